This is an optimization exercise on Yosys and OpenROAD, whose aim is small area, not a production implementation.
The RTL was checked by simulation tests, not by an equivalence proof against the original design.
Order is by start time. A run may have started before the one above it ended, and the first run may already hold edits.
The series may have gaps, and a smaller design here may also do less where the tests do not look.
No activity file was given, so power comes from the tool's default toggle rates.

==> flow/design.v <==
package rv_isa_pkg;
  typedef enum logic [6:0] {
    OP_LOAD   = 7'b0000011,   
    OP_STORE  = 7'b0100011,   
    OP_REG    = 7'b0110011,   
    OP_IMM    = 7'b0010011,   
    OP_BRANCH = 7'b1100011,   
    OP_JAL    = 7'b1101111    
  } opcode_t;
  typedef enum logic [2:0] {
    F3_ADDSUB = 3'b000,
    F3_SLT    = 3'b010,
    F3_OR     = 3'b110,
    F3_AND    = 3'b111
  } funct3_alu_t;
  typedef struct packed {
    logic [6:0] funct7;     
    logic [4:0] rs2;
    logic [4:0] rs1;
    logic [2:0] funct3;
    logic [4:0] rd;
    opcode_t    opcode;
  } r_fmt_t;
  typedef struct packed {
    logic [11:0] imm_11_0;
    logic [4:0]  rs1;
    logic [2:0]  funct3;
    logic [4:0]  rd;
    opcode_t     opcode;
  } i_fmt_t;
  typedef struct packed {
    logic [6:0] imm_11_5;
    logic [4:0] rs2;
    logic [4:0] rs1;
    logic [2:0] funct3;
    logic [4:0] imm_4_0;    
    opcode_t    opcode;
  } s_fmt_t;
  typedef struct packed {
    logic       imm_12;     
    logic [5:0] imm_10_5;
    logic [4:0] rs2;
    logic [4:0] rs1;
    logic [2:0] funct3;
    logic [3:0] imm_4_1;
    logic       imm_11;
    opcode_t    opcode;
  } b_fmt_t;
  typedef struct packed {
    logic       imm_20;     
    logic [9:0] imm_10_1;
    logic       imm_11;
    logic [7:0] imm_19_12;
    logic [4:0] rd;
    opcode_t    opcode;
  } j_fmt_t;
  typedef union packed {
    r_fmt_t r;   
    i_fmt_t i;
    s_fmt_t s;
    b_fmt_t b;
    j_fmt_t j;
  } instr_t;
endpackage
package rv_ctrl_pkg;
  typedef enum logic [2:0] {
    ALU_ADD = 3'b000,
    ALU_SUB = 3'b001,
    ALU_AND = 3'b010,
    ALU_OR  = 3'b011,
    ALU_SLT = 3'b101    
  } alu_op_t;
  typedef enum logic [1:0] {
    IMM_I = 2'b00,
    IMM_S = 2'b01,
    IMM_B = 2'b10,
    IMM_J = 2'b11
  } imm_sel_t;
  typedef enum logic [1:0] {
    RES_ALU = 2'b00,   
    RES_MEM = 2'b01,   
    RES_PC4 = 2'b10    
  } result_sel_t;
  typedef struct packed {
    logic        reg_write;       
    imm_sel_t    imm_sel;         
    logic        alu_src_imm;     
    logic        mem_write;       
    result_sel_t result_sel;      
    logic        pc_src_target;   
    alu_op_t     alu_op;          
  } ctrl_t;
  typedef enum logic [1:0] {
    CLS_ADD   = 2'b00,
    CLS_SUB   = 2'b01,
    CLS_FUNCT = 2'b10
  } alu_class_t;
endpackage
`timescale 1ns/1ps
module rv_regfile (
  input  logic                      CLK,
  input  logic [5-1:0] rs1_addr,   
  input  logic [5-1:0] rs2_addr,   
  input  logic [5-1:0] rd_addr,    
  input  logic                      rd_we,      
  input  logic [32-1:0]       rd_data,    
  output logic [32-1:0]       rs1_data,
  output logic [32-1:0]       rs2_data
);
  logic [32-1:0] regs [32];
  assign rs1_data = (rs1_addr == '0) ? '0 : regs[rs1_addr];
  assign rs2_data = (rs2_addr == '0) ? '0 : regs[rs2_addr];
  always_ff @(posedge CLK) begin
    if (rd_we) begin
      regs[rd_addr] <= rd_data;   
    end
  end
endmodule
`timescale 1ns/1ps
module rv_imm_extend (
  input  rv_isa_pkg::instr_t    instr,     
  input  rv_ctrl_pkg::imm_sel_t imm_sel,   
  output logic [32-1:0]   imm        
);
  always_comb begin
    case (imm_sel)
      rv_ctrl_pkg::IMM_I: begin
        imm = {{(32-12){instr.i.imm_11_0[11]}}, instr.i.imm_11_0};
      end
      rv_ctrl_pkg::IMM_S: begin
        imm = {{(32-12){instr.s.imm_11_5[6]}},
               instr.s.imm_11_5, instr.s.imm_4_0};
      end
      rv_ctrl_pkg::IMM_B: begin   
        imm = {{(32-13){instr.b.imm_12}}, instr.b.imm_12, instr.b.imm_11,
               instr.b.imm_10_5, instr.b.imm_4_1, 1'b0};
      end
      rv_ctrl_pkg::IMM_J: begin   
        imm = {{(32-21){instr.j.imm_20}}, instr.j.imm_20, instr.j.imm_19_12,
               instr.j.imm_11, instr.j.imm_10_1, 1'b0};
      end
      default: imm = 'x;
    endcase
  end
endmodule
`timescale 1ns/1ps
module rv_alu (
  input  logic [32-1:0] a,        
  input  logic [32-1:0] b,        
  input  rv_ctrl_pkg::alu_op_t op,
  output logic [32-1:0] result,
  output logic                zero      
);
  logic                inv_b;    
  logic [32-1:0] b_add;    
  logic [32-1:0] sum;
  logic                ovf;      
  logic                lt;       
  assign inv_b = (op == rv_ctrl_pkg::ALU_SUB) || (op == rv_ctrl_pkg::ALU_SLT);
  assign b_add = inv_b ? ~b : b;
  assign sum   = a + b_add + {{(32-1){1'b0}}, inv_b};
  assign ovf = (a[32-1] ~^ b_add[32-1]) & (a[32-1] ^ sum[32-1]);
  assign lt  = sum[32-1] ^ ovf;   
  always_comb begin
    case (op)
      rv_ctrl_pkg::ALU_ADD: result = sum;
      rv_ctrl_pkg::ALU_SUB: result = sum;
      rv_ctrl_pkg::ALU_AND: result = a & b;
      rv_ctrl_pkg::ALU_OR:  result = a | b;
      rv_ctrl_pkg::ALU_SLT: result = {{(32-1){1'b0}}, lt};
      default:              result = 'x;
    endcase
  end
  assign zero = (result == '0);
endmodule
`timescale 1ns/1ps
module rv_control (
  input  rv_isa_pkg::instr_t  instr,      
  input  logic                alu_zero,   
  output rv_ctrl_pkg::ctrl_t  ctrl        
);
  logic                     reg_write;
  rv_ctrl_pkg::imm_sel_t    imm_sel;
  logic                     alu_src_imm;
  logic                     mem_write;
  rv_ctrl_pkg::result_sel_t result_sel;
  logic                     branch;       
  logic                     jump;         
  rv_ctrl_pkg::alu_class_t  alu_class;
  logic                     sub_r;        
  rv_ctrl_pkg::alu_op_t     alu_op;
  always_comb begin
    reg_write   = 1'b0;
    imm_sel     = rv_ctrl_pkg::IMM_I;
    alu_src_imm = 1'b0;
    mem_write   = 1'b0;
    result_sel  = rv_ctrl_pkg::RES_ALU;
    branch      = 1'b0;
    jump        = 1'b0;
    alu_class   = rv_ctrl_pkg::CLS_ADD;
    case (instr.r.opcode)
      rv_isa_pkg::OP_LOAD: begin
        reg_write   = 1'b1;
        alu_src_imm = 1'b1;                   
        result_sel  = rv_ctrl_pkg::RES_MEM;
      end
      rv_isa_pkg::OP_STORE: begin
        imm_sel     = rv_ctrl_pkg::IMM_S;
        alu_src_imm = 1'b1;
        mem_write   = 1'b1;
      end
      rv_isa_pkg::OP_REG: begin
        reg_write   = 1'b1;
        alu_class   = rv_ctrl_pkg::CLS_FUNCT;
      end
      rv_isa_pkg::OP_IMM: begin
        reg_write   = 1'b1;
        alu_src_imm = 1'b1;
        alu_class   = rv_ctrl_pkg::CLS_FUNCT;
      end
      rv_isa_pkg::OP_BRANCH: begin
        imm_sel     = rv_ctrl_pkg::IMM_B;
        branch      = 1'b1;
        alu_class   = rv_ctrl_pkg::CLS_SUB;   
      end
      rv_isa_pkg::OP_JAL: begin
        reg_write   = 1'b1;
        imm_sel     = rv_ctrl_pkg::IMM_J;
        result_sel  = rv_ctrl_pkg::RES_PC4;   
        jump        = 1'b1;
      end
      default: ;                              
    endcase
  end
  assign sub_r = instr.r.funct7[5] & (instr.r.opcode == rv_isa_pkg::OP_REG);
  always_comb begin
    case (alu_class)
      rv_ctrl_pkg::CLS_ADD: alu_op = rv_ctrl_pkg::ALU_ADD;
      rv_ctrl_pkg::CLS_SUB: alu_op = rv_ctrl_pkg::ALU_SUB;
      default: begin
        case (instr.r.funct3)
          rv_isa_pkg::F3_ADDSUB: alu_op = sub_r ? rv_ctrl_pkg::ALU_SUB : rv_ctrl_pkg::ALU_ADD;
          rv_isa_pkg::F3_SLT:    alu_op = rv_ctrl_pkg::ALU_SLT;
          rv_isa_pkg::F3_OR:     alu_op = rv_ctrl_pkg::ALU_OR;
          rv_isa_pkg::F3_AND:    alu_op = rv_ctrl_pkg::ALU_AND;
          default:               alu_op = rv_ctrl_pkg::ALU_ADD;
        endcase
      end
    endcase
  end
  assign ctrl = {
    reg_write,
    imm_sel,
    alu_src_imm,
    mem_write,
    result_sel,
    (branch & alu_zero) | jump,   
    alu_op
  };
endmodule
`timescale 1ns/1ps
module rv_datapath (
  input  logic                CLK,
  input  logic                RST,
  input  rv_isa_pkg::instr_t  instr,        
  input  rv_ctrl_pkg::ctrl_t  ctrl,         
  input  logic [32-1:0] mem_rdata,    
  output logic [32-1:0] pc,           
  output logic [32-1:0] alu_result,   
  output logic [32-1:0] write_data,   
  output logic                alu_zero
);
  logic [32-1:0] pc_plus4;
  logic [32-1:0] pc_target;   
  logic [32-1:0] pc_next;
  logic [32-1:0] imm_ext;
  logic [32-1:0] rs1_data;
  logic [32-1:0] alu_b;
  logic [32-1:0] result;      
  assign pc_plus4  = pc + 32'd4;
  assign pc_target = pc + imm_ext;                               
  assign pc_next   = ctrl.pc_src_target ? pc_target : pc_plus4;
  always_ff @(posedge CLK or posedge RST) begin
    if (RST) begin
      pc <= 32'h0000_0000;
    end else begin
      pc <= pc_next;
    end
  end
  rv_regfile u_regfile (
    .CLK      (CLK),
    .rs1_addr (instr.r.rs1),
    .rs2_addr (instr.r.rs2),
    .rd_addr  (instr.r.rd),
    .rd_we    (ctrl.reg_write),
    .rd_data  (result),
    .rs1_data (rs1_data),
    .rs2_data (write_data)    
  );
  rv_imm_extend u_imm_extend (
    .instr   (instr),
    .imm_sel (ctrl.imm_sel),
    .imm     (imm_ext)
  );
  assign alu_b = ctrl.alu_src_imm ? imm_ext : write_data;
  rv_alu u_alu (
    .a      (rs1_data),
    .b      (alu_b),
    .op     (ctrl.alu_op),
    .result (alu_result),
    .zero   (alu_zero)
  );
  always_comb begin
    case (ctrl.result_sel)
      rv_ctrl_pkg::RES_ALU: result = alu_result;
      rv_ctrl_pkg::RES_MEM: result = mem_rdata;
      rv_ctrl_pkg::RES_PC4: result = pc_plus4;     
      default:              result = 'x;
    endcase
  end
endmodule
`timescale 1ns/1ps
module rv_core (
  input  logic                CLK,
  input  logic                RST,
  input  rv_isa_pkg::instr_t  instr,        
  input  logic [32-1:0] mem_rdata,    
  output logic [32-1:0] pc,           
  output logic [32-1:0] alu_result,   
  output logic [32-1:0] write_data,   
  output logic                mem_write     
);
  rv_ctrl_pkg::ctrl_t ctrl;
  logic               alu_zero;   
  rv_control u_control (
    .instr    (instr),
    .alu_zero (alu_zero),
    .ctrl     (ctrl)
  );
  rv_datapath u_datapath (
    .CLK        (CLK),
    .RST        (RST),
    .instr      (instr),
    .ctrl       (ctrl),
    .mem_rdata  (mem_rdata),
    .pc         (pc),
    .alu_result (alu_result),
    .write_data (write_data),
    .alu_zero   (alu_zero)
  );
  assign mem_write = ctrl.mem_write;   
endmodule
==> flow/run.sh <==
#!/bin/bash
# synth_recipe.tcl (not shown) runs the flow's synth.tcl, then flattens the netlist and writes it again
# the make line also repeats each setting of config.mk as NAME=value (left out here)
make -C /OpenROAD-flow-scripts/flow DESIGN_CONFIG=/design/flow/config.mk WORK_HOME=/design/flow/orfs CLKGATE_MAP_FILE= SYNTH_SCRIPT=/design/flow/synth_recipe.tcl finish
==> flow/config.mk <==
export PLATFORM = sky130hd
export DESIGN_NAME = rv_core
export DESIGN_NICKNAME = rv_core
export VERILOG_FILES = /design/flow/design.v
export SDC_FILE = /design/flow/constraint.sdc
export NUM_CORES = 4
export LEC_CHECK = 0
export CAP_MARGIN = 20
export CORE_MARGIN = 2
export CORE_UTILIZATION = 40
export SLEW_MARGIN = 20
==> flow/constraint.sdc <==
create_clock -name core_clock -period 10.5 [get_ports {CLK}]
set_input_delay 2.1000 -clock core_clock [delete_from_list [all_inputs] [get_ports {CLK}]]
set_output_delay 2.1000 -clock core_clock [all_outputs]
set_load 0.01 [all_outputs]
==> summary.md, run 1 <==
| Metric | Value |
|---|---|
| Reg2Reg Capture Point | u_datapath.pc[27] |
| Gpl congestion | 1.03 |
| Post-route cell area | 64900 um2 |
| Reg2Reg Setup Slack | 2.79 ns |
| Max VDD drop | 0.000166 V |
| DR DRC count | 0 |
| Fin nets | 3962 |
| Synth async-reset ratio | 0.0303 |
| Slew margin rel. | 0.116 |
| CP startpoint kind | input pin |
| Share of total power in the clock network | 0.331 |
| Vias in the first global route | 36600 |
| Unique cell type count in the Yosys netlist | 84 |
| CTS Hold Buffers Added | 0 |
| Commonest non-fill, non-tap cell in the layout | edfxtp_1 |
| Vias | 38100 |
| Hold depth | 2 |
| Avg Cell Area, Syn | 15.8 um2 |
| Leak | 21.9 nW |
| I/O pin total | 163 |
| Setup crit end kind | primary output |
| Sum Neg Setup Slack | 0 ns |
| Final std cells w/o fill | 5713 |
| Routed wire per std cell | 36.3 um |
| Destination of the worst hold path | u_datapath.pc[1] |
| Largest net degree at the start of global routing | 79 |
| FF+latch count, synth | 1056 |
| Fin worst setup slack | 0.327 ns |
| Worst-Margin Slew | 1.33 ns |
| Placed Area | 61200 um2 |
| DRT Wirelength | 207000 um |
| Clock insertion delay at the later pin of the skew report | 0.77 ns |
| Sw Ratio | 0.297 |
| RR Startpoint | u_datapath.u_regfile.regs[21][10] |
| Fmax | 0.0983 GHz |
| Part of the power in registers | 0.445 |
| Slew Viols, Final | 0 |
| Die Width | 377 um |
| Fin crit period | 10.17 ns |
| Global-route wire length before repair | 288000 um |
| Synth Instances | 3522 |
| Outcome | timing/DRC/antenna clean |
| Clk slew on worst S/H paths | 0.06 ns |
| Num Clock Sinks | 1056 |
| WP data arrival | 8.07 ns |
| Die H | 377 um |
| Layout cell share with drive strength beyond 1 | 0.282 |
| Fillers | 11700 |
| Global route overflow | 0 |
| RSZ-0062 raised after global routing | false |
| Initial DRC count | 5954 |
| Row Count | 136 |
| Pwr dens | 182 nW/um2 |
| Root buf cell | clkbuf_16 |
| GRT Resource Usage Total | 0.290 |
| Placed Cells | 5506 |
| HP Start | u_datapath.pc[1] |
| Pre-CTS setup slack | 0.253 ns |
| Fin. Hold Viols | 0 |
| Data required time of the worst path | 8.40 ns |
| Post-synthesis sequential area ratio | 0.568 |
| Ys flop type | edfxtp_1 |
| Combinational share of power | 0.224 |
| Setup-failing EPs final | 0 |
| # port buffers | 162 |
| Net Switching | 3.50 mW |
| Ys Warns | 5 |
| # Max-Cap Violations | 0 |
| Core box area | 138000 um2 |
| Detailed Place HPWL | 135000 um |
| Final Cycle Share | 0.969 |
| 1st-pass router iterations | 6 |
| Worst Hold Class | flop to flop |
| Worst-path fanout max | 30 |
| Layout area overhead | 16.8% |
| Htree depth | 3 |
| Internal power | 8.30 mW |
| Initial Util | 0.404 |
| R2R depth | 30 |
| Most frequent cells in the layout | edfxtp_1 (1024), mux4_2 (492), buf_4 (245) |
| Number of synthesized flops with an enable pin | 1024 |
| CTS tree | built |
| CTS Buffer Depth | 3 |
| Die ar. | 142000 um2 |
| Worst Skew | 0.0689 ns |
| Detail Route Antenna Nets | 0 |
| Initial antenna violation count | 5 |
| Cts bufs inserted | 110 |
| Vias per cell | 6.67 |
| Final hold slack | 0.721 ns |
| Critical path type | input pin to primary output |
| Mapped Area | 55600 um2 |
-- kinds of logic (layout without fill, tap and decap cells) --
| family | count (synthesis) | after routing | synth area share |
|---|---|---|---|
| AND/OR/NAND/NOR | 698 | 698 | 0.0581 |
| other | 0 | 2 | 0 |
| buffers and inverters | 299 | 694 | 0.0255 |
| XOR/XNOR | 105 | 105 | 0.0165 |
| adder cells (fa/ha/maj) | 80 | 80 | 0.0179 |
| AO/OA/AOI/OAI | 552 | 552 | 0.0700 |
| flip-flops | 1056 | 1056 | 0.568 |
| multiplexers | 732 | 732 | 0.244 |
-- registers in the layout (all words and copies together) (netlist names) --
register                   count
u_datapath.u_regfile.regs   1024
u_datapath.pc                 32
-- layout make-up --
cell class / count / area [um2] / share of cell area
repair buffers: 449 / 4320 / 0.0666
diodes: 2 / 5.00 / 0.0000771
inverters: 45 / 171 / 0.00264
clock buffers: 130 / 2830 / 0.0436
well taps: 1794 / 2240 / 0.0346
clock inverters: 70 / 738 / 0.0114
multi-input cells: 2167 / 23000 / 0.355
flip-flops and latches: 1056 / 31600 / 0.486
-- metal layers --
metal,up-vias,share of wire,GRT usage
li1,15200,-,-
met2,2533,0.46,0.450
met3,457,0.12,0.0669
met1,20000,0.38,0.393
met5,-,0.000034,0
met4,2,0.045,0.120
-- per-stage QoR --
stage	total power, mW	util
floorplan	6.72	-
global placement	7.89	0.443
detailed placement	7.92	0.445
CTS	11.8	0.471
global route	12.1	0.471
finish	11.8	0.471
-- synth_stat cells (12+ instances only) --
cell type  number  area share
or3_1          19      0.0021
xnor2_1        74       0.012
a31oi_1        21      0.0024
a21oi_1       108      0.0097
nor2b_1        17      0.0019
nand2b_1       24      0.0027
mux4_2        492        0.20
nor2_1        257       0.017
a211oi_1       26      0.0035
o221ai_1       28      0.0044
a21o_1         39      0.0053
dfrtp_1        32       0.014
a221oi_1       61      0.0096
o211ai_1       16      0.0022
nand2_1       186       0.013
buf_6          17      0.0034
nand4_1        23      0.0026
maj3_1         12      0.0022
buf_4          28      0.0038
buf_2          48      0.0043
and3_1         22      0.0025
mux2_2         42      0.0085
edfxtp_1     1024        0.55
o21ai_0        72      0.0065
buf_1          47      0.0032
nand3_1        51      0.0046
ha_1           64       0.014
clkbuf_1      114      0.0077
o22ai_1        36      0.0041
o21ai_1        12      0.0011
mux2i_1       189       0.034
a211o_1        16      0.0025
xor2_1         31      0.0049
inv_1          42      0.0028
nor3_1         43      0.0039
-- worst max path at each step --
| stage | startpoint | cells after the start | slack [ns] | end |
|---|---|---|---|---|
| floorplan | instr[21] | 25 | 0.76 | alu_result[31] |
| global route | instr[20] | 23 | 0.03 | alu_result[0] |
| global placement | instr[0] | 24 | 0.26 | alu_result[0] |
| finish | instr[15] | 23 | 0.33 | alu_result[0] |
| CTS | instr[21] | 22 | 0.24 | alu_result[31] |
| detailed placement | instr[21] | 22 | 0.25 | alu_result[31] |
-- critical path: stages --
cell and delay [ns]:
buf_8 0.31, buf_12 0.33, mux4_2 0.53, a221oi_1 0.28
o21ai_0 0.23, nand3_1 0.29, inv_1 0.10, ha_1 0.30
nand4_1 0.16, nor3_2 0.26, inv_1 0.07, o32ai_1 0.28
buf_4 0.19, o211ai_1 0.12, a41oi_1 0.32, o22ai_1 0.18
or2_2 0.29, a21oi_1 0.21, nor2_1 0.09, fa_1 0.40
nor4b_1 0.15, a211o_1 0.30, clkdlybuf4s50_1 0.49
-- power groups by stage --
| stage | clock (mW) | sequential [mW] | combinational (mW) |
|---|---|---|---|
| after global placement | 0 | 5.34 | 2.55 |
| after global routing | 4.10 | 5.25 | 2.79 |
| final | 3.90 | 5.25 | 2.65 |
| after CTS | 3.93 | 5.25 | 2.58 |
| after detailed placement | 0 | 5.34 | 2.58 |
| after floorplan | 0 | 5.35 | 1.38 |
-- timing repair --
action | in CTS | in global routing
endpoints found under the setup margin | 0 | 2
setup buffers | 0 | 3
resized for setup | 0 | 8
==> run 2: changes to the inputs <==
==> flow/design.v (replaced) <==
package rv_isa_pkg;
  typedef enum logic [6:0] {
    OP_LOAD   = 7'b0000011,   
    OP_STORE  = 7'b0100011,   
    OP_REG    = 7'b0110011,   
    OP_IMM    = 7'b0010011,   
    OP_BRANCH = 7'b1100011,   
    OP_JAL    = 7'b1101111    
  } opcode_t;
  typedef enum logic [2:0] {
    F3_ADDSUB = 3'b000,
    F3_SLT    = 3'b010,
    F3_OR     = 3'b110,
    F3_AND    = 3'b111
  } funct3_alu_t;
  typedef struct packed {
    logic [6:0] funct7;     
    logic [4:0] rs2;
    logic [4:0] rs1;
    logic [2:0] funct3;
    logic [4:0] rd;
    opcode_t    opcode;
  } r_fmt_t;
  typedef struct packed {
    logic [11:0] imm_11_0;
    logic [4:0]  rs1;
    logic [2:0]  funct3;
    logic [4:0]  rd;
    opcode_t     opcode;
  } i_fmt_t;
  typedef struct packed {
    logic [6:0] imm_11_5;
    logic [4:0] rs2;
    logic [4:0] rs1;
    logic [2:0] funct3;
    logic [4:0] imm_4_0;    
    opcode_t    opcode;
  } s_fmt_t;
  typedef struct packed {
    logic       imm_12;     
    logic [5:0] imm_10_5;
    logic [4:0] rs2;
    logic [4:0] rs1;
    logic [2:0] funct3;
    logic [3:0] imm_4_1;
    logic       imm_11;
    opcode_t    opcode;
  } b_fmt_t;
  typedef struct packed {
    logic       imm_20;     
    logic [9:0] imm_10_1;
    logic       imm_11;
    logic [7:0] imm_19_12;
    logic [4:0] rd;
    opcode_t    opcode;
  } j_fmt_t;
  typedef union packed {
    r_fmt_t r;   
    i_fmt_t i;
    s_fmt_t s;
    b_fmt_t b;
    j_fmt_t j;
  } instr_t;
endpackage
package rv_ctrl_pkg;
  typedef enum logic [2:0] {
    ALU_ADD = 3'b000,
    ALU_SUB = 3'b001,
    ALU_AND = 3'b010,
    ALU_OR  = 3'b011,
    ALU_SLT = 3'b101    
  } alu_op_t;
  typedef enum logic [1:0] {
    IMM_I = 2'b00,
    IMM_S = 2'b01,
    IMM_B = 2'b10,
    IMM_J = 2'b11
  } imm_sel_t;
  typedef enum logic [1:0] {
    RES_ALU = 2'b00,   
    RES_MEM = 2'b01,   
    RES_PC4 = 2'b10    
  } result_sel_t;
  typedef struct packed {
    logic        reg_write;       
    imm_sel_t    imm_sel;         
    logic        alu_src_imm;     
    logic        mem_write;       
    result_sel_t result_sel;      
    logic        pc_src_target;   
    alu_op_t     alu_op;          
  } ctrl_t;
  typedef enum logic [1:0] {
    CLS_ADD   = 2'b00,
    CLS_SUB   = 2'b01,
    CLS_FUNCT = 2'b10
  } alu_class_t;
endpackage
`timescale 1ns/1ps
module rv_aoi222 (
  input  logic a0, s0, a1, s1, a2, s2,
  output logic y
);
  assign y = ~((a0 & s0) | (a1 & s1) | (a2 & s2));
endmodule
module rv_aoi22 (
  input  logic a0, s0, a1, s1,
  output logic y
);
  assign y = ~((a0 & s0) | (a1 & s1));
endmodule
module rv_nand2 (
  input  logic a, b,
  output logic y
);
  assign y = ~(a & b);
endmodule
module rv_nand3 (
  input  logic a, b, c,
  output logic y
);
  assign y = ~(a & b & c);
endmodule
module rv_nand4 (
  input  logic a, b, c, d,
  output logic y
);
  assign y = ~(a & b & c & d);
endmodule
module rv_or3 (
  input  logic a, b, c,
  output logic y
);
  assign y = a | b | c;
endmodule
module rv_rf_bit #(
  parameter bit HAS_ALT = 1'b0
) (
  input  logic [31:1] d,
  input  logic [31:1] s,
  input  logic        alt,
  input  logic        alt_s,
  output logic        y
);
  logic [10:0] t;   
  logic [2:0]  z;
  for (genvar k = 0; k < 10; k++) begin : g_aoi
    rv_aoi222 u_aoi (
      .a0 (d[3*k+1]), .s0 (s[3*k+1]),
      .a1 (d[3*k+2]), .s1 (s[3*k+2]),
      .a2 (d[3*k+3]), .s2 (s[3*k+3]),
      .y  (t[k])
    );
  end
  if (HAS_ALT) begin : g_alt
    rv_aoi22 u_last (.a0 (d[31]), .s0 (s[31]), .a1 (alt), .s1 (alt_s), .y (t[10]));
  end else begin : g_noalt
    rv_nand2 u_last (.a (d[31]), .b (s[31]), .y (t[10]));
  end
  rv_nand4 u_z0 (.a (t[0]), .b (t[1]), .c (t[2]), .d (t[3]), .y (z[0]));
  rv_nand4 u_z1 (.a (t[4]), .b (t[5]), .c (t[6]), .d (t[7]), .y (z[1]));
  rv_nand3 u_z2 (.a (t[8]), .b (t[9]), .c (t[10]), .y (z[2]));
  rv_or3   u_y  (.a (z[0]), .b (z[1]), .c (z[2]), .y (y));
endmodule
module rv_dec5 (
  input  logic [4:0]  addr,
  input  logic        en,
  output logic [31:1] sel
);
  always_comb begin
    for (int i = 1; i < 32; i++) sel[i] = en & (addr == i[4:0]);
  end
endmodule
module rv_regfile (
  input  logic [31*32-1:0] regs,   
  input  logic [4:0]  rs1_addr,
  input  logic [4:0]  rs2_addr,
  input  logic        alt_sel,
  input  logic [31:0] alt,
  output logic [31:0] rs1_data,
  output logic [31:0] rs2_data
);
  logic [31:1] sel1, sel2;
  rv_dec5 u_dec1 (.addr (rs1_addr), .en (~alt_sel), .sel (sel1));
  rv_dec5 u_dec2 (.addr (rs2_addr), .en (1'b1),     .sel (sel2));
  for (genvar b = 0; b < 32; b++) begin : g_bit
    logic [31:1] col;
    for (genvar i = 1; i < 32; i++) begin : g_col
      assign col[i] = regs[(i-1)*32 + b];
    end
    rv_rf_bit #(.HAS_ALT (1'b1)) u_rd1 (
      .d (col), .s (sel1), .alt (alt[b]), .alt_s (alt_sel), .y (rs1_data[b])
    );
    rv_rf_bit #(.HAS_ALT (1'b0)) u_rd2 (
      .d (col), .s (sel2), .alt (1'b0), .alt_s (1'b0), .y (rs2_data[b])
    );
  end
endmodule
`timescale 1ns/1ps
module rv_imm_extend (
  input  logic [31:0]         instr,
  input  logic                is_jal,
  input  logic                taken,
  input  logic                sub,      
  output logic [32-1:0] alu_imm,
  output logic [32-1:1] pc_off
);
  logic                is_store, tj, tb;
  logic [32-1:0] imm;
  assign is_store = ~instr[6] & instr[5] & ~instr[4];
  assign imm[31:5] = {{20{instr[31]}}, instr[31:25]} & {27{~is_jal}};
  assign imm[4:0]  = is_jal   ? 5'd4 :
                     is_store ? instr[11:7] : instr[24:20];
  assign alu_imm   = imm ^ {32{sub}};
  assign tj = taken & is_jal;
  assign tb = taken & ~is_jal;
  assign pc_off[31:20] = {12{taken & instr[31]}};
  assign pc_off[19:12] = ({8{tj}} & instr[19:12]) | ({8{tb & instr[31]}});
  assign pc_off[11]    = (tj & instr[20]) | (tb & instr[7]);
  assign pc_off[10:5]  = {6{taken}} & instr[30:25];
  assign pc_off[4:3]   = ({2{tj}} & instr[24:23]) | ({2{tb}} & instr[11:10]);
  assign pc_off[2]     = ~taken | (is_jal ? instr[22] : instr[9]);
  assign pc_off[1]     = (tj & instr[21]) | (tb & instr[8]);
endmodule
`timescale 1ns/1ps
module rv_bprep (
  input  logic imm, rs2, c_imm, c_pos, c_neg,
  output logic bn
);
  assign bn = ~((c_imm & imm) | (c_pos & rs2) | (c_neg & ~rs2));
endmodule
module rv_add_blk #(
  parameter int W = 4
) (
  input  logic [W-1:0] a,
  input  logic [W-1:0] b,
  input  logic         cin,
  output logic [W-1:0] s,
  output logic [W-1:0] p,
  output logic         bg,    
  output logic         bp     
);
  logic [W-1:0] g;
  logic [W:0]   c;
  logic [W-1:0] gg;
  assign p = a ^ b;
  assign g = a & b;
  assign c[0] = cin;
  for (genvar i = 0; i < W; i++) begin : g_bit
    assign c[i+1] = g[i] | (p[i] & c[i]);
    assign s[i]   = p[i] ^ c[i];
    if (i == 0) begin : g_g0
      assign gg[i] = g[i];
    end else begin : g_gi
      assign gg[i] = g[i] | (p[i] & gg[i-1]);
    end
  end
  assign bg = gg[W-1];
  assign bp = &p;
endmodule
module rv_carry (
  input  logic bg, bp, cin,
  output logic cout
);
  assign cout = bg | (bp & cin);
endmodule
module rv_adder #(
  parameter int W = 32
) (
  input  logic [W-1:0] a,
  input  logic [W-1:0] b,
  input  logic         cin,
  output logic [W-1:0] s,
  output logic [W-1:0] p,
  output logic         all_p    
);
  localparam int NB = (W + 3) / 4;
  logic [NB:0]   c;
  logic [NB-1:0] bg, bp;
  assign c[0] = cin;
  for (genvar k = 0; k < NB; k++) begin : g_blk
    localparam int LO = 4 * k;
    localparam int BW = (W - LO < 4) ? (W - LO) : 4;
    rv_add_blk #(.W (BW)) u_blk (
      .a   (a[LO +: BW]),
      .b   (b[LO +: BW]),
      .cin (c[k]),
      .s   (s[LO +: BW]),
      .p   (p[LO +: BW]),
      .bg  (bg[k]),
      .bp  (bp[k])
    );
    if (k < NB - 1) begin : g_c
      rv_carry u_c (.bg (bg[k]), .bp (bp[k]), .cin (c[k]), .cout (c[k+1]));
    end else begin : g_nc
      assign c[k+1] = 1'b0;
    end
  end
  assign all_p = &bp;
endmodule
module rv_wb_bit (
  input  logic sum, a, b, mem, slt,
  input  logic s_sum, s_and, s_or, s_mem, s_slt,
  output logic y
);
  assign y = (s_sum & sum) | (s_and & a & b) | (s_or & (a | b)) | (s_mem & mem) | (s_slt & slt);
endmodule
module rv_slt (
  input  logic a31, p31, s31,    
  output logic lt
);
  assign lt = p31 ? s31 : a31;
endmodule
`timescale 1ns/1ps
module rv_control (
  input  logic [31:0] instr,
  output logic        is_jal,
  output logic        is_branch,
  output logic        reg_write,
  output logic        sub,         
  output logic        c_imm,       
  output logic        c_pos,       
  output logic        c_neg,       
  output logic        s_sum,
  output logic        s_and,
  output logic        s_or,
  output logic        s_mem,
  output logic        s_slt
);
  logic       is_op;    
  logic       is_store, use_imm;
  logic [2:0] f3;
  assign f3        = instr[14:12];
  assign is_op     = instr[4];
  assign is_jal    = instr[6] & instr[2];
  assign is_branch = instr[6] & ~instr[2];
  assign is_store  = ~instr[6] & instr[5] & ~instr[4];
  assign reg_write = ~instr[5] | instr[4] | instr[2];
  assign use_imm   = ~instr[5] | instr[2] | is_store;   
  assign s_mem = ~(instr[4] | instr[5] | instr[6]);     
  assign s_and = is_op & f3[2] & f3[0];
  assign s_or  = is_op & f3[2] & ~f3[0];
  assign s_slt = is_op & ~f3[2] & f3[1];
  assign s_sum = ~(is_op & (f3[2] | f3[1])) & ~s_mem;
  assign sub   = is_branch | s_slt | (is_op & instr[5] & instr[30] & ~f3[2] & ~f3[1]);
  assign c_imm = use_imm;
  assign c_pos = ~use_imm & ~sub;
  assign c_neg = ~use_imm & sub;
endmodule
`timescale 1ns/1ps
module rv_datapath (
  input  logic [31:0]         instr,
  input  logic [32-1:0] mem_rdata,
  input  logic [32-1:0] pc,
  input  logic [32-1:0] rs1_data,
  input  logic [32-1:0] rs2_data,
  output logic                is_jal,
  output logic                reg_write,
  output logic [32-1:1] pc_next,
  output logic [32-1:0] alu_result,
  output logic [32-1:0] result
);
  logic                is_branch, sub, c_imm, c_pos, c_neg;
  logic                s_sum, s_and, s_or, s_mem, s_slt;
  logic                eq, taken, lt;
  logic [32-1:0] alu_imm, bn, b, sum, p;
  logic [32-1:1] pc_off, pc_p;
  rv_control u_control (
    .instr     (instr),
    .is_jal    (is_jal),
    .is_branch (is_branch),
    .reg_write (reg_write),
    .sub       (sub),
    .c_imm     (c_imm),
    .c_pos     (c_pos),
    .c_neg     (c_neg),
    .s_sum     (s_sum),
    .s_and     (s_and),
    .s_or      (s_or),
    .s_mem     (s_mem),
    .s_slt     (s_slt)
  );
  rv_imm_extend u_imm (
    .instr   (instr),
    .is_jal  (is_jal),
    .taken   (taken),
    .sub     (sub),
    .alu_imm (alu_imm),
    .pc_off  (pc_off)
  );
  for (genvar i = 0; i < 32; i++) begin : g_b
    rv_bprep u_bprep (
      .imm (alu_imm[i]), .rs2 (rs2_data[i]),
      .c_imm (c_imm), .c_pos (c_pos), .c_neg (c_neg),
      .bn (bn[i])
    );
  end
  assign b = ~bn;
  rv_adder #(.W (32)) u_add (
    .a     (rs1_data),
    .b     (b),
    .cin   (sub),
    .s     (sum),
    .p     (p),
    .all_p (eq)         
  );
  assign taken = is_jal | (is_branch & eq);
  rv_slt u_slt (.a31 (rs1_data[31]), .p31 (p[31]), .s31 (sum[31]), .lt (lt));
  for (genvar i = 0; i < 32; i++) begin : g_wb
    rv_wb_bit u_wb (
      .sum (sum[i]), .a (rs1_data[i]), .b (b[i]), .mem (mem_rdata[i]),
      .slt ((i == 0) ? lt : 1'b0),
      .s_sum (s_sum), .s_and (s_and), .s_or (s_or), .s_mem (s_mem),
      .s_slt ((i == 0) ? s_slt : 1'b0),
      .y (result[i])
    );
  end
  assign alu_result = sum;
  rv_adder #(.W (32-1)) u_pcadd (
    .a     (pc[32-1:1]),
    .b     (pc_off),
    .cin   (1'b0),
    .s     (pc_next),
    .p     (pc_p),
    .all_p ()
  );
endmodule
`timescale 1ns/1ps
module rv_core (
  input  logic                CLK,
  input  logic                RST,
  input  rv_isa_pkg::instr_t  instr,        
  input  logic [32-1:0] mem_rdata,    
  output logic [32-1:0] pc,           
  output logic [32-1:0] alu_result,   
  output logic [32-1:0] write_data,   
  output logic                mem_write     
);
  logic [32-1:0] regs [1:32-1];
  logic [(32-1)*32-1:0] regs_flat;
  logic [32-1:1] pc_q, pc_next;
  logic [32-1:0] rs1_data, rs2_data, result;
  logic [32-1:1] we;
  logic                is_jal, reg_write;
  assign pc = {pc_q, 1'b0};
  always_ff @(posedge CLK or posedge RST) begin
    if (RST) pc_q <= '0;
    else     pc_q <= pc_next;
  end
  rv_dec5 u_wdec (.addr (instr[11:7]), .en (reg_write), .sel (we));
  always_ff @(posedge CLK) begin
    for (int i = 1; i < 32; i++) begin
      if (we[i]) regs[i] <= result;
    end
  end
  for (genvar i = 1; i < 32; i++) begin : g_flat
    assign regs_flat[(i-1)*32 +: 32] = regs[i];
  end
  rv_regfile u_regfile (
    .regs     (regs_flat),
    .rs1_addr (instr[19:15]),
    .rs2_addr (instr[24:20]),
    .alt_sel  (is_jal),
    .alt      (pc),
    .rs1_data (rs1_data),
    .rs2_data (rs2_data)
  );
  rv_datapath u_datapath (
    .instr      (instr),
    .mem_rdata  (mem_rdata),
    .pc         (pc),
    .rs1_data   (rs1_data),
    .rs2_data   (rs2_data),
    .is_jal     (is_jal),
    .reg_write  (reg_write),
    .pc_next    (pc_next),
    .alu_result (alu_result),
    .result     (result)
  );
  assign write_data = rs2_data;
  assign mem_write  = (instr[6:0] == 7'b0100011);   
endmodule
--- a/flow/config.mk
+++ b/flow/config.mk
@@ -10,2 +10,4 @@
 export CORE_UTILIZATION = 40
 export SLEW_MARGIN = 20
+export SYNTH_HIERARCHICAL = 1
+export SYNTH_MINIMUM_KEEP_SIZE = 0
==> run 2 against run 1 <==
Still clean. Count of clock-buffer cells in the layout grew 4. Total power shrank 2.5%. Critical path depth grew 2. Clock skew shrank 0.024 ns. Critical path type unchanged. Largest cell class unchanged. Highest routed layer unchanged.
==> summary.md, run 2 <==
| Metric | Value |
|---|---|
| Pre-CTS setup slack | -0.270 ns (was 0.253 ns) |
| Total length of routed met2 wires | 85900 um (was 94600 um) |
| Setup crit end kind | primary output (unchanged) |
| Initial antenna violation count | 12 (was 5) |
| Largest regs | regs x992, pc_q x31 (was u_datapath.u_regfile.regs x1024, u_datapath.pc x32) |
| Initial Util | 0.402 (was 0.404) |
| Global route overflow | 0 (unchanged) |
| Fin. Hold Viols | 0 (unchanged) |
| Utilization after layout | 0.511 (was 0.471) |
| Hold depth | 1 (was 2) |
| # port buffers | 161 (was 162) |
| I/O pin total | 163 (unchanged) |
| CP startpoint kind | input pin (unchanged) |
| Detail Route Antenna Nets | 0 (unchanged) |
| Largest Register | regs (was u_datapath.u_regfile.regs) |
| CP Launch Point | instr[6] (was instr[15]) |
| Ys Warns | 9 (was 5) |
| Final Cycle Share | 0.990 (was 0.969) |
| Worst Hold Class | flop to flop (unchanged) |
| Met3 wire len | 27500 um (was 24200 um) |
| Wire length on met1 | 69300 um (was 79200 um) |
| R2R depth | 29 (was 30) |
| Crit path to | alu_result[19] (was alu_result[0]) |
| Htree depth | 3 (unchanged) |
| Fin nets | 3805 (was 3962) |
| CTS tree | built (unchanged) |
| GRT Resource Usage Total | 0.327 (was 0.290) |
| Die ar. | 115000 um2 (was 142000 um2) |
| Avg Cell Area, Syn | 16.0 um2 (was 15.8 um2) |
| Mapped Area | 45100 um2 (was 55600 um2) |
| Largest register FFs | 992 (was 1024) |
| Pwr dens | 201 nW/um2 (was 182 nW/um2) |
| DR DRC count | 0 (unchanged) |
| Worst Skew | 0.0446 ns (was 0.0689 ns) |
| Leak | 19.9 nW (was 21.9 nW) |
| Synth Instances | 2822 (was 3522) |
| Layout cell share with drive strength beyond 1 | 0.231 (was 0.282) |
| Fmax | 0.0962 GHz (was 0.0983 GHz) |
| Root buf cell | clkbuf_16 (unchanged) |
| 1st-pass router iterations | 13 (was 6) |
| Placed Cells | 5015 (was 5506) |
| Pwr Total | 11.5 mW (was 11.8 mW) |
| Row Count | 123 (was 136) |
| RSZ-0062 raised after global routing | false (unchanged) |
| WP data arrival | 8.30 ns (was 8.07 ns) |
| Slew margin rel. | 0.280 (was 0.116) |
| Clk slew on worst S/H paths | 0.06 ns (about the same) |
| Outcome | timing/DRC/antenna clean (unchanged) |
| Most frequent cells in the layout | edfxtp_1 (992), a222oi_1 (640), buf_4 (462) (was edfxtp_1 (1024), mux4_2 (492), buf_4 (245)) |
| RR Startpoint | regs[10][23] (was u_datapath.u_regfile.regs[21][10]) |
| Setup-failing EPs final | 0 (unchanged) |
| Cts bufs inserted | 107 (was 110) |
| DR top layer | met5 (unchanged) |
| Reg2Reg Setup Slack | 3.29 ns (was 2.79 ns) |
| Detailed Place HPWL | 137000 um (was 135000 um) |
| Die H | 340 um (was 377 um) |
| Fin crit period | 10.40 ns (was 10.17 ns) |
| Data required time of the worst path | 8.40 ns (about the same) |
| Routed wire per std cell | 37.1 um (was 36.3 um) |
| Vias | 36900 (was 38100) |
| Max VDD drop | 0.000132 V (was 0.000166 V) |
| Commonest non-fill, non-tap cell in the layout | edfxtp_1 (unchanged) |
| Vias in the first global route | 34800 (was 36600) |
| Global-route wire length before repair | 267000 um (was 288000 um) |
| DRT Wirelength | 194000 um (was 207000 um) |
| Placed Area | 53800 um2 (was 61200 um2) |
| Reg2Reg Capture Point | pc_q[28] (was u_datapath.pc[27]) |
| Vias per cell | 7.05 (was 6.67) |
| Final std cells w/o fill | 5229 (was 5713) |
| # Max-Cap Violations | 0 (unchanged) |
| Layout area overhead | 27.2% (was 16.8%) |
| Largest net degree at the start of global routing | 38 (was 79) |
| Die Width | 340 um (was 377 um) |
| Post-route cell area | 57300 um2 (was 64900 um2) |
| Slew Viols, Final | 0 (unchanged) |
| Initial DRC count | 9402 (was 5954) |
| Core box area | 112000 um2 (was 138000 um2) |
| CTS Hold Buffers Added | 0 (unchanged) |
| Final hold slack | 0.666 ns (was 0.721 ns) |
| Sum Neg Setup Slack | 0 ns (unchanged) |
| Fillers | 9326 (was 11700) |
| Worst-path fanout max | 10 (was 30) |
| CTS Buffer Depth | 3 (unchanged) |
| Num Clock Sinks | 1023 (was 1056) |
| Fin worst setup slack | 0.104 ns (was 0.327 ns) |
| Clock insertion delay at the later pin of the skew report | 0.72 ns (was 0.77 ns) |
| Gpl congestion | 1.00 (was 1.03) |
| Critical path type | input pin to primary output (unchanged) |
| Worst-Margin Slew | 1.07 ns (was 1.33 ns) |
run 2: critical path, cell delays in order:
cell	delay (ns)
clkdlybuf4s50_1	0.49
and2_4	0.18
clkinvlp_4	0.23
nand4bb_1	0.20
buf_4	0.18
nor2_4	0.12
a222oi_1	0.39
nand4_1	0.30
buf_4	0.24
or3_1	0.38
ha_1	0.35
a21oi_1	0.13
o21ai_1	0.09
a21o_1	0.21
a21o_1	0.20
a21o_1	0.17
a21o_1	0.17
buf_4	0.16
inv_1	0.07
fa_1	0.15
inv_1	0.05
fa_1	0.49
fa_1	0.42
xor2_1	0.20
clkdlybuf4s50_1	0.63
run 2: cell type report:
cell class                      instances  area (um2)  share of cell area
Tap cell                             1500        1880              0.0327
Clock inverter                         66         622              0.0108
Inverter                              149         563             0.00982
Sequential cell                      1023       30600               0.533
Timing Repair Buffer                  677        6140               0.107
Multi-Input combinational cell       1673       14700               0.257
Antenna cell                            7        17.5            0.000306
Clock buffer                          134        2820              0.0492
run 2: metal layers:
metal | track usage | vias up
met4 | 0.167 | 12
met5 | 0 | -
li1 | - | 14600
met2 | 0.497 | 3354
met1 | 0.433 | 18400
met3 | 0.0877 | 524
run 2: power by group:
part	switching, mW	total (mW)	internal (mW)
Combinational	1.58	2.50	0.925
Sequential	0.199	5.26	5.06
Clock	1.63	3.74	2.11
run 2: how the worst min path moves through the flow:
stage / from / endpoint / slack (ns)
floorplan: pc_q[10] / pc_q[10] / 0.66
global placement: pc_q[6] / pc_q[6] / 0.66
detailed placement: pc_q[6] / pc_q[6] / 0.65
CTS: pc_q[6] / pc_q[6] / 0.67
global route: pc_q[6] / pc_q[6] / 0.70
finish: pc_q[6] / pc_q[6] / 0.67
run 2: timing repair:
| action | 4_1_cts | 5_1_grt |
|---|---|---|
| gates resized for setup | 14 | 13 |
| pin swaps | 5 | 7 |
| endpoints found under the setup margin | 5 | 6 |
| setup buffers | 0 | 5 |
==> run 3: changes to the inputs <==
--- a/flow/design.v
+++ b/flow/design.v
@@ -104,10 +104,4 @@
   assign y = ~((a0 & s0) | (a1 & s1) | (a2 & s2));
 endmodule
-module rv_aoi22 (
-  input  logic a0, s0, a1, s1,
-  output logic y
-);
-  assign y = ~((a0 & s0) | (a1 & s1));
-endmodule
 module rv_nand2 (
   input  logic a, b,
@@ -134,11 +128,7 @@
   assign y = a | b | c;
 endmodule
-module rv_rf_bit #(
-  parameter bit HAS_ALT = 1'b0
-) (
+module rv_rf_bit (
   input  logic [31:1] d,
   input  logic [31:1] s,
-  input  logic        alt,
-  input  logic        alt_s,
   output logic        y
 );
@@ -153,9 +143,5 @@
     );
   end
-  if (HAS_ALT) begin : g_alt
-    rv_aoi22 u_last (.a0 (d[31]), .s0 (s[31]), .a1 (alt), .s1 (alt_s), .y (t[10]));
-  end else begin : g_noalt
-    rv_nand2 u_last (.a (d[31]), .b (s[31]), .y (t[10]));
-  end
+  rv_nand2 u_last (.a (d[31]), .b (s[31]), .y (t[10]));
   rv_nand4 u_z0 (.a (t[0]), .b (t[1]), .c (t[2]), .d (t[3]), .y (z[0]));
   rv_nand4 u_z1 (.a (t[4]), .b (t[5]), .c (t[6]), .d (t[7]), .y (z[1]));
@@ -163,4 +149,28 @@
   rv_or3   u_y  (.a (z[0]), .b (z[1]), .c (z[2]), .y (y));
 endmodule
+module rv_rf_bit_alt (
+  input  logic [31:1] d,
+  input  logic [31:1] s,
+  input  logic        alt,
+  input  logic        alt_s,
+  output logic        y
+);
+  logic [11:0] t;   
+  logic [2:0]  z;
+  for (genvar k = 0; k < 10; k++) begin : g_aoi
+    rv_aoi222 u_aoi (
+      .a0 (d[3*k+1]), .s0 (s[3*k+1]),
+      .a1 (d[3*k+2]), .s1 (s[3*k+2]),
+      .a2 (d[3*k+3]), .s2 (s[3*k+3]),
+      .y  (t[k])
+    );
+  end
+  rv_nand2 u_last (.a (d[31]), .b (s[31]), .y (t[10]));
+  rv_nand2 u_alt  (.a (alt), .b (alt_s), .y (t[11]));
+  rv_nand4 u_z0 (.a (t[0]), .b (t[1]), .c (t[2]),  .d (t[3]),  .y (z[0]));
+  rv_nand4 u_z1 (.a (t[4]), .b (t[5]), .c (t[6]),  .d (t[7]),  .y (z[1]));
+  rv_nand4 u_z2 (.a (t[8]), .b (t[9]), .c (t[10]), .d (t[11]), .y (z[2]));
+  rv_or3   u_y  (.a (z[0]), .b (z[1]), .c (z[2]), .y (y));
+endmodule
 module rv_dec5 (
   input  logic [4:0]  addr,
@@ -172,4 +182,12 @@
   end
 endmodule
+module rv_dec5_noen (
+  input  logic [4:0]  addr,
+  output logic [31:1] sel
+);
+  always_comb begin
+    for (int i = 1; i < 32; i++) sel[i] = (addr == i[4:0]);
+  end
+endmodule
 module rv_regfile (
   input  logic [31*32-1:0] regs,   
@@ -183,5 +201,5 @@
   logic [31:1] sel1, sel2;
   rv_dec5 u_dec1 (.addr (rs1_addr), .en (~alt_sel), .sel (sel1));
-  rv_dec5 u_dec2 (.addr (rs2_addr), .en (1'b1),     .sel (sel2));
+  rv_dec5_noen u_dec2 (.addr (rs2_addr), .sel (sel2));
   for (genvar b = 0; b < 32; b++) begin : g_bit
     logic [31:1] col;
@@ -189,10 +207,8 @@
       assign col[i] = regs[(i-1)*32 + b];
     end
-    rv_rf_bit #(.HAS_ALT (1'b1)) u_rd1 (
+    rv_rf_bit_alt u_rd1 (
       .d (col), .s (sel1), .alt (alt[b]), .alt_s (alt_sel), .y (rs1_data[b])
     );
-    rv_rf_bit #(.HAS_ALT (1'b0)) u_rd2 (
-      .d (col), .s (sel2), .alt (1'b0), .alt_s (1'b0), .y (rs2_data[b])
-    );
+    rv_rf_bit u_rd2 (.d (col), .s (sel2), .y (rs2_data[b]));
   end
 endmodule
@@ -203,5 +219,5 @@
   input  logic                taken,
   input  logic                sub,      
-  output logic [32-1:0] alu_imm,
+  output logic [32-1:0] alu_imm_n,   
   output logic [32-1:1] pc_off
 );
@@ -212,5 +228,5 @@
   assign imm[4:0]  = is_jal   ? 5'd4 :
                      is_store ? instr[11:7] : instr[24:20];
-  assign alu_imm   = imm ^ {32{sub}};
+  assign alu_imm_n = ~(imm ^ {32{sub}});
   assign tj = taken & is_jal;
   assign tb = taken & ~is_jal;
@@ -224,12 +240,46 @@
 endmodule
 `timescale 1ns/1ps
+module rv_inv (
+  input  logic a,
+  output logic y
+);
+  assign y = ~a;
+endmodule
 module rv_bprep (
-  input  logic imm, rs2, c_imm, c_pos, c_neg,
-  output logic bn
+  input  logic imm_n, rs2, c_imm, c_pos, c_neg,
+  output logic b
+);
+  logic rs2_n;
+  rv_inv    u_inv (.a (rs2), .y (rs2_n));
+  rv_aoi222 u_aoi (.a0 (imm_n), .s0 (c_imm), .a1 (rs2_n), .s1 (c_pos), .a2 (rs2), .s2 (c_neg), .y (b));
+endmodule
+module rv_pg (
+  input  logic a, b,
+  output logic p, g
+);
+  assign p = a ^ b;
+  assign g = a & b;
+endmodule
+module rv_xor2 (
+  input  logic a, b,
+  output logic y
+);
+  assign y = a ^ b;
+endmodule
+module rv_and4 (
+  input  logic a, b, c, d,
+  output logic y
+);
+  assign y = a & b & c & d;
+endmodule
+module rv_and3 (
+  input  logic a, b, c,
+  output logic y
 );
-  assign bn = ~((c_imm & imm) | (c_pos & rs2) | (c_neg & ~rs2));
+  assign y = a & b & c;
 endmodule
 module rv_add_blk #(
-  parameter int W = 4
+  parameter int W     = 4,
+  parameter bit NO_CI = 1'b0
 ) (
   input  logic [W-1:0] a,
@@ -238,24 +288,83 @@
   output logic [W-1:0] s,
   output logic [W-1:0] p,
+  output logic [W-1:0] g,
   output logic         bg,    
   output logic         bp     
 );
-  logic [W-1:0] g;
   logic [W:0]   c;
   logic [W-1:0] gg;
-  assign p = a ^ b;
-  assign g = a & b;
-  assign c[0] = cin;
   for (genvar i = 0; i < W; i++) begin : g_bit
-    assign c[i+1] = g[i] | (p[i] & c[i]);
-    assign s[i]   = p[i] ^ c[i];
+    rv_pg u_pg (.a (a[i]), .b (b[i]), .p (p[i]), .g (g[i]));
     if (i == 0) begin : g_g0
       assign gg[i] = g[i];
     end else begin : g_gi
-      assign gg[i] = g[i] | (p[i] & gg[i-1]);
+      rv_carry u_gg (.bg (g[i]), .bp (p[i]), .cin (gg[i-1]), .cout (gg[i]));
     end
   end
+  if (NO_CI) begin : g_noci
+    assign c[1] = g[0];
+    assign s[0] = p[0];
+  end else begin : g_ci
+    rv_carry u_c0 (.bg (g[0]), .bp (p[0]), .cin (cin), .cout (c[1]));
+    rv_xor2  u_s0 (.a (p[0]), .b (cin), .y (s[0]));
+  end
+  for (genvar i = 1; i < W; i++) begin : g_sum
+    if (i < W - 1) begin : g_c
+      rv_carry u_c (.bg (g[i]), .bp (p[i]), .cin (c[i]), .cout (c[i+1]));
+    end
+    rv_xor2 u_s (.a (p[i]), .b (c[i]), .y (s[i]));
+  end
   assign bg = gg[W-1];
-  assign bp = &p;
+  if (W == 4) begin : g_bp4
+    rv_and4 u_bp (.a (p[0]), .b (p[1]), .c (p[2]), .d (p[3]), .y (bp));
+  end else begin : g_bp3
+    rv_and3 u_bp (.a (p[0]), .b (p[1]), .c (p[2]), .y (bp));
+  end
+endmodule
+module rv_add_blk_la #(
+  parameter int W = 4
+) (
+  input  logic [W-1:0] a,
+  input  logic [W-1:0] b,
+  input  logic         cin,
+  output logic [W-1:0] s,
+  output logic [W-1:0] p,
+  output logic [W-1:0] g,
+  output logic         bg,    
+  output logic         bp     
+);
+  logic [W:0]   c;
+  logic [W-1:0] gg, pp;
+  for (genvar i = 0; i < W; i++) begin : g_bit
+    rv_pg u_pg (.a (a[i]), .b (b[i]), .p (p[i]), .g (g[i]));
+    if (i == 0) begin : g_g0
+      assign gg[i] = g[i];
+      assign pp[i] = p[i];
+    end else begin : g_gi
+      rv_carry u_gg (.bg (g[i]), .bp (p[i]), .cin (gg[i-1]), .cout (gg[i]));
+      if (i < W - 1) begin : g_pp
+        rv_and2 u_pp (.a (p[i]), .b (pp[i-1]), .y (pp[i]));
+      end
+    end
+  end
+  assign c[0] = cin;
+  for (genvar i = 0; i < W; i++) begin : g_sum
+    if (i < W - 1) begin : g_c
+      rv_carry u_c (.bg (gg[i]), .bp (pp[i]), .cin (cin), .cout (c[i+1]));
+    end
+    rv_xor2 u_s (.a (p[i]), .b (c[i]), .y (s[i]));
+  end
+  assign bg = gg[W-1];
+  if (W == 4) begin : g_bp4
+    rv_and4 u_bp (.a (p[0]), .b (p[1]), .c (p[2]), .d (p[3]), .y (bp));
+  end else begin : g_bp3
+    rv_and3 u_bp (.a (p[0]), .b (p[1]), .c (p[2]), .y (bp));
+  end
+endmodule
+module rv_and2 (
+  input  logic a, b,
+  output logic y
+);
+  assign y = a & b;
 endmodule
 module rv_carry (
@@ -266,5 +375,6 @@
 endmodule
 module rv_adder #(
-  parameter int W = 32
+  parameter int W     = 32,
+  parameter bit NO_CI = 1'b0    
 ) (
   input  logic [W-1:0] a,
@@ -273,4 +383,5 @@
   output logic [W-1:0] s,
   output logic [W-1:0] p,
+  output logic [W-1:0] g,
   output logic         all_p    
 );
@@ -282,5 +393,5 @@
     localparam int LO = 4 * k;
     localparam int BW = (W - LO < 4) ? (W - LO) : 4;
-    rv_add_blk #(.W (BW)) u_blk (
+    rv_add_blk #(.W (BW), .NO_CI (NO_CI && k == 0)) u_blk (
       .a   (a[LO +: BW]),
       .b   (b[LO +: BW]),
@@ -288,9 +399,14 @@
       .s   (s[LO +: BW]),
       .p   (p[LO +: BW]),
+      .g   (g[LO +: BW]),
       .bg  (bg[k]),
       .bp  (bp[k])
     );
     if (k < NB - 1) begin : g_c
-      rv_carry u_c (.bg (bg[k]), .bp (bp[k]), .cin (c[k]), .cout (c[k+1]));
+      if (NO_CI && k == 0) begin : g_c0
+        assign c[k+1] = bg[k];
+      end else begin : g_ci
+        rv_carry u_c (.bg (bg[k]), .bp (bp[k]), .cin (c[k]), .cout (c[k+1]));
+      end
     end else begin : g_nc
       assign c[k+1] = 1'b0;
@@ -299,10 +415,57 @@
   assign all_p = &bp;
 endmodule
+module rv_adder_fast (
+  input  logic [31:0] a,
+  input  logic [31:0] b,
+  input  logic        cin,
+  output logic [31:0] s,
+  output logic [31:0] p,
+  output logic [31:0] g,
+  output logic        all_p    
+);
+  logic [7:0] bg, bp;
+  logic [7:0] c;              
+  logic       g10, g32, p32, g54, p54, g64, p64, g20, g30;
+  assign c[0] = cin;
+  for (genvar k = 0; k < 8; k++) begin : g_blk
+    rv_add_blk_la #(.W (4)) u_blk (
+      .a   (a[4*k +: 4]),
+      .b   (b[4*k +: 4]),
+      .cin (c[k]),
+      .s   (s[4*k +: 4]),
+      .p   (p[4*k +: 4]),
+      .g   (g[4*k +: 4]),
+      .bg  (bg[k]),
+      .bp  (bp[k])
+    );
+  end
+  rv_carry u_c1  (.bg (bg[0]), .bp (bp[0]), .cin (cin),  .cout (c[1]));
+  rv_carry u_g32 (.bg (bg[3]), .bp (bp[3]), .cin (bg[2]), .cout (g32));
+  rv_and2  u_p32 (.a (bp[3]), .b (bp[2]), .y (p32));
+  rv_carry u_g54 (.bg (bg[5]), .bp (bp[5]), .cin (bg[4]), .cout (g54));
+  rv_and2  u_p54 (.a (bp[5]), .b (bp[4]), .y (p54));
+  rv_carry u_c2  (.bg (bg[1]), .bp (bp[1]), .cin (c[1]),  .cout (c[2]));
+  rv_carry u_g64 (.bg (bg[6]), .bp (bp[6]), .cin (g54),   .cout (g64));
+  rv_and2  u_p64 (.a (bp[6]), .b (p54), .y (p64));
+  rv_carry u_c3  (.bg (bg[2]), .bp (bp[2]), .cin (c[2]),  .cout (c[3]));
+  rv_carry u_c4  (.bg (g32),   .bp (p32),   .cin (c[2]),  .cout (c[4]));
+  rv_carry u_c5  (.bg (bg[4]), .bp (bp[4]), .cin (c[4]),  .cout (c[5]));
+  rv_carry u_c6  (.bg (g54),   .bp (p54),   .cin (c[4]),  .cout (c[6]));
+  rv_carry u_c7  (.bg (g64),   .bp (p64),   .cin (c[4]),  .cout (c[7]));
+  assign all_p = &bp;
+endmodule
 module rv_wb_bit (
-  input  logic sum, a, b, mem, slt,
-  input  logic s_sum, s_and, s_or, s_mem, s_slt,
+  input  logic sum, p, g, mem,
+  input  logic s_sum, s_log, s_or, s_mem,
+  output logic y
+);
+  assign y = (s_sum & sum) | (s_log & g) | (s_or & p) | (s_mem & mem);
+endmodule
+module rv_wb_bit0 (
+  input  logic sum, p, g, mem, slt,
+  input  logic s_sum, s_log, s_or, s_mem, s_slt,
   output logic y
 );
-  assign y = (s_sum & sum) | (s_and & a & b) | (s_or & (a | b)) | (s_mem & mem) | (s_slt & slt);
+  assign y = (s_sum & sum) | (s_log & g) | (s_or & p) | (s_mem & mem) | (s_slt & slt);
 endmodule
 module rv_slt (
@@ -323,5 +486,5 @@
   output logic        c_neg,       
   output logic        s_sum,
-  output logic        s_and,
+  output logic        s_log,       
   output logic        s_or,
   output logic        s_mem,
@@ -339,5 +502,5 @@
   assign use_imm   = ~instr[5] | instr[2] | is_store;   
   assign s_mem = ~(instr[4] | instr[5] | instr[6]);     
-  assign s_and = is_op & f3[2] & f3[0];
+  assign s_log = is_op & f3[2];
   assign s_or  = is_op & f3[2] & ~f3[0];
   assign s_slt = is_op & ~f3[2] & f3[1];
@@ -362,8 +525,8 @@
 );
   logic                is_branch, sub, c_imm, c_pos, c_neg;
-  logic                s_sum, s_and, s_or, s_mem, s_slt;
+  logic                s_sum, s_log, s_or, s_mem, s_slt;
   logic                eq, taken, lt;
-  logic [32-1:0] alu_imm, bn, b, sum, p;
-  logic [32-1:1] pc_off, pc_p;
+  logic [32-1:0] alu_imm_n, b, sum, p, g;
+  logic [32-1:1] pc_off, pc_p, pc_g;
   rv_control u_control (
     .instr     (instr),
@@ -376,5 +539,5 @@
     .c_neg     (c_neg),
     .s_sum     (s_sum),
-    .s_and     (s_and),
+    .s_log     (s_log),
     .s_or      (s_or),
     .s_mem     (s_mem),
@@ -386,16 +549,15 @@
     .taken   (taken),
     .sub     (sub),
-    .alu_imm (alu_imm),
+    .alu_imm_n (alu_imm_n),
     .pc_off  (pc_off)
   );
   for (genvar i = 0; i < 32; i++) begin : g_b
     rv_bprep u_bprep (
-      .imm (alu_imm[i]), .rs2 (rs2_data[i]),
+      .imm_n (alu_imm_n[i]), .rs2 (rs2_data[i]),
       .c_imm (c_imm), .c_pos (c_pos), .c_neg (c_neg),
-      .bn (bn[i])
+      .b (b[i])
     );
   end
-  assign b = ~bn;
-  rv_adder #(.W (32)) u_add (
+  rv_adder_fast u_add (
     .a     (rs1_data),
     .b     (b),
@@ -403,19 +565,23 @@
     .s     (sum),
     .p     (p),
+    .g     (g),
     .all_p (eq)         
   );
   assign taken = is_jal | (is_branch & eq);
   rv_slt u_slt (.a31 (rs1_data[31]), .p31 (p[31]), .s31 (sum[31]), .lt (lt));
-  for (genvar i = 0; i < 32; i++) begin : g_wb
+  rv_wb_bit0 u_wb0 (
+    .sum (sum[0]), .p (p[0]), .g (g[0]), .mem (mem_rdata[0]), .slt (lt),
+    .s_sum (s_sum), .s_log (s_log), .s_or (s_or), .s_mem (s_mem), .s_slt (s_slt),
+    .y (result[0])
+  );
+  for (genvar i = 1; i < 32; i++) begin : g_wb
     rv_wb_bit u_wb (
-      .sum (sum[i]), .a (rs1_data[i]), .b (b[i]), .mem (mem_rdata[i]),
-      .slt ((i == 0) ? lt : 1'b0),
-      .s_sum (s_sum), .s_and (s_and), .s_or (s_or), .s_mem (s_mem),
-      .s_slt ((i == 0) ? s_slt : 1'b0),
+      .sum (sum[i]), .p (p[i]), .g (g[i]), .mem (mem_rdata[i]),
+      .s_sum (s_sum), .s_log (s_log), .s_or (s_or), .s_mem (s_mem),
       .y (result[i])
     );
   end
   assign alu_result = sum;
-  rv_adder #(.W (32-1)) u_pcadd (
+  rv_adder #(.W (32-1), .NO_CI (1'b1)) u_pcadd (
     .a     (pc[32-1:1]),
     .b     (pc_off),
@@ -423,4 +589,5 @@
     .s     (pc_next),
     .p     (pc_p),
+    .g     (pc_g),
     .all_p ()
   );
==> flow/flow/run.sh (new file) <==
#!/bin/bash
# The standard layout (standard.sh, the standard flow's own ORFS run) with two changes:
# ports are buffered with buf_1 instead of the flow's default delay cell,
# clock tree synthesis adds no dummy loads, and gates off the
# critical paths are downsized after global routing (RECOVER_POWER).
set -euo pipefail
export BUFFER_PORTS_ARGS="-buffer_cell sky130_fd_sc_hd__buf_1"
export CTS_ARGS="-sink_clustering_enable -repair_clock_nets -dont_use_dummy_load -sink_clustering_size 25 -sink_clustering_max_diameter 60 -buf_list sky130_fd_sc_hd__clkbuf_16"
export RECOVER_POWER=100
bash standard.sh > standard.log 2>&1
==> flow/standard.sh (new file) <==
#!/bin/bash
# synth_recipe.tcl (not shown) runs the flow's synth.tcl, then flattens the netlist and writes it again
# the make line also repeats each setting of config.mk as NAME=value (left out here)
make -C /OpenROAD-flow-scripts/flow DESIGN_CONFIG=/design/flow/config.mk WORK_HOME=/design/flow/orfs CLKGATE_MAP_FILE= SYNTH_SCRIPT=/design/flow/synth_recipe.tcl "${@:-finish}"
--- a/flow/config.mk
+++ b/flow/config.mk
@@ -6,8 +6,11 @@
 export NUM_CORES = 4
 export LEC_CHECK = 0
-export CAP_MARGIN = 20
+export CAP_MARGIN = 0
 export CORE_MARGIN = 2
-export CORE_UTILIZATION = 40
-export SLEW_MARGIN = 20
+export CORE_UTILIZATION = 45
+export CTS_BUF_LIST = sky130_fd_sc_hd__clkbuf_16
+export CTS_CLUSTER_DIAMETER = 60
+export CTS_CLUSTER_SIZE = 25
+export SLEW_MARGIN = 0
 export SYNTH_HIERARCHICAL = 1
 export SYNTH_MINIMUM_KEEP_SIZE = 0
removed: flow/run.sh
==> run 3 against run 2 <==
Now fails the layout checks on max-capacitance violations, max-slew violations, negative setup slack. Critical path type unchanged. Hold slack better by 0.0099 ns. Non-clock buffer count fell by 337. Register-to-register slack gained 0.14 ns. Design area down 14%. Die area fell by 13%. Synthesized area down 2.3%. Global-route usage grew 2.8 points.
==> summary.md, run 3 <==
| Metric | Value |
|---|---|
| Outcome | failed layout checks (was timing/DRC/antenna clean) |
| Layout check fault list | max-capacitance violations, max-slew violations, negative setup slack |
| Initial DRC count | 9673 (was 9402) |
| Slew margin rel. | -1.54 (was 0.280) |
| Worst-Margin Slew | 3.80 ns (was 1.07 ns) |
| Fin nets | 3214 (was 3805) |
| Critical Path Most Common Cell | a21o_1 (unchanged) |
| CTS tree | built (unchanged) |
| RSZ-0062 raised after global routing | false (unchanged) |
| CP startpoint kind | input pin (unchanged) |
| Detailed Place HPWL | 118000 um (was 137000 um) |
| Final hold slack | 0.676 ns (was 0.666 ns) |
| Reg2Reg Capture Point | regs[11][0] (was pc_q[28]) |
| Die H | 317 um (was 340 um) |
| Worst path depth | 17 (was 25) |
| Setup-failing EPs final | 2 (was 0) |
| R2R depth | 16 (was 29) |
| CP Launch Point | instr[24] (was instr[6]) |
| Reg2Reg Setup Slack | 3.43 ns (was 3.29 ns) |
| Clk slew on worst S/H paths | 0.07 ns (was 0.06 ns) |
| Pwr dens | 213 nW/um2 (was 201 nW/um2) |
| I/O pin total | 163 (unchanged) |
| Fin worst setup slack | -0.0845 ns (was 0.104 ns) |
| Largest register FFs | 992 (unchanged) |
| Largest Register | regs (unchanged) |
| DR DRC count | 0 (unchanged) |
| Htree depth | 3 (unchanged) |
| Num Clock Sinks | 1023 (unchanged) |
| Slew Viols, Final | 1448 (was 0) |
| Fmax | 0.0945 GHz (was 0.0962 GHz) |
| Mapped Area | 44000 um2 (was 45100 um2) |
| Utilization after layout | 0.512 (was 0.511) |
| Initial antenna violation count | 25 (was 12) |
| Data required time of the worst path | 8.40 ns (about the same) |
| Synth Instances | 2729 (was 2822) |
| Gpl congestion | 1.03 (was 1.00) |
| Max incr delay on CP | 0.67 ns (was 0.63 ns) |
| Root buf cell | clkbuf_16 (unchanged) |
| CTS Buffer Depth | 3 (unchanged) |
| Most frequent cells in the layout | edfxtp_1 (992), a222oi_1 (673), nand4_1 (164) (was edfxtp_1 (992), a222oi_1 (640), buf_4 (462)) |
| Worst Hold Class | flop to flop (unchanged) |
| Avg Cell Area, Syn | 16.1 um2 (was 16.0 um2) |
| WP buf/inv | 4 (was 8) |
| WP data arrival | 8.48 ns (was 8.30 ns) |
| Final std cells w/o fill | 4374 (was 5229) |
| # port buffers | 161 (unchanged) |
| Row Count | 114 (was 123) |
| Worst-path fanout max | 21 (was 10) |
| Initial Util | 0.455 (was 0.402) |
| CTS Hold Buffers Added | 0 (unchanged) |
| Core box area | 96900 um2 (was 112000 um2) |
| Max VDD drop | 0.000131 V (was 0.000132 V) |
| Leak | 16.5 nW (was 19.9 nW) |
| # Max-Cap Violations | 47 (was 0) |
| Pwr Total | 10.5 mW (was 11.5 mW) |
| Crit-path leading delay family | compound AO/OA/AOI/OAI gates (was buffers and inverters) |
| Vias in the first global route | 32600 (was 34800) |
| Die Width | 317 um (was 340 um) |
| Worst path cell trace | clkbuf_1, nand2b_1, buf_4, nor2_4, buf_4, a222oi_1, nand4_1, or3_1, a222oi_1, ha_1, and4_1, a21o_1, a21o_1, a21o_2, a21o_1, xor2_1, buf_1 |
| Critical path type | input pin to primary output (unchanged) |
| 1st-pass router iterations | 15 (was 13) |
| Ys Warns | 10 (was 9) |
| CP max-delay cell | xor2_1 (was clkdlybuf4s50_1) |
| Largest regs | regs x992, pc_q x31 (unchanged) |
| Die ar. | 100000 um2 (was 115000 um2) |
| Global route overflow | 0 (unchanged) |
| Layout cell share with drive strength beyond 1 | 0.102 (was 0.231) |
| Worst Skew | 0.0716 ns (was 0.0446 ns) |
| Vias | 35000 (was 36900) |
| Fin crit period | 10.58 ns (was 10.40 ns) |
| GRT Resource Usage Total | 0.355 (was 0.327) |
| Crit path to | alu_result[18] (was alu_result[19]) |
| Sum Neg Setup Slack | -0.169 ns (was 0 ns) |
| RR Startpoint | regs[16][3] (was regs[10][23]) |
| Global-route wire length before repair | 249000 um (was 267000 um) |
| DRT Wirelength | 184000 um (was 194000 um) |
| Detail Route Antenna Nets | 0 (unchanged) |
| Setup crit end kind | primary output (unchanged) |
| Largest net degree at the start of global routing | 35 (was 38) |
| Final Cycle Share | 1.01 (was 0.990) |
| Routed wire per std cell | 42.2 um (was 37.1 um) |
| Cts bufs inserted | 76 (was 107) |
| Layout area overhead | 12.6% (was 27.2%) |
| Clock insertion delay at the later pin of the skew report | 0.69 ns (was 0.72 ns) |
| Placed Cells | 4270 (was 5015) |
| Fin. Hold Viols | 0 (unchanged) |
| Commonest non-fill, non-tap cell in the layout | edfxtp_1 (unchanged) |
| Vias per cell | 8.00 (was 7.05) |
[run 3: cell types whose count changed in the layout (fill, tap and decap cells not counted), moves of 48 or more]
cell             previous run  this run
conb_1                     74         2
xor2_1                     14        62
a21oi_1                    61         1
a21o_1                     15       106
clkdlybuf4s50_1           149         0
buf_4                     462       121
nand2_1                    75       144
inv_1                     147        35
buf_1                       0       150
[run 3: worst min-delay path by stage]
| stage | from | to | slack (ns) | cells past startpoint |
|---|---|---|---|---|
| 2_1_floorplan | pc_q[31] | pc_q[31] | 0.65 | 2 |
| 3_3_place_gp | pc_q[31] | pc_q[31] | 0.64 | 2 |
| 3_5_place_dp | pc_q[1] | pc_q[1] | 0.64 | 1 |
| 4_1_cts | pc_q[1] | pc_q[1] | 0.67 | 1 |
| 5_1_grt | pc_q[1] | pc_q[1] | 0.68 | 1 |
| 6_report | pc_q[1] | pc_q[1] | 0.68 | 1 |
[run 3: what timing repair did]
action / in CTS / in global routing
resized for setup: 0 / 2
setup buffers: 0 / 11
endpoints found under the setup margin: 0 / 7
[run 3: layer usage]
layer / vias up / share of wire / routed length, um / global-route usage
li1: 13400 / - / - / -
met1: 17400 / 0.33 / 61300 / 0.452
met2: 3543 / 0.42 / 77800 / 0.512
met3: 590 / 0.17 / 31900 / 0.144
met4: 28 / 0.071 / 13200 / 0.204
met5: - / 0.0015 / 281 / 0.00426
[run 3: through the flow]
| step | cell area (um2) | worst slack (ns) |
|---|---|---|
| floorplan | 44000 | 1.58 |
| global placement | 47800 | 0.451 |
| detailed placement | 47800 | 0.302 |
| CTS | 49700 | 0.283 |
| global route | 49500 | 0.131 |
| finish | 49600 | -0.0845 |
[run 3: cell type report]
cell class	count	area (um2)
fill	7998	47300
sequential	1023	30600
multi-input combinational	1609	13500
clock buffer	76	1900
timing repair buffer	340	1860
tap	1276	1600
inverter	35	131
antenna	15	37.5
[run 3: power breakdown]
| part | internal [mW] | switching (mW) | total, mW |
|---|---|---|---|
| registers | 5.31 | 0.174 | 5.49 |
| clock network | 1.28 | 1.34 | 2.61 |
| logic | 0.551 | 1.89 | 2.44 |
==> run 4: changes to the inputs <==
==> flow/flow/run.sh (replaced) <==
#!/bin/bash
# The standard layout (standard.sh, the standard flow's own ORFS run) with these changes:
# ports are buffered with buf_1 instead of the flow's default delay cell,
# clock tree synthesis adds no dummy loads, and gates off the
# critical paths are downsized after global routing (RECOVER_POWER).
set -euo pipefail
export BUFFER_PORTS_ARGS="-buffer_cell sky130_fd_sc_hd__buf_1"
export CTS_ARGS="-sink_clustering_enable -repair_clock_nets -dont_use_dummy_load -sink_clustering_size 14 -sink_clustering_max_diameter 50 -buf_list sky130_fd_sc_hd__clkbuf_8"
export RECOVER_POWER=100
bash standard.sh > standard.log 2>&1
--- a/flow/config.mk
+++ b/flow/config.mk
@@ -9,7 +9,7 @@
 export CORE_MARGIN = 2
 export CORE_UTILIZATION = 45
-export CTS_BUF_LIST = sky130_fd_sc_hd__clkbuf_16
-export CTS_CLUSTER_DIAMETER = 60
-export CTS_CLUSTER_SIZE = 25
+export CTS_BUF_LIST = sky130_fd_sc_hd__clkbuf_8
+export CTS_CLUSTER_DIAMETER = 50
+export CTS_CLUSTER_SIZE = 14
 export SLEW_MARGIN = 0
 export SYNTH_HIERARCHICAL = 1
==> run 4 against run 3 <==
Non-clock buffer count is 1 higher. Sequential share of layout area is 0.48 points higher. Sequential power about the same. Synthesized cell count unchanged. Clock power fell by 15%. Critical path type unchanged. Hold slack better by 0.0040 ns. Synthesized area is the same. Register-to-register slack worse by 0.08 ns. Global-route usage is 0.11 points higher. Combinational power is essentially flat. Routed wire length about the same. Largest power group unchanged. Still fails the layout checks on max-capacitance violations, max-slew violations, negative setup slack. Maximum frequency is 0.38% lower.
==> summary.md, run 4 <==
| Metric | Value |
|---|---|
| Die H | 317 um (unchanged) |
| WP data arrival | 8.53 ns (was 8.48 ns) |
| Final Cycle Share | 1.01 (about the same) |
| Initial Util | 0.455 (unchanged) |
| Utilization after layout | 0.508 (was 0.512) |
| Fmax | 0.0941 GHz (was 0.0945 GHz) |
| Num Clock Sinks | 1023 (unchanged) |
| Critical path type | input pin to primary output (unchanged) |
| Slew Viols, Final | 1449 (was 1448) |
| Pwr Total | 10.2 mW (was 10.5 mW) |
| Placed Area | 47800 um2 (unchanged) |
| Largest regs | regs x992, pc_q x31 (unchanged) |
| Vias | 35100 (was 35000) |
| Slew margin rel. | -1.52 (was -1.54) |
| Fin. Hold Viols | 0 (unchanged) |
| Largest Register | regs (unchanged) |
| Synth Instances | 2729 (unchanged) |
| Setup crit end kind | primary output (unchanged) |
| Die ar. | 100000 um2 (unchanged) |
| Layout cell share with drive strength beyond 1 | 0.111 (was 0.102) |
| Mapped Area | 44000 um2 (unchanged) |
| Commonest non-fill, non-tap cell in the layout | edfxtp_1 (unchanged) |
| Routed wire per std cell | 41.8 um (was 42.2 um) |
| Setup-failing EPs final | 4 (was 2) |
| Htree depth | 3 (unchanged) |
| Die Width | 317 um (unchanged) |
| Final std cells w/o fill | 4411 (was 4374) |
| Vias in the first global route | 32800 (was 32600) |
| Outcome | failed layout checks (unchanged) |
| CP startpoint kind | input pin (unchanged) |
| CP max-delay cell | xor2_1 (unchanged) |
| DR DRC count | 0 (unchanged) |
| Final hold slack | 0.680 ns (was 0.676 ns) |
| Pwr dens | 206 nW/um2 (was 213 nW/um2) |
| Sum Neg Setup Slack | -0.307 ns (was -0.169 ns) |
| Initial antenna violation count | 25 (unchanged) |
| DRT Wirelength | 184000 um (about the same) |
| GRT Resource Usage Total | 0.356 (was 0.355) |
| I/O pin total | 163 (unchanged) |
| Crit-path leading delay family | compound AO/OA/AOI/OAI gates (unchanged) |
| Critical Path Most Common Cell | a21o_1 (unchanged) |
| Worst path cell trace | clkbuf_1, nand2b_1, buf_4, nor2_4, buf_4, a222oi_1, nand4_1, or3_1, a222oi_1, ha_1, and4_1, a21o_1, a21o_1, a21o_2, a21o_1, xor2_1, buf_1 (unchanged) |
| Worst Hold Class | flop to flop (unchanged) |
| Ys Warns | 10 (unchanged) |
| Fin crit period | 10.63 ns (was 10.58 ns) |
| Pre-CTS setup slack | 0.302 ns (unchanged) |
| Data required time of the worst path | 8.40 ns (about the same) |
| Placed Cells | 4270 (unchanged) |
| Leak | 16.3 nW (was 16.5 nW) |
| CTS tree | built (unchanged) |
| CTS Hold Buffers Added | 0 (unchanged) |
| 1st-pass router iterations | 14 (was 15) |
| Clock insertion delay at the later pin of the skew report | 0.86 ns (was 0.69 ns) |
| Avg Cell Area, Syn | 16.1 um2 (unchanged) |
| CTS Buffer Depth | 3 (unchanged) |
| Vias per cell | 7.95 (was 8.00) |
| Row Count | 114 (unchanged) |
| Largest register FFs | 992 (unchanged) |
| Gpl congestion | 1.03 (unchanged) |
| Detail Route Antenna Nets | 0 (unchanged) |
| Fin nets | 3249 (was 3214) |
| Most frequent cells in the layout | edfxtp_1 (992), a222oi_1 (673), nand4_1 (164) (unchanged) |
| Worst-path fanout max | 21 (unchanged) |
| Root buf cell | clkbuf_8 (was clkbuf_16) |
| Worst Skew | 0.129 ns (was 0.0716 ns) |
| Worst-Margin Slew | 3.77 ns (was 3.80 ns) |
| Clk slew on worst S/H paths | 0.07 ns (about the same) |
| # port buffers | 161 (unchanged) |
| Global-route wire length before repair | 250000 um (was 249000 um) |
| Global route overflow | 0 (unchanged) |
| RSZ-0062 raised after global routing | false (unchanged) |
| Max incr delay on CP | 0.64 ns (was 0.67 ns) |
| WP buf/inv | 4 (unchanged) |
| Core box area | 96900 um2 (unchanged) |
| Initial DRC count | 9967 (was 9673) |
| Detailed Place HPWL | 118000 um (unchanged) |
| Layout area overhead | 11.7% (was 12.6%) |
| Largest net degree at the start of global routing | 35 (unchanged) |
| Fin worst setup slack | -0.125 ns (was -0.0845 ns) |
| Cts bufs inserted | 110 (was 76) |
| Layout check fault list | max-capacitance violations, max-slew violations, negative setup slack (unchanged) |
| Post-route cell area | 49200 um2 (was 49600 um2) |
| # Max-Cap Violations | 48 (was 47) |
| Max VDD drop | 0.000113 V (was 0.000131 V) |
run 4: final timing paths:
kind | startpoint | slack [ns] | end | depth (start not counted)
worst max-delay path | instr[24] | -0.13 | alu_result[18] | 17
worst min-delay path | pc_q[4] | 0.68 | pc_q[4] | 2
worst max register to register | regs[19][3] | 3.35 | regs[12][0] | 16
worst min register to register | pc_q[4] | 0.68 | pc_q[4] | 2
max in group asynchronous | RST | 7.57 | pc_q[3] | 3
min in group asynchronous | RST | 1.89 | pc_q[15] | 3
run 4: report_power, final:
part | switching [mW] | internal, mW | total [mW]
clock network | 1.30 | 0.923 | 2.23
registers | 0.174 | 5.31 | 5.49
logic | 1.89 | 0.551 | 2.44
run 4: layout make-up:
type / instances / area [um2]
fillers: 8068 / 47700
flip-flops and latches: 1023 / 30600
multi-input cells: 1609 / 13500
repair buffers: 341 / 1860
well taps: 1276 / 1600
clock buffers: 110 / 1510
inverters: 35 / 131
diodes: 17 / 42.5
run 4: repair_timing:
item                                   4_1_cts  5_1_grt
setup endpoints to repair                    0        6
setup buffers                                0       12
resized for setup                            0        2
endpoints found under the hold margin        0        0
run 4: layer usage:
| metal | vias to the layer above | wire (um) | track usage |
|---|---|---|---|
| met3 | 647 | 31400 | 0.137 |
| met2 | 3541 | 76800 | 0.508 |
| met5 | - | 197 | 0.00852 |
| met1 | 17500 | 62200 | 0.458 |
| met4 | 16 | 14000 | 0.218 |
| li1 | 13400 | - | - |
run 4: worst register-to-register path: cells and delay by family, from the launching register on:
| kind | cells | cell delay [ns] |
|---|---|---|
| buffers and inverters | 1 | 0.66 |
| AND/OR/NAND/NOR | 4 | 1.40 |
| AO/OA/AOI/OAI | 8 | 3.20 |
| XOR/XNOR | 1 | 0.19 |
| adder cells (fa/ha/maj) | 1 | 0.40 |
| multiplexers | 1 | 0.33 |
| flip-flops | 1 | 0.39 |
==> run 5: changes to the inputs <==
--- a/flow/design.v
+++ b/flow/design.v
@@ -199,7 +199,9 @@
   output logic [31:0] rs2_data
 );
-  logic [31:1] sel1, sel2;
-  rv_dec5 u_dec1 (.addr (rs1_addr), .en (~alt_sel), .sel (sel1));
-  rv_dec5_noen u_dec2 (.addr (rs2_addr), .sel (sel2));
+  logic [31:1] sel1_lo, sel1_hi, sel2_lo, sel2_hi;
+  rv_dec5      u_dec1_lo (.addr (rs1_addr), .en (~alt_sel), .sel (sel1_lo));
+  rv_dec5      u_dec1_hi (.addr (rs1_addr), .en (~alt_sel), .sel (sel1_hi));
+  rv_dec5_noen u_dec2_lo (.addr (rs2_addr), .sel (sel2_lo));
+  rv_dec5_noen u_dec2_hi (.addr (rs2_addr), .sel (sel2_hi));
   for (genvar b = 0; b < 32; b++) begin : g_bit
     logic [31:1] col;
@@ -208,7 +210,7 @@
     end
     rv_rf_bit_alt u_rd1 (
-      .d (col), .s (sel1), .alt (alt[b]), .alt_s (alt_sel), .y (rs1_data[b])
+      .d (col), .s ((b < 16) ? sel1_lo : sel1_hi), .alt (alt[b]), .alt_s (alt_sel), .y (rs1_data[b])
     );
-    rv_rf_bit u_rd2 (.d (col), .s (sel2), .y (rs2_data[b]));
+    rv_rf_bit u_rd2 (.d (col), .s ((b < 16) ? sel2_lo : sel2_hi), .y (rs2_data[b]));
   end
 endmodule
==> run 5 against run 4 <==
The layout fails its checks (max-capacitance violations, max-slew violations). Via count down 1.9%. Die area up 1.0%. Clock power about the same. Sequential cell count unchanged. Core utilization down 0.81 points. Total power down 2.1%. Clock skew down 0.016 ns. Final cell count up 1.3%. Hold slack worse by 0.084 ns. Synthesized cell count up 3.4%. Largest cell class unchanged.
==> summary.md, run 5 <==
| Metric | Value |
|---|---|
| Outcome | failed layout checks (unchanged) |
| Layout check fault list | max-capacitance violations, max-slew violations (was max-capacitance violations, max-slew violations, negative setup slack) |
| Fin. Hold Viols | 0 (unchanged) |
| Max incr delay on CP | 1.15 ns (was 0.64 ns) |
| Global route overflow | 0 (unchanged) |
| Setup-failing EPs final | 0 (was 4) |
| Layout area overhead | 10.2% (was 11.7%) |
| Initial DRC count | 8021 (was 9967) |
| Layout cell share with drive strength beyond 1 | 0.0931 (was 0.111) |
| CTS Hold Buffers Added | 0 (unchanged) |
| Storage element area | 30600 um2 (unchanged) |
| 1st-pass router iterations | 13 (was 14) |
| Max VDD drop | 0.000370 V (was 0.000113 V) |
| Largest net degree at the start of global routing | 64 (was 35) |
| Critical Path Most Common Cell | a21o_1 (unchanged) |
| CP max-delay cell | nor2_1 (was xor2_1) |
| Root buf cell | clkbuf_8 (unchanged) |
| Data required time of the worst path | 8.40 ns (about the same) |
| Worst-path fanout max | 18 (was 21) |
| DR DRC count | 0 (unchanged) |
| Most frequent cells in the layout | edfxtp_1 (992), a222oi_1 (673), nand4_1 (165) (was edfxtp_1 (992), a222oi_1 (673), nand4_1 (164)) |
| Worst-Margin Slew | 3.24 ns (was 3.77 ns) |
| Fin crit period | 10.15 ns (was 10.63 ns) |
| Largest regs | regs x992, pc_q x31 (unchanged) |
| Detailed Place HPWL | 112000 um (was 118000 um) |
| Leak | 16.3 nW (about the same) |
| Clk slew on worst S/H paths | 0.05 ns (was 0.07 ns) |
| Die Width | 318 um (was 317 um) |
| Worst Hold Class | flop to flop (unchanged) |
| Crit-path leading delay family | compound AO/OA/AOI/OAI gates (unchanged) |
| Vias in the first global route | 33200 (was 32800) |
| Htree depth | 3 (unchanged) |
| Detail Route Antenna Nets | 0 (unchanged) |
| WP data arrival | 8.05 ns (was 8.53 ns) |
| Num Clock Sinks | 1023 (unchanged) |
| Row Count | 115 (was 114) |
| Largest register FFs | 992 (unchanged) |
| Avg Cell Area, Syn | 15.8 um2 (was 16.1 um2) |
| WP buf/inv | 3 (was 4) |
| Slew Viols, Final | 1059 (was 1449) |
| Sum Neg Setup Slack | 0 ns (was -0.307 ns) |
| Fillers | 8310 (was 8068) |
| Synth Instances | 2821 (was 2729) |
| I/O pin total | 163 (unchanged) |
| Worst Skew | 0.113 ns (was 0.129 ns) |
| Gpl congestion | 1.02 (was 1.03) |
| # Max-Cap Violations | 37 (was 48) |
| GRT Resource Usage Total | 0.335 (was 0.356) |
| # Post-CTS Setup Buffers | 0 (unchanged) |
| Die ar. | 101000 um2 (was 100000 um2) |
| Critical path type | input pin to primary output (unchanged) |
| CP startpoint kind | input pin (unchanged) |
| Fin nets | 3299 (was 3249) |
| Vias per cell | 7.70 (was 7.95) |
| Pwr dens | 203 nW/um2 (was 206 nW/um2) |
| Worst path cell trace | clkbuf_1, or3b_1, nor2_1, a222oi_1, nand3_1, or3_1, inv_1, a222oi_1, ha_1, a21o_1, a21o_1, a21o_1, a21o_1, a21o_1, a21o_1, a21o_1, a21o_1, xor2_1, buf_1 (was clkbuf_1, nand2b_1, buf_4, nor2_4, buf_4, a222oi_1, nand4_1, or3_1, a222oi_1, ha_1, and4_1, a21o_1, a21o_1, a21o_2, a21o_1, xor2_1, buf_1) |
| # port buffers | 161 (unchanged) |
| Placed Cells | 4344 (was 4270) |
| Routed wire per std cell | 39.4 um (was 41.8 um) |
| Cts bufs inserted | 111 (was 110) |
| Ys Warns | 10 (unchanged) |
| Fmax | 0.0985 GHz (was 0.0941 GHz) |
| Commonest non-fill, non-tap cell in the layout | edfxtp_1 (unchanged) |
| DRT Wirelength | 176000 um (was 184000 um) |
| Clock insertion delay at the later pin of the skew report | 0.81 ns (was 0.86 ns) |
| Area occupied by multi-input gates | 13600 um2 (was 13500 um2) |
| CTS tree | built (unchanged) |
| Vias | 34400 (was 35100) |
| RSZ-0062 raised after global routing | false (unchanged) |
| Post-CTS Resized | 0 (unchanged) |
| Mapped Area | 44500 um2 (was 44000 um2) |
| Largest Register | regs (unchanged) |
| Initial antenna violation count | 12 (was 25) |
| CTS Buffer Depth | 3 (unchanged) |
| Global-route wire length before repair | 243000 um (was 250000 um) |
| Final std cells w/o fill | 4467 (was 4411) |
| Final Cycle Share | 0.967 (was 1.01) |
| Setup crit end kind | primary output (unchanged) |
| Slew margin rel. | -1.16 (was -1.52) |
| Core box area | 98100 um2 (was 96900 um2) |
| Die H | 318 um (was 317 um) |
| Initial Util | 0.453 (was 0.455) |
## run 5: worst paths after layout
kind / slack (ns) / startpoint / cells past startpoint / endpoint
worst min register to register: 0.60 / pc_q[1] / 1 / pc_q[1]
worst min-delay path: 0.60 / pc_q[1] / 1 / pc_q[1]
worst max-delay path: 0.35 / instr[20] / 19 / alu_result[31]
worst max register to register: 3.26 / regs[1][28] / 24 / pc_q[28]
min in group asynchronous: 1.91 / RST / 3 / pc_q[2]
max in group asynchronous: 7.51 / RST / 3 / pc_q[28]
## run 5: worst register-to-register path, cell delays in order, from the launching register on
cell	delay (ns)
edfxtp_1	0.41
a222oi_1	0.39
nand4_1	0.33
or3_1	0.56
a222oi_1	0.65
ha_1	0.32
and4_1	0.45
nand4_1	0.16
nor2_1	0.23
a21o_1	0.24
clkbuf_1	0.52
and2_0	0.21
ha_1	0.27
a21o_1	0.20
a21o_1	0.15
a21o_1	0.15
a21o_1	0.20
a21o_1	0.22
a21o_1	0.22
a21o_1	0.22
a21o_1	0.23
a21o_1	0.21
a21o_1	0.19
a21o_1	0.17
xor2_1	0.16
## run 5: where the power goes
| part | leakage (nW) | total (mW) | switching [mW] | internal (mW) |
|---|---|---|---|---|
| logic | 6.13 | 2.26 | 1.73 | 0.532 |
| registers | 9.38 | 5.44 | 0.127 | 5.31 |
| clock network | 0.798 | 2.23 | 1.31 | 0.929 |
| total | 16.3 | 9.93 | 3.16 | 6.77 |
## run 5: metal layers
layer  part of all wire  vias to the layer above  GRT usage  routed length [um]
met3               0.14                      586     0.0841               24200
met4              0.079                       10      0.223               13900
met5            0.00030                        -          0                  53
li1                   -                    13700          -                   -
met1               0.35                    17100      0.430               60900
met2               0.44                     3059      0.506               77000
## run 5: stage by stage
| stage | worst slack (ns) | hold slack [ns] | power, mW | area [um2] | util |
|---|---|---|---|---|---|
| floorplan | 1.87 | 0.648 | 6.69 | 44500 | - |
| global placement | 0.785 | 0.594 | 7.63 | 47700 | 0.486 |
| detailed placement | 0.652 | 0.593 | 7.72 | 47700 | 0.486 |
| CTS | 0.624 | 0.606 | 9.89 | 49200 | 0.502 |
| global route | 0.209 | 0.647 | 10.2 | 49000 | 0.499 |
| finish | 0.347 | 0.596 | 9.93 | 49000 | 0.500 |
## run 5: final cells by class
| class | instances | share of cell area |
|---|---|---|
| sequential | 1023 | 0.623 |
| multi-input combinational | 1693 | 0.278 |
| tap | 1287 | 0.0328 |
| timing repair buffer | 306 | 0.0318 |
| clock buffer | 111 | 0.0312 |
| inverter | 35 | 0.00268 |
| antenna | 12 | 0.000612 |
==> run 6: changes to the inputs <==
==> flow/flow/run.sh (replaced) <==
#!/bin/bash
# The standard layout (standard.sh, the standard flow's own ORFS run) with two changes:
# ports are buffered with buf_1 instead of the flow's default delay cell,
# and clock tree synthesis adds no dummy loads.
set -euo pipefail
export BUFFER_PORTS_ARGS="-buffer_cell sky130_fd_sc_hd__buf_1"
export CTS_ARGS="-sink_clustering_enable -repair_clock_nets -dont_use_dummy_load -sink_clustering_size 14 -sink_clustering_max_diameter 50 -buf_list sky130_fd_sc_hd__clkbuf_8"
bash standard.sh > standard.log 2>&1
--- a/flow/config.mk
+++ b/flow/config.mk
@@ -8,5 +8,5 @@
 export CAP_MARGIN = 0
 export CORE_MARGIN = 2
-export CORE_UTILIZATION = 45
+export CORE_UTILIZATION = 40
 export CTS_BUF_LIST = sky130_fd_sc_hd__clkbuf_8
 export CTS_CLUSTER_DIAMETER = 50
==> run 6 against run 5 <==
Clock power barely moved. Design area rose by 1.3%. The layout fails its checks (negative setup slack). Routed wire length fell by 2.2%. Sequential cell count unchanged. Largest cell class unchanged. Count of clock-buffer cells in the layout is 5 lower.
==> summary.md, run 6 <==
| Metric | Value |
|---|---|
| # port buffers | 161 (unchanged) |
| Ys Warns | 10 (unchanged) |
| Max VDD drop | 0.000202 V (was 0.000370 V) |
| Setup crit end kind | primary output (unchanged) |
| Vias in the first global route | 31800 (was 33200) |
| CP startpoint kind | input pin (unchanged) |
| Fillers | 9867 (was 8310) |
| Root buf cell | clkbuf_8 (unchanged) |
| Largest net degree at the start of global routing | 50 (was 64) |
| Avg Cell Area, Syn | 15.8 um2 (unchanged) |
| Post-CTS Resized | 0 (unchanged) |
| Die H | 337 um (was 318 um) |
| Detail Route Antenna Nets | 0 (unchanged) |
| Internal power | 6.75 mW (was 6.77 mW) |
| Fin worst setup slack | -0.000684 ns (was 0.347 ns) |
| DRT Wirelength | 172000 um (was 176000 um) |
| Pwr Total | 9.96 mW (was 9.93 mW) |
| Setup-failing EPs final | 1 (was 0) |
| Layout area overhead | 11.7% (was 10.2%) |
| CTS tree | built (unchanged) |
| Final std cells w/o fill | 4695 (was 4467) |
| Largest register FFs | 992 (unchanged) |
| Critical path type | input pin to primary output (unchanged) |
| Global-route wire length before repair | 237000 um (was 243000 um) |
| Net Switching | 3.21 mW (was 3.16 mW) |
| DR DRC count | 0 (unchanged) |
| Combinational share of power | 0.235 (was 0.228) |
| Die ar. | 114000 um2 (was 101000 um2) |
| Leak | 16.6 nW (was 16.3 nW) |
| Layout check fault list | negative setup slack (was max-capacitance violations, max-slew violations) |
| Clk slew on worst S/H paths | 0.08 ns (was 0.05 ns) |
| GRT Resource Usage Total | 0.293 (was 0.335) |
| Die Width | 337 um (was 318 um) |
| Synth Instances | 2821 (unchanged) |
| Worst Hold Class | flop to flop (unchanged) |
| Cts bufs inserted | 106 (was 111) |
| Fmax | 0.0952 GHz (was 0.0985 GHz) |
| Initial Util | 0.403 (was 0.453) |
| Fin crit period | 10.50 ns (was 10.15 ns) |
| Worst-path fanout max | 16 (was 18) |
| Part of the power in registers | 0.543 (was 0.547) |
| Vias per cell | 7.29 (was 7.70) |
| Htree depth | 3 (unchanged) |
| Most frequent cells in the layout | edfxtp_1 (992), a222oi_1 (673), buf_4 (181) (was edfxtp_1 (992), a222oi_1 (673), nand4_1 (165)) |
| Worst Skew | 0.0916 ns (was 0.113 ns) |
| Destination of the worst hold path | pc_q[1] (unchanged) |
| Layout cell share with drive strength beyond 1 | 0.114 (was 0.0931) |
| Gpl congestion | 1.01 (was 1.02) |
| HP Start | pc_q[1] (unchanged) |
| Final hold slack | 0.595 ns (was 0.596 ns) |
| Slew Viols, Final | 0 (was 1059) |
| Initial DRC count | 8667 (was 8021) |
| 1st-pass router iterations | 14 (was 13) |
| Fin nets | 3331 (was 3299) |
| Routed wire per std cell | 36.7 um (was 39.4 um) |
| # Max-Cap Violations | 0 (was 37) |
| Slew margin rel. | 0.128 (was -1.16) |
| Data required time of the worst path | 8.40 ns (about the same) |
| Core box area | 111000 um2 (was 98100 um2) |
| Vias | 34200 (was 34400) |
| Outcome | failed layout checks (unchanged) |
| Detailed Place HPWL | 112000 um (about the same) |
| Reg2Reg Setup Slack | 3.68 ns (was 3.26 ns) |
| RSZ-0062 raised after global routing | false (unchanged) |
| CTS Hold Buffers Added | 0 (unchanged) |
| Fin. Hold Viols | 0 (unchanged) |
| Largest regs | regs x992, pc_q x31 (unchanged) |
| Placed Cells | 4582 (was 4344) |
| Utilization after layout | 0.450 (was 0.500) |
| Pwr dens | 200 nW/um2 (was 203 nW/um2) |
| Final Cycle Share | 1.00 (was 0.967) |
| Hold depth | 1 (unchanged) |
| Largest Register | regs (unchanged) |
| Sw Ratio | 0.322 (was 0.318) |
| R2R depth | 24 (unchanged) |
| RR Startpoint | regs[7][4] (was regs[1][28]) |
| Num Clock Sinks | 1023 (unchanged) |
| Global route overflow | 0 (unchanged) |
| CTS Buffer Depth | 3 (unchanged) |
| Clock insertion delay at the later pin of the skew report | 0.80 ns (was 0.81 ns) |
| Reg2Reg Capture Point | pc_q[31] (was pc_q[28]) |
| I/O pin total | 163 (unchanged) |
| Row Count | 122 (was 115) |
| Mapped Area | 44500 um2 (unchanged) |
| WP data arrival | 8.40 ns (was 8.05 ns) |
| Sum Neg Setup Slack | -0.000684 ns (was 0 ns) |
| # Post-CTS Setup Buffers | 0 (unchanged) |
| Initial antenna violation count | 13 (was 12) |
| Commonest non-fill, non-tap cell in the layout | edfxtp_1 (unchanged) |
| Worst-Margin Slew | 1.31 ns (was 3.24 ns) |
| Share of total power in the clock network | 0.222 (was 0.225) |
run 6: final cells by class:
cell class	count	area, um2	area share
sequential	1023	30600	0.615
clock buffer	106	1460	0.0294
timing repair buffer	343	1980	0.0399
tap	1488	1860	0.0375
multi-input combinational	1693	13700	0.275
inverter	35	131	0.00264
antenna	7	17.5	0.000353
run 6: power by group through the flow:
stage | clock network, mW | logic, mW | registers [mW]
floorplan | 0 | 1.22 | 5.46
global placement | 0 | 2.24 | 5.49
detailed placement | 0 | 2.26 | 5.50
CTS | 2.23 | 2.26 | 5.41
global route | 2.38 | 2.45 | 5.43
finish | 2.21 | 2.35 | 5.41
run 6: stage by stage:
| stage | setup slack [ns] | instance area, um2 |
|---|---|---|
| 3_5_place_dp | 0.543 | 48200 |
| 5_1_grt | 0.0976 | 49700 |
| 4_1_cts | 0.511 | 49700 |
| 6_report | -0.000684 | 49700 |
| 2_1_floorplan | 1.87 | 44500 |
| 3_3_place_gp | 0.632 | 48200 |
run 6: critical path: stages:
cell,delay [ns]
buf_1,0.19
and2_2,0.30
inv_1,0.74
nand4bb_1,0.29
nor2_1,1.07
a222oi_1,0.32
nand4_1,0.38
or3_1,0.25
ha_1,0.26
and4_1,0.49
a21o_1,0.51
a21o_1,0.49
a21o_1,0.25
a21o_1,0.16
xor2_1,0.36
buf_1,0.20
run 6: worst max path at each step:
stage,startpoint,endpoint,depth (start not counted)
global placement,instr[6],alu_result[31],16
floorplan,instr[6],alu_result[31],17
CTS,instr[6],alu_result[31],19
finish,instr[6],alu_result[31],16
global route,instr[6],alu_result[31],17
detailed placement,instr[6],alu_result[31],16
run 6: layer usage:
layer	wire (um)	track usage	vias up
met5	92	0	-
met4	9710	0.143	14
met3	25700	0.0830	418
met2	74000	0.436	2986
met1	62600	0.394	17100
li1	-	-	13700
==> run 7: changes to the inputs <==
--- a/flow/config.mk
+++ b/flow/config.mk
@@ -6,11 +6,11 @@
 export NUM_CORES = 4
 export LEC_CHECK = 0
-export CAP_MARGIN = 0
+export CAP_MARGIN = 20
 export CORE_MARGIN = 2
-export CORE_UTILIZATION = 40
+export CORE_UTILIZATION = 45
 export CTS_BUF_LIST = sky130_fd_sc_hd__clkbuf_8
 export CTS_CLUSTER_DIAMETER = 50
 export CTS_CLUSTER_SIZE = 14
-export SLEW_MARGIN = 0
+export SLEW_MARGIN = 20
 export SYNTH_HIERARCHICAL = 1
 export SYNTH_MINIMUM_KEEP_SIZE = 0
==> run 7 against run 6 <==
Critical path depth rose by 3. The run now finishes clean. Register-to-register slack got worse by 0.09 ns. Combinational power barely moved. Critical endpoint unchanged. Highest routed layer unchanged.
==> summary.md, run 7 <==
| Metric | Value |
|---|---|
| Fin worst setup slack | 0.466 ns (was -0.000684 ns) |
| Placed Cells | 4344 (was 4582) |
| Die H | 318 um (was 337 um) |
| Largest Register | regs (unchanged) |
| # Max-Cap Violations | 0 (unchanged) |
| Pwr Total | 9.93 mW (was 9.96 mW) |
| Max VDD drop | 0.000258 V (was 0.000202 V) |
| CTS tree | built (unchanged) |
| Final hold slack | 0.618 ns (was 0.595 ns) |
| Reg2Reg Setup Slack | 3.59 ns (was 3.68 ns) |
| Fillers | 8278 (was 9867) |
| Part of the power in registers | 0.544 (was 0.543) |
| Setup crit end kind | primary output (unchanged) |
| Vias in the first global route | 33000 (was 31800) |
| Clk slew on worst S/H paths | 0.07 ns (was 0.08 ns) |
| Placed Area | 47700 um2 (was 48200 um2) |
| Worst-Margin Slew | 1.28 ns (was 1.31 ns) |
| Final std cells w/o fill | 4465 (was 4695) |
| Vias per cell | 7.75 (was 7.29) |
| Internal power | 6.74 mW (was 6.75 mW) |
| Avg Cell Area, Syn | 15.8 um2 (unchanged) |
| Leak | 16.5 nW (was 16.6 nW) |
| Die Width | 318 um (was 337 um) |
| Final Cycle Share | 0.956 (was 1.00) |
| Share of total power in the clock network | 0.221 (was 0.222) |
| Clock insertion delay at the later pin of the skew report | 0.79 ns (was 0.80 ns) |
| Largest net degree at the start of global routing | 64 (was 50) |
| Vias | 34600 (was 34200) |
| Sw Ratio | 0.321 (was 0.322) |
| Worst Hold Class | flop to flop (unchanged) |
| Fin. Hold Viols | 0 (unchanged) |
| Commonest non-fill, non-tap cell in the layout | edfxtp_1 (unchanged) |
| Htree depth | 3 (unchanged) |
| Slew margin rel. | 0.146 (was 0.128) |
| Pwr dens | 201 nW/um2 (was 200 nW/um2) |
| Cts bufs inserted | 106 (unchanged) |
| RSZ-0062 raised after global routing | false (unchanged) |
| Critical path type | input pin to primary output (unchanged) |
| Die ar. | 101000 um2 (was 114000 um2) |
| WP data arrival | 7.93 ns (was 8.40 ns) |
| CP startpoint kind | input pin (unchanged) |
| Largest register FFs | 992 (unchanged) |
| Fin crit period | 10.03 ns (was 10.50 ns) |
| CTS Buffer Depth | 3 (unchanged) |
| Ys Warns | 10 (unchanged) |
| DR DRC count | 0 (unchanged) |
| Net Switching | 3.19 mW (was 3.21 mW) |
| Global route overflow | 0 (unchanged) |
| Post-CTS Resized | 0 (unchanged) |
| Initial Util | 0.453 (was 0.403) |
| # Post-CTS Setup Buffers | 0 (unchanged) |
| Utilization after layout | 0.503 (was 0.450) |
| Layout area overhead | 10.9% (was 11.7%) |
| Fin nets | 3300 (was 3331) |
| Combinational share of power | 0.235 (about the same) |
| Mapped Area | 44500 um2 (unchanged) |
| Initial DRC count | 8421 (was 8667) |
| GRT Resource Usage Total | 0.337 (was 0.293) |
| DRT Wirelength | 177000 um (was 172000 um) |
| Worst Skew | 0.0887 ns (was 0.0916 ns) |
| Post-route cell area | 49300 um2 (was 49700 um2) |
| Initial antenna violation count | 15 (was 13) |
| Gpl congestion | 1.02 (was 1.01) |
| Most frequent cells in the layout | edfxtp_1 (992), a222oi_1 (673), nand4_1 (165) (was edfxtp_1 (992), a222oi_1 (673), buf_4 (181)) |
| Setup-failing EPs final | 0 (was 1) |
| Sum Neg Setup Slack | 0 ns (was -0.000684 ns) |
| 1st-pass router iterations | 14 (unchanged) |
| Root buf cell | clkbuf_8 (unchanged) |
| Detail Route Antenna Nets | 0 (unchanged) |
| # port buffers | 161 (unchanged) |
| Routed wire per std cell | 39.6 um (was 36.7 um) |
| Worst-path fanout max | 16 (unchanged) |
| Num Clock Sinks | 1023 (unchanged) |
| Core box area | 98100 um2 (was 111000 um2) |
| CTS Hold Buffers Added | 0 (unchanged) |
| I/O pin total | 163 (unchanged) |
| Data required time of the worst path | 8.40 ns (about the same) |
| Fmax | 0.0997 GHz (was 0.0952 GHz) |
| Pre-CTS setup slack | 0.743 ns (was 0.543 ns) |
| Largest regs | regs x992, pc_q x31 (unchanged) |
| Outcome | timing/DRC/antenna clean (was failed layout checks) |
| Layout cell share with drive strength beyond 1 | 0.115 (was 0.114) |
| Slew Viols, Final | 0 (unchanged) |
| Synth Instances | 2821 (unchanged) |
| Detailed Place HPWL | 111000 um (was 112000 um) |
| Global-route wire length before repair | 244000 um (was 237000 um) |
| Row Count | 115 (was 122) |
-- run 7: changes by cell type in the layout (fill, tap and decap cells not counted), sizes merged --
cell,previous run,this run
buf,343,312
diode,7,9
-- run 7: area by class of cell --
type	count	area [um2]	share of cell area
timing repair buffer	312	1780	0.0362
clock buffer	106	1460	0.0296
tap	1287	1610	0.0326
sequential	1023	30600	0.619
multi-input combinational	1693	13800	0.279
inverter	35	131	0.00266
antenna	9	22.5	0.000456
-- run 7: path summary, 6_finish.rpt --
path | from | to | cells after the start
max | instr[24] | alu_result[31] | 19
min | pc_q[1] | pc_q[1] | 1
max reg2reg | regs[1][16] | pc_q[28] | 25
min reg2reg | pc_q[1] | pc_q[1] | 1
max in group asynchronous | RST | pc_q[26] | 3
min in group asynchronous | RST | pc_q[15] | 3
-- run 7: routing by layer --
metal / up-vias / part of all wire / track usage
li1: 13600 / - / -
met1: 17200 / 0.35 / 0.438
met2: 3164 / 0.44 / 0.513
met3: 566 / 0.14 / 0.0827
met4: 10 / 0.072 / 0.200
met5: - / 0.00032 / 0.00189
-- run 7: worst max-delay path: stages --
cell and delay (ns):
buf_1 0.54, nand2b_1 0.46, nor2_1 0.27, buf_4 0.31, a222oi_1 0.33, nand4_1 0.29
or3_1 0.47, a222oi_1 0.34, ha_1 0.35, a21o_1 0.22, a21o_1 0.18, a21o_1 0.16
a21o_1 0.22, a21o_1 0.28, a21o_1 0.43, a21o_1 0.30, a21o_1 0.18, xor2_1 0.27
buf_1 0.20
-- run 7: power groups by stage --
stage / Combinational (mW) / Sequential, mW / Clock (mW)
2_1_floorplan: 1.22 / 5.46 / 0
5_1_grt: 2.44 / 5.42 / 2.34
6_report: 2.33 / 5.40 / 2.19
4_1_cts: 2.20 / 5.43 / 2.20
3_3_place_gp: 2.12 / 5.50 / 0
3_5_place_dp: 2.20 / 5.52 / 0

what the ideal ports hide:
In the flow no input, the clock included, has a driving cell. The finished layouts below were timed again as built, in two steps.
Step 1 sets driving cells, clkbuf_16 on the clock port and buf_2 on the other inputs (assumed; they add their load-dependent delay and slew).
Step 2 times the ports against the registers' clock, not the clock port: input delays grow and output delays shrink by t, the midpoint of the rising clock arrivals with the driver on.
Slacks: ideal / step 1 / step 2; pairs: ideal / step 1.
run	t, ns	setup slack, ns	latest minus earliest clock arrival (ns)
run 1	0.824	0.327 / 0.259 / 0.259	0.069 / 0.069
run 2	0.771	0.104 / 0.076 / 0.068	0.044 / 0.044
run 3	0.730	-0.085 / -0.109 / -0.109	0.071 / 0.071
run 4	0.859	-0.125 / -0.150 / -0.150	0.130 / 0.129
run 5	0.820	0.347 / 0.231 / -0.255	0.114 / 0.114
run 6	0.830	-0.001 / -0.027 / -0.027	0.091 / 0.092
run 7	0.824	0.466 / 0.340 / 0.340	0.089 / 0.089
The setup slack of run 5, which loses most, moves by -0.116 ns with the drivers and by -0.602 ns with both steps.
